Source: an optimization exercise on an open RTL-to-GDS flow (aim: small area and few clock cycles per item). Production flows keep margins and buffers that such runs may drop.
Where RTL was checked, it was by simulation tests only, not by an equivalence proof against the original.
Order is by start time. A run may have started before the one above it ended, and the first run may already hold edits.
Not every run is shown, and edits may drop behaviour that the tests do not exercise.
Function not checked in run 1: the RTL went through the layout flow alone.
In runs 6 to 13 the design's own scripts or RTL, not TritonCTS, make the clock network.
No driver is modelled on the clock port, so clock power and skew are understated where the tree is cut down; a real chip needs a root buffer or a tree.
No activity file was given, so power comes from the tool's default toggle rates.

--- flow/run.sh ---
#!/bin/bash
# synth_recipe.tcl (not shown) runs the flow's synth.tcl, then flattens the netlist and writes it again
# the make line also repeats each setting of config.mk as NAME=value (left out here)
make -C /OpenROAD-flow-scripts/flow DESIGN_CONFIG=/design/flow/config.mk WORK_HOME=/design/flow/orfs CLKGATE_MAP_FILE= SYNTH_SCRIPT=/design/flow/synth_recipe.tcl finish
--- flow/config.mk ---
export PLATFORM = sky130hd
export DESIGN_NAME = udp_ipv4_frame_filter
export DESIGN_NICKNAME = udp_ipv4_frame_filter
export VERILOG_FILES = /design/flow/design.v
export SDC_FILE = /design/flow/constraint.sdc
export NUM_CORES = 4
export LEC_CHECK = 0
export CAP_MARGIN = 20
export CORE_MARGIN = 2
export CORE_UTILIZATION = 40
export SLEW_MARGIN = 20
--- flow/constraint.sdc ---
create_clock -name core_clock -period 6.0 [get_ports {clock}]
set_input_delay 1.2000 -clock core_clock [delete_from_list [all_inputs] [get_ports {clock}]]
set_output_delay 1.2000 -clock core_clock [all_outputs]
set_load 0.01 [all_outputs]
--- flow/design.v ---
`default_nettype none
module udp_ipv4_frame_filter (
   input  wire           clock,
   input  wire           reset,
   input  wire           req_valid,
   output wire           req_ready,
   input  wire  [7:0]    req_data_byte,
   input  wire           req_is_last,
   output wire           rsp_valid,
   input  wire           rsp_ready,
   output wire           rsp_accepted,
   output wire  [3:0]    rsp_verdict_code,
   output wire  [31:0]   rsp_source_addr,
   output wire  [31:0]   rsp_dest_addr,
   output wire  [6:0]    rsp_payload_offset,
   output wire  [13:0]   rsp_payload_length,
   input  wire           csr_valid,
   output wire           csr_ready,
   input  wire  [1:0]    csr_reg_index,
   input  wire  [31:0]   csr_write_data
);
   logic        en_ff, a_ok_ff, b_ok_ff;
   logic [31:0] a_ff, b_ff;
   assign csr_ready = 1'b1;
   always_ff @(posedge clock) begin
      if (reset) begin
         en_ff   <= 1'b0;
         a_ok_ff <= 1'b0;
         b_ok_ff <= 1'b0;
      end else if (csr_valid) begin
         if (csr_reg_index == 2'd0) en_ff <= csr_write_data[0];
         if (csr_reg_index == 2'd1) a_ok_ff <= 1'b1;
         if (csr_reg_index == 2'd2) b_ok_ff <= 1'b1;
      end
   end
   always_ff @(posedge clock) begin
      if (csr_valid && csr_reg_index == 2'd1) a_ff <= csr_write_data;
      if (csr_valid && csr_reg_index == 2'd2) b_ff <= csr_write_data;
   end
   logic [13:0] cnt_ff;      
   logic        pay_ff;      
   logic [3:0]  ihl_ff;
   logic        bad_eth_ff, bad_hdr_ff, bad_proto_ff, bad_ulen_ff;
   logic        hit_a_ff, hit_b_ff, hit_src_ff;
   logic        big_ff;      
   logic [13:0] rem_ff;      
   logic [31:0] src_ff, dst_ff;
   logic        rv_ff;       
   logic [1:0]  fill_ff;     
   logic        filled_ff;
   logic        accept, act, last, xfer, rsp_valid_w;
   logic [7:0]  e;           
   logic        e_neg;
   logic        hlen_ok;
   logic        pay_start, pay_inc;
   logic        in_src, in_dst, fill_shift;
   logic [7:0]  din;
   logic [1:0]  k;
   logic [7:0]  a_byte, b_byte;
   logic        eq_a, eq_b, restart;
   logic        short_f, ip_done, hit, zfill;
   logic [3:0]  code;
   always_comb begin
      xfer   = rsp_valid_w && rsp_ready;
      accept = req_valid && req_ready;
      act    = accept && !rv_ff && !pay_ff;
      last   = accept && req_is_last;
      hlen_ok = ihl_ff[3] || (ihl_ff[2] && (ihl_ff[1] || ihl_ff[0]));
      {e_neg, e} = {1'b0, cnt_ff[7:0]} - {3'b0, ihl_ff, 2'b00};
      pay_start = act && !e_neg && e == 8'd21 && hlen_ok;
      pay_inc   = accept && !rv_ff && pay_ff && !(!big_ff && rem_ff == 14'd8) &&
                  cnt_ff != (14'd16361 - {8'd0, ihl_ff, 2'b00});
      in_src = cnt_ff[7:2] == 6'b000110 ? cnt_ff[1] :
               cnt_ff[7:2] == 6'b000111 ? !cnt_ff[1] : 1'b0;    
      in_dst = cnt_ff[7:2] == 6'b000111 ? cnt_ff[1] :
               cnt_ff[7:2] == 6'b001000 ? !cnt_ff[1] : 1'b0;    
      in_src = in_src && cnt_ff[13:8] == 6'd0;
      in_dst = in_dst && cnt_ff[13:8] == 6'd0;
      k      = cnt_ff[1:0] ^ 2'b10;
      a_byte = a_ok_ff ? a_ff[8*(3-k) +: 8] : 8'd0;
      b_byte = b_ok_ff ? b_ff[8*(3-k) +: 8] : 8'd0;
      eq_a   = req_data_byte == a_byte;
      eq_b   = req_data_byte == b_byte;
      restart = cnt_ff[1:0] == 2'b10;
      short_f = !pay_ff && cnt_ff < 14'd34;
      ip_done = pay_ff || (!e_neg && e >= 8'd14);
      hit     = hit_src_ff || hit_a_ff || hit_b_ff;
      if (short_f)                    code = 4'd1;
      else if (bad_eth_ff)            code = 4'd2;
      else if (bad_hdr_ff)            code = 4'd3;
      else if (!ip_done)              code = 4'd4;
      else if (en_ff && !hit)         code = 4'd5;
      else if (bad_proto_ff)          code = 4'd6;
      else if (!pay_ff)               code = 4'd7;
      else if (bad_ulen_ff)           code = 4'd8;
      else                            code = 4'd0;
      zfill = short_f || !ip_done;
      rsp_valid_w = rv_ff && (filled_ff || !zfill);
      fill_shift  = rv_ff && zfill;
      din = (fill_shift || bad_eth_ff || bad_hdr_ff) ? 8'd0 : req_data_byte;
   end
   assign req_ready = !rv_ff || xfer;
   always_ff @(posedge clock) begin
      if (reset || xfer) begin
         cnt_ff <= {13'd0, accept && !reset};
         pay_ff <= 1'b0;
      end else if (pay_start) begin
         cnt_ff <= 14'd0;
         pay_ff <= 1'b1;
      end else if (pay_inc || (act && !cnt_ff[7])) begin
         cnt_ff <= cnt_ff + 14'd1;
      end
   end
   always_ff @(posedge clock) begin
      if (reset || xfer) begin
         rv_ff     <= 1'b0;
         fill_ff   <= 2'd0;
         filled_ff <= 1'b0;
      end else begin
         if (last) rv_ff <= 1'b1;
         if (fill_shift) begin
            fill_ff <= fill_ff + 2'd1;
            if (fill_ff == 2'd3) filled_ff <= 1'b1;
         end
      end
      if (!reset && last && xfer) rv_ff <= 1'b1;    
   end
   always_ff @(posedge clock) begin
      if (act) begin
         if (cnt_ff == 14'd12) bad_eth_ff <= req_data_byte != 8'h08;
         if (cnt_ff == 14'd13) bad_eth_ff <= bad_eth_ff || req_data_byte != 8'h00;
         if (cnt_ff == 14'd14) begin
            ihl_ff     <= req_data_byte[3:0];
            bad_hdr_ff <= req_data_byte[7:4] != 4'd4 || req_data_byte[3:0] < 4'd5;
         end
         if (cnt_ff == 14'd23) bad_proto_ff <= req_data_byte != 8'd17;
         if (in_src || in_dst) begin
            hit_a_ff <= (restart || hit_a_ff) && eq_a;
            hit_b_ff <= (restart || hit_b_ff) && eq_b;
         end
         if (cnt_ff == 14'd29) hit_src_ff <= (hit_a_ff && eq_a) || (hit_b_ff && eq_b);
         if (!e_neg && e == 8'd18) begin
            big_ff        <= req_data_byte[7:6] != 2'd0;
            rem_ff[13:8]  <= req_data_byte[5:0];
         end
         if (!e_neg && e == 8'd19) begin
            rem_ff[7:0] <= req_data_byte;
            bad_ulen_ff <= !big_ff && rem_ff[13:8] == 6'd0 && req_data_byte[7:3] == 5'd0;
         end
      end
      if (pay_inc) rem_ff <= rem_ff - 14'd1;
   end
   always_ff @(posedge clock) begin
      if ((act && in_src) || fill_shift) src_ff <= {src_ff[23:0], din};
      if ((act && in_dst) || fill_shift) dst_ff <= {dst_ff[23:0], din};
   end
   assign rsp_valid          = rsp_valid_w;
   assign rsp_verdict_code   = code;
   assign rsp_accepted       = code == 4'd0;
   assign rsp_source_addr    = src_ff;
   assign rsp_dest_addr      = dst_ff;
   assign rsp_payload_offset = code == 4'd0 ? {ihl_ff + 5'd5, 2'b10} : 7'd0;
   assign rsp_payload_length = code == 4'd0 ? cnt_ff : 14'd0;
endmodule
`default_nettype wire
==> impl_metrics.yaml, run 1 <==
yosys:
  synthCells: 622
  synth_area_um2: 8140
  yosys_register_bits: 176
  synth_edf_count: 155
  ys_seq_area_share_pct: 62.4
  yosysTopAreaCell: "edfxtp_1"
  yosys.cell_count.top_type: "edfxtp_1"
  synth.avg_cell_area_um2: 13.1
  synth_area_leaders: "edfxtp_1 (57%), dfxtp_1 (5.2%), mux4_2 (3.9%)"
  synth_top_area_share_pct: 57.2
  ys.flop_type: "edfxtp_1"
  syn-num-nets: 684
  synth_cell_types: 72
  ys_warn_count: 1
  async_flop_share_pct: 0
  synthTopCellsByCount: "edfxtp_1 (155), nor2_1 (42), nand2_1 (30), o21ai_0 (30), inv_1 (25)"
drt:
  postRouteAntennaNets: 0
  finalWirelength_um: 19100
  vias: 5557
  viasPerCell: 5.36
  wl_per_cell_um: 18.4
  drt_iter0_drc: 281
  remaining_drc_errors: 0
  first_pass_iters: 4
setup_path:
  critPathMaxStageDelay_ns: 0.71
  crit_path_max_fanout: 15
  worstSetupPathType: "reg -> out"
  critPathSlowestCell: "dfxtp_1"
  path_cells: "ha_1 > and4b_1 > a211oi_2 > mux2i_2 > a211oi_2 > or4_1 > a21oi_1 > clkdlybuf4s50_1"
  worstPathRequired_ns: 4.80
  reg2reg_from: "cnt_ff[2]"
  crit_path_end_kind: "primary output"
  critPathMostFrequentCell: "a211oi_2"
  cp.arrival_ns: 3.75
  start_kind: "flip-flop"
  cp-startpoint: "cnt_ff[3]"
sta:
  period_minus_slack_ns: 4.95
  tightestPinTransition_ns: 1.06
  drv_slew: 0
  hold_violations: 0
  setup_viol: 0
  max_freq_mhz: 202
  clock_skew_ns: 0.0102
  rsz0062_at_grt: "false"
  slew_headroom_pct: 29.0
  finalCritPeriodShare_pct: 82.5
  tns_ns: 0
grt:
  grt_usage_pct: 17.8
  antenna_found_initial: 0
  grt_max_degree: 34
  grt_pass1_wl_um: 30100
  grt_pass1_vias: 5487
  grt_overflow_total: 0
place:
  dp_cells: 1003
  gp_congestion: 0.867
  dp.final_hpwl_um: 14000
  port_buffers: 138
floorplanning:
  coreArea_um2: 20100
  ioPinCount: 141
  chipHeight_um: 147
  start_util_pct: 40.5
  die_w_um: 147
  die_area_um2: 21500
  rows: 52
cts:
  cts_resized: 0
  cts_tree: "built"
  cts_setup_buffers: 0
  clk_path_buf_depth: 2
  clk_latency_ns: 0.43
  clock_sink_count: 176
  htreeDepth: 4
  clk_pin_slew_ns: 0.07
  ctsHoldBuffers: 0
  cts_buffers: 17
  root_buffer: "clkbuf_16"
finish:
  fin_nets: 815
  area_growth_pct: 27.6
  stdcell_count: 1036
  diodes: 0
  final_layout_size_suffix_gt1_share_pct: 9.53
power_and_ir_drop:
  power_density_nw_per_um2: 263
  vdd_drop_max_mv: 0.190
  p_leak_uw: 0.00344
worst_hold_path:
  hold_start: "src_ff[15]"
  hold_path.class: "reg -> reg"
job:
  cap_violations: 0
run_status:
  status: "finished clean"
## state kept, by name, summed over array words and instances (netlist names)
name,cells
b_ff,32
pay_ff,1
rem_ff,14
ihl_ff,4
bad_hdr_ff,1
big_ff,1
filled_ff,1
bad_eth_ff,1
bad_ulen_ff,1
hit_src_ff,1
a_ff,32
fill_ff,2
hit_b_ff,1
b_ok_ff,1
rv_ff,1
bad_proto_ff,1
en_ff,1
dst_ff,32
src_ff,32
a_ok_ff,1
hit_a_ff,1
cnt_ff,14
## worst max-delay path, delay by kind of cell, from the launching register on
family | cells | cell delay [ns]
DFF | 1 | 0.71
and+or+nand+nor | 2 | 0.65
AOI/OAI and AO/OA | 3 | 0.65
buffers and inverters | 1 | 0.57
muxes | 1 | 0.39
adders and majority gates | 1 | 0.35
## layout make-up
class,count,area (um2)
repair buffers,145,1450
fillers,1709,9720
flip-flops and latches,176,5070
clock buffers,17,425
inverters,25,93.8
multi-input cells,388,2830
well taps,270,338
clock inverters,15,165
## stage by stage
stage / hold slack [ns] / area, um2 / utilization [%] / power (uW) / setup slack (ns)
6_report: 0.439 / 10400 / 51.6 / 2730 / 1.05
5_1_grt: 0.451 / 10400 / 51.6 / 2820 / 0.786
4_1_cts: 0.438 / 10400 / 51.5 / 2760 / 1.05
3_5_place_dp: 0.434 / 9760 / 48.6 / 1660 / 1.52
3_3_place_gp: 0.430 / 9760 / 48.6 / 1650 / 1.62
2_1_floorplan: 0.452 / 8140 / - / 1550 / 1.32
## layer usage
layer	vias up	track usage [%]	wire (um)
li1	2654	-	-
met1	2692	24.8	8720
met2	187	27.9	8780
met3	24	5.41	1320
met4	0	3.45	238
met5	-	0	0
## power by group
part / internal, uW / switching [uW] / leakage [uW]
logic: 114 / 118 / 0.00155
clock network: 593 / 503 / 0.000284
registers: 1380 / 18.7 / 0.00161
total: 2090 / 640 / 0.00344
## worst paths after layout
check | endpoint | slack, ns | depth (start not counted)
worst max-delay path | rsp_verdict_code[1] | 1.05 | 8
worst min-delay path | src_ff[23] | 0.44 | 0
worst max register to register | dst_ff[6] | 2.12 | 11
worst min register to register | src_ff[23] | 0.44 | 0
## cell families (layout without fill, tap and decap cells)
| kind of cell | count (synthesis) | count (layout) | share of synthesized area, % |
|---|---|---|---|
| and+or+nand+nor | 211 | 211 | 14.3 |
| DFF | 176 | 176 | 62.4 |
| AOI/OAI and AO/OA | 105 | 105 | 9.09 |
| buffers and inverters | 58 | 202 | 3.15 |
| xor gates and xnor gates | 32 | 32 | 3.61 |
| muxes | 24 | 24 | 5.20 |
| adders and majority gates | 14 | 14 | 2.24 |
| other | 2 | 2 | 0.0923 |
## placed cells by master (no fill, tap or decap), types with 5 or more instances in the layout
| cell | n |
|---|---|
| edfxtp_1 | 155 |
| clkdlybuf4s50_1 | 138 |
| nor2_1 | 42 |
| nand2_1 | 30 |
| o21ai_0 | 28 |
| inv_1 | 25 |
| nor3_1 | 24 |
| dfxtp_1 | 21 |
| nand3_1 | 18 |
| clkbuf_16 | 17 |
| xor2_1 | 16 |
| xnor2_1 | 15 |
| mux4_2 | 14 |
| nand4_1 | 13 |
| and2_1 | 13 |
| o211ai_1 | 13 |
| ha_1 | 13 |
| and3_1 | 12 |
| a21oi_1 | 12 |
| a211oi_1 | 11 |
| nor4_1 | 10 |
| or3_1 | 9 |
| nand3b_1 | 7 |
| mux2i_1 | 6 |
| nand2b_1 | 6 |
| inv_6 | 6 |
| buf_4 | 6 |
| or4_1 | 5 |
| o21ai_1 | 5 |
| a21o_1 | 5 |
==> inputs of run 2 (changes only) <==
--- a/flow/design.v
+++ b/flow/design.v
@@ -42,8 +42,7 @@
    logic [3:0]  ihl_ff;
    logic        bad_eth_ff, bad_hdr_ff, bad_proto_ff, bad_ulen_ff;
    logic        hit_a_ff, hit_b_ff, hit_src_ff;
-   logic        big_ff;      
-   logic [13:0] rem_ff;      
+      logic [15:0] ulen_ff;
    logic [31:0] src_ff, dst_ff;
    logic        rv_ff;       
    logic [1:0]  fill_ff;     
@@ -68,7 +67,7 @@
       hlen_ok = ihl_ff[3] || (ihl_ff[2] && (ihl_ff[1] || ihl_ff[0]));
       {e_neg, e} = {1'b0, cnt_ff[7:0]} - {3'b0, ihl_ff, 2'b00};
       pay_start = act && !e_neg && e == 8'd21 && hlen_ok;
-      pay_inc   = accept && !rv_ff && pay_ff && !(!big_ff && rem_ff == 14'd8) &&
+      pay_inc   = accept && !rv_ff && pay_ff && ({2'b0, cnt_ff} != ulen_ff - 16'd8) &&
                   cnt_ff != (14'd16361 - {8'd0, ihl_ff, 2'b00});
       in_src = cnt_ff[7:2] == 6'b000110 ? cnt_ff[1] :
                cnt_ff[7:2] == 6'b000111 ? !cnt_ff[1] : 1'b0;    
@@ -140,15 +139,13 @@
          end
          if (cnt_ff == 14'd29) hit_src_ff <= (hit_a_ff && eq_a) || (hit_b_ff && eq_b);
          if (!e_neg && e == 8'd18) begin
-            big_ff        <= req_data_byte[7:6] != 2'd0;
-            rem_ff[13:8]  <= req_data_byte[5:0];
+            ulen_ff[15:8]  <= req_data_byte;
          end
          if (!e_neg && e == 8'd19) begin
-            rem_ff[7:0] <= req_data_byte;
-            bad_ulen_ff <= !big_ff && rem_ff[13:8] == 6'd0 && req_data_byte[7:3] == 5'd0;
+            ulen_ff[7:0] <= req_data_byte;
+            bad_ulen_ff <= ulen_ff[15:8] == 8'd0 && req_data_byte[7:3] == 5'd0;
          end
       end
-      if (pay_inc) rem_ff <= rem_ff - 14'd1;
    end
    always_ff @(posedge clock) begin
       if ((act && in_src) || fill_shift) src_ff <= {src_ff[23:0], din};
==> run 2 against run 1 <==
Still clean. First-iteration DRC count rose by 19%. Final cell count is the same. Total power up 1.3%. Setup slack improved by 0.19 ns. Sequential share of layout area up 0.17 points. Sequential power is essentially flat. Non-clock buffer count fell by 3. Critical path depth grew 2.
==> impl_metrics.yaml, run 2 <==
yosys:
  synth_area_leaders: "edfxtp_1 (57%), dfxtp_1 (5.1%), mux4_2 (4.4%)"
  synth_edf_count: 156
  ys.flop_type: "edfxtp_1"
  async_flop_share_pct: 0
  synth_area_um2: 8190
  synthCells: 626
  synth_cell_types: 75
  yosys_register_bits: 177
  synth.avg_cell_area_um2: 13.1
  syn-num-nets: 687
  ys_warn_count: 1
  ys_seq_area_share_pct: 62.3
  yosys.cell_count.top_type: "edfxtp_1"
  synthTopCellsByCount: "edfxtp_1 (156), nor2_1 (38), o21ai_0 (33), nand2_1 (27), inv_1 (25)"
  synth_top_area_share_pct: 57.2
  yosysTopAreaCell: "edfxtp_1"
drt:
  met2_length_um: 9480
  remaining_drc_errors: 0
  drt_iter0_drc: 334
  vias: 5617
  postRouteAntennaNets: 0
  wl_per_cell_um: 18.3
  wl_met1_um: 8320
  finalWirelength_um: 19000
  dr.max_layer_used: "met4"
  viasPerCell: 5.42
  wl_met3_um: 949
  first_pass_iters: 5
power_and_ir_drop:
  power_density_nw_per_um2: 266
  seqPwrFrac_pct: 51.0
  vdd_drop_max_mv: 0.234
  p_leak_uw: 0.00349
  p_sw_share_pct: 24.8
  internal_power_uw: 2080
  clock_power_share_pct: 40.9
  switchingPower_uw: 687
  pwr-share-comb_pct: 8.2
setup_path:
  path_cells: "inv_1 > ha_1 > inv_1 > fa_1 > a21o_1 > a2111oi_0 > o21ai_0 > a21oi_1 > o21bai_1 > clkdlybuf4s50_1"
  crit_path_end_kind: "primary output"
  worstPathRequired_ns: 4.80
  worstSetupPathType: "reg -> out"
  critPathMostFrequentCell: "inv_1"
  critPathMaxStageDelay_ns: 0.72
  cp.arrival_ns: 3.56
  start_kind: "flip-flop"
  critPathSlowestCell: "a2111oi_0"
  crit_path_max_fanout: 9
finish:
  fin_nets: 814
  area_growth_pct: 27.1
  final_cell_mix: "edfxtp_1 (156), clkdlybuf4s50_1 (138), nor2_1 (38)"
  layout.cells.most_common: "edfxtp_1"
  multiInputGateArea_um2: 2840
  fillCellCount: 1769
  stdcell_count: 1036
  diodes: 0
  utilization_pct: 51.6
  final_layout_size_suffix_gt1_share_pct: 8.88
  area.sequential_um2: 5100
cts:
  cts_tree: "built"
  clock_sink_count: 177
  htreeDepth: 4
  clk_latency_ns: 0.43
  root_buffer: "clkbuf_16"
  clk_path_buf_depth: 2
  cts_resized: 0
  cts_setup_buffers: 0
  ctsHoldBuffers: 0
  cts_buffers: 17
  clk_pin_slew_ns: 0.08
grt:
  antenna_found_initial: 0
  grt_pass1_vias: 5524
  grt_overflow_total: 0
  grt_usage_pct: 17.4
  grt_max_degree: 34
  grt_pass1_wl_um: 29500
floorplanning:
  ioPinCount: 141
  coreArea_um2: 20200
  chipHeight_um: 147
  die_area_um2: 21600
  die_w_um: 147
  rows: 52
  start_util_pct: 40.6
sta:
  tns_ns: 0
  setup_viol: 0
  hold_slack_ns: 0.450
  clock_skew_ns: 0.0118
  max_freq_mhz: 210
  drv_slew: 0
  rsz0062_at_grt: "false"
  slew_headroom_pct: 39.9
  fin_ws_ns: 1.24
  hold_violations: 0
  tightestPinTransition_ns: 0.895
  finalCritPeriodShare_pct: 79.4
  period_minus_slack_ns: 4.76
place:
  port_buffers: 138
  dp_cells: 1004
  gp_congestion: 0.829
  dp_slack_ns: 1.70
  dp.final_hpwl_um: 13800
job:
  cap_violations: 0
worst_hold_path:
  hold_path.class: "reg -> reg"
run_status:
  status: "finished clean"
[run 2: cell count changes after synthesis, moves of 5 or more]
cell | before | now
a211oi_1 | 11 | 2
a21oi_1 | 12 | 20
a22oi_1 | 3 | 8
and3_1 | 12 | 6
buf_1 | 1 | 6
nand4_1 | 13 | 4
nor2b_1 | 3 | 10
o211ai_1 | 13 | 3
or4_1 | 5 | 13
[run 2: power groups by stage]
stage                     Sequential [uW]  Combinational, uW  Clock [uW]
after floorplan                      1440                112           0
after global placement               1430                224           0
after detailed placement             1440                228           0
after CTS                            1410                229        1160
after global routing                 1410                246        1210
final                                1410                226        1130
[run 2: metal layers]
metal  vias up  global-route usage [%]
li1       2663                       -
met1      2760                    22.4
met2       175                    29.9
met3        19                    3.76
met4         0                    5.00
met5         -                       0
[run 2: cells by family after synthesis]
| logic type | share of synthesized area [%] |
|---|---|
| AO/OA/AOI/OAI | 9.08 |
| XOR/XNOR | 3.27 |
| adder cells (fa/ha/maj) | 2.08 |
| buffers and inverters | 3.03 |
| flip-flops | 62.3 |
| multiplexers | 5.29 |
| other | 0.0917 |
| AND/OR/NAND/NOR | 14.8 |
[run 2: final timing paths]
path / from / end / slack, ns / cells after the start
setup / recovery: cnt_ff[2] / rsp_verdict_code[0] / 1.24 / 10
hold reg to reg: dst_ff[1] / dst_ff[9] / 0.45 / 0
hold / removal: dst_ff[1] / dst_ff[9] / 0.45 / 0
setup reg to reg: cnt_ff[2] / src_ff[30] / 2.33 / 10
[run 2: worst max-delay path: cells and delay by family (launching register included)]
family	cells	cell delay, ns
adders and majority gates	2	0.62
AOI/OAI and AO/OA	5	1.35
buffers and inverters	3	0.75
DFF	1	0.41
[run 2: final cells by class]
type | count | area share, %
Sequential cell | 177 | 49.0
Timing Repair Buffer | 142 | 13.6
Inverter | 25 | 0.902
Tap cell | 270 | 3.25
Clock buffer | 17 | 4.09
Clock inverter | 15 | 1.91
Multi-Input combinational cell | 390 | 27.3
[run 2: metrics by stage]
| stage | power [uW] | area (um2) |
|---|---|---|
| after global placement | 1660 | 9780 |
| after floorplan | 1550 | 8190 |
| after global routing | 2870 | 10400 |
| after detailed placement | 1670 | 9780 |
| final | 2760 | 10400 |
| after CTS | 2800 | 10400 |
Testbench counts for the RTL of run 2, summed over its fixed seeds: cycles 393,172, frames 1,200.
==> inputs of run 3 (changes only) <==
==> flow/flow/run.sh (new file) <==
#!/bin/bash
# the standard layout with three changes: an area-oriented abc script in synthesis,
# the smallest buffer on the ports, and a clock tree of smaller buffers
set -euo pipefail
here=$(pwd)
rm -rf "$here/scripts"
cp -r "$FLOW_HOME/scripts" "$here/scripts"
cp "$here/flow/abc.script" "$here/scripts/abc_speed.script"
export BUFFER_PORTS_ARGS="-buffer_cell sky130_fd_sc_hd__buf_1"
export CTS_ARGS="-sink_clustering_enable -repair_clock_nets -buf_list sky130_fd_sc_hd__clkbuf_8 -sink_clustering_size 16 -sink_clustering_max_diameter 60 -dont_use_dummy_load"
bash standard.sh SCRIPTS_DIR="$here/scripts" finish > standard_flow.log 2>&1
==> flow/flow/abc.script (new file) <==
&get -n
&st
&deepsyn -T 60
&dch
&nf -R 1000
&put
topo
==> flow/standard.sh (new file) <==
#!/bin/bash
# synth_recipe.tcl (not shown) runs the flow's synth.tcl, then flattens the netlist and writes it again
# the make line also repeats each setting of config.mk as NAME=value (left out here)
make -C /OpenROAD-flow-scripts/flow DESIGN_CONFIG=/design/flow/config.mk WORK_HOME=/design/flow/orfs CLKGATE_MAP_FILE= SYNTH_SCRIPT=/design/flow/synth_recipe.tcl "${@:-finish}"
removed: flow/run.sh
==> run 3 against run 2 <==
Highest routed layer unchanged. Global-route usage grew 0.50 points. Clock power down 46%. Largest power group unchanged. Hold slack worse by 0.018 ns. Still clean. Critical path depth up 6.
==> impl_metrics.yaml, run 3 <==
floorplanning:
  die_area_um2: 19400
  coreArea_um2: 18000
  rows: 49
  chipHeight_um: 139
  die_w_um: 139
  start_util_pct: 40.7
  ioPinCount: 141
yosys:
  yosys.cell_count.top_type: "edfxtp_1"
  synth_comb_area_leader: "simple AND/OR/NAND/NOR gates"
  synthCells: 542
  ys_seq_area_share_pct: 69.8
  synth_edf_count: 156
  yosys_register_bits: 177
  synth_cell_types: 49
  synthMuxAreaShare_pct: 0
  ys.flop_type: "edfxtp_1"
  synth_compound_area_share_pct: 8.95
  async_flop_share_pct: 0
  yosys.area_share.simple_pct: 13.4
  synth_area_leaders: "edfxtp_1 (64%), dfxtp_1 (5.7%), nand2_1 (2.8%)"
  synth.avg_cell_area_um2: 13.5
  syn-num-nets: 603
  synth_area_um2: 7310
  yosysTopAreaCell: "edfxtp_1"
  synthTopCellsByCount: "edfxtp_1 (156), nand2_1 (55), nor2_1 (40), clkinv_1 (25)"
  ys_warn_count: 1
  synth_top_area_share_pct: 64.1
  synthXorXnorAreaFrac_pct: 3.83
  synthAdderAreaFrac_pct: 2.33
finish:
  design_area_um2: 8420
  utilization_pct: 46.9
  fin_nets: 765
  layout.cells.most_common: "edfxtp_1"
  diodes: 0
  area_growth_pct: 15.2
  final_cell_mix: "edfxtp_1 (156), buf_1 (138), nand2_1 (55)"
  final_layout_size_suffix_gt1_share_pct: 3.85
sta:
  clock_skew_ns: 0.0324
  tns_ns: 0
  period_minus_slack_ns: 4.79
  slew_headroom_pct: 38.1
  rsz0062_at_grt: "false"
  hold_violations: 0
  finalCritPeriodShare_pct: 79.9
  max_freq_mhz: 209
  tightestPinTransition_ns: 0.922
  setup_viol: 0
  drv_slew: 0
grt:
  antenna_found_initial: 0
  grt_pass1_wl_um: 26900
  grt_overflow_total: 0
  grt_max_degree: 34
  grt_pass1_vias: 4961
  grt_usage_pct: 17.9
drt:
  postRouteAntennaNets: 0
  vias: 4979
  first_pass_iters: 5
  viasPerCell: 5.35
  remaining_drc_errors: 0
  drt_iter0_drc: 406
  wl_per_cell_um: 18.2
  finalWirelength_um: 16900
cts:
  cts_setup_buffers: 0
  cts_tree: "built"
  clk_pin_slew_ns: 0.09
  clock_sink_count: 177
  clk_latency_ns: 0.46
  cts_buffers: 17
  ctsHoldBuffers: 0
  root_buffer: "clkbuf_8"
  htreeDepth: 4
  cts_resized: 0
  clk_path_buf_depth: 2
setup_path:
  critPathSlowestCell: "edfxtp_1"
  worstPathRequired_ns: 4.80
  critPathMostFrequentCell: "nand2_1"
  ff2ff_setup_slack_ns: 1.73
  cp.arrival_ns: 3.59
  crit_path_max_fanout: 5
  crit_end: "req_ready"
  cp-startpoint: "ihl_ff[0]"
  r2r_end: "cnt_ff[0]"
  crit_path_end_kind: "primary output"
  worstSetupPathType: "reg -> out"
  path_cells: "ha_1 > clkinv_1 > fa_1 > a21o_1 > a21o_1 > nand2_1 > o21ai_0 > a21oi_1 > a21oi_1 > nor4_1 > clkinv_1 > o21ai_0 > a21boi_0 > nand2_1 > nand2_1 > buf_1"
  critPathMaxStageDelay_ns: 0.45
  start_kind: "flip-flop"
  reg2reg_from: "ihl_ff[0]"
  rr_worst_depth: 17
power_and_ir_drop:
  p_leak_uw: 0.00277
  vdd_drop_max_mv: 0.152
  power_density_nw_per_um2: 264
place:
  port_buffers: 138
  place_area_um2: 8160
  dp.final_hpwl_um: 12200
  gp_congestion: 0.849
run_status:
  status: "finished clean"
job:
  cap_violations: 0
worst_hold_path:
  hold_path.class: "reg -> reg"
-- run 3: cell types whose count changed after synthesis, sizes merged, moves of 8 or more --
cell,before,now
mux4,16,0
or4,13,3
clkbuf,18,0
nand2,27,55
a222oi,0,15
o21ai,34,18
inv,25,0
clkinv,0,25
buf,16,3
or3,10,2
-- run 3: logic make-up (layout without fill, tap and decap cells) --
family,after synthesis,after routing
xor+xnor,32,32
simple gates,196,196
flops,177,177
other cells,2,2
buf+inv,28,188
fa+ha+maj,13,13
compound gates,94,94
-- run 3: critical path, delay by kind of cell (launching register included) --
kind | cells | cell delay, ns
flops | 1 | 0.45
buf+inv | 3 | 0.39
fa+ha+maj | 2 | 0.60
compound gates | 7 | 1.22
simple gates | 4 | 0.52
-- run 3: power by group --
group	internal, uW	switching (uW)	total (uW)
logic	64.4	126	190
clock network	250	355	605
registers	1400	25.7	1430
total	1710	506	2220
-- run 3: per-layer routing --
metal	GRT usage, %	share of wire [%]	wire length [um]	up-vias
met5	0	0	0	-
met3	3.85	5.2	880	16
li1	-	-	-	2386
met2	29.4	48	8140	179
met1	24.0	45	7660	2398
met4	5.74	1.3	223	0
-- run 3: cell type report --
cell class                      instances  area (um2)
Multi-Input combinational cell        337        2110
Inverter                               25        93.8
Tap cell                              229         287
Sequential cell                       177        5100
Fill cell                            1639        9540
Timing Repair Buffer                  146         598
Clock buffer                           17         234
-- run 3: worst min-delay path by stage --
stage,from,endpoint,slack [ns],cells after the start
floorplan,fill_ff[0],fill_ff[0],0.44,1
global placement,dst_ff[19],dst_ff[27],0.43,0
detailed placement,dst_ff[22],dst_ff[30],0.43,0
CTS,dst_ff[21],dst_ff[29],0.44,0
global route,dst_ff[21],dst_ff[29],0.45,0
finish,dst_ff[21],dst_ff[29],0.43,0
-- run 3: stage by stage --
stage	hold slack [ns]	worst slack, ns	total power, uW	cells
2_1_floorplan	0.435	1.54	1550	542
3_3_place_gp	0.431	1.81	1640	913
3_5_place_dp	0.433	1.72	1640	913
4_1_cts	0.440	1.22	2250	930
5_1_grt	0.447	0.739	2320	931
6_report	0.433	1.21	2220	931
==> inputs of run 4 (changes only) <==
--- a/flow/design.v
+++ b/flow/design.v
@@ -40,9 +40,10 @@
    logic [13:0] cnt_ff;      
    logic        pay_ff;      
    logic [3:0]  ihl_ff;
-   logic        bad_eth_ff, bad_hdr_ff, bad_proto_ff, bad_ulen_ff;
+   logic        bad_eth_ff, bad_hdr_ff, bad_proto_ff;
    logic        hit_a_ff, hit_b_ff, hit_src_ff;
-      logic [15:0] ulen_ff;
+   logic [13:0] ulen_ff;     
+   logic        big_ff;      
    logic [31:0] src_ff, dst_ff;
    logic        rv_ff;       
    logic [1:0]  fill_ff;     
@@ -56,7 +57,9 @@
    logic [7:0]  din;
    logic [1:0]  k;
    logic [7:0]  a_byte, b_byte;
-   logic        eq_a, eq_b, restart;
+   logic        eq_a, eq_b, zero_byte, restart;
+   logic        at_len, at_bound;
+   logic        cnt_clr, cnt_inc;
    logic        short_f, ip_done, hit, zfill;
    logic [3:0]  code;
    always_comb begin
@@ -67,21 +70,22 @@
       hlen_ok = ihl_ff[3] || (ihl_ff[2] && (ihl_ff[1] || ihl_ff[0]));
       {e_neg, e} = {1'b0, cnt_ff[7:0]} - {3'b0, ihl_ff, 2'b00};
       pay_start = act && !e_neg && e == 8'd21 && hlen_ok;
-      pay_inc   = accept && !rv_ff && pay_ff && ({2'b0, cnt_ff} != ulen_ff - 16'd8) &&
-                  cnt_ff != (14'd16361 - {8'd0, ihl_ff, 2'b00});
+      at_len    = !big_ff && cnt_ff == ulen_ff - 14'd8;
+      at_bound  = cnt_ff[13:7] == 7'h7f && cnt_ff[1:0] == 2'b01 &&
+                  cnt_ff[6:2] == 5'd26 - {1'b0, ihl_ff};
+      pay_inc   = accept && !rv_ff && pay_ff && !at_len && !at_bound;
       in_src = cnt_ff[7:2] == 6'b000110 ? cnt_ff[1] :
                cnt_ff[7:2] == 6'b000111 ? !cnt_ff[1] : 1'b0;    
       in_dst = cnt_ff[7:2] == 6'b000111 ? cnt_ff[1] :
                cnt_ff[7:2] == 6'b001000 ? !cnt_ff[1] : 1'b0;    
-      in_src = in_src && cnt_ff[13:8] == 6'd0;
-      in_dst = in_dst && cnt_ff[13:8] == 6'd0;
       k      = cnt_ff[1:0] ^ 2'b10;
-      a_byte = a_ok_ff ? a_ff[8*(3-k) +: 8] : 8'd0;
-      b_byte = b_ok_ff ? b_ff[8*(3-k) +: 8] : 8'd0;
-      eq_a   = req_data_byte == a_byte;
-      eq_b   = req_data_byte == b_byte;
+      a_byte = a_ff[8*(3-k) +: 8];
+      b_byte = b_ff[8*(3-k) +: 8];
+      zero_byte = req_data_byte == 8'd0;
+      eq_a   = a_ok_ff ? req_data_byte == a_byte : zero_byte;
+      eq_b   = b_ok_ff ? req_data_byte == b_byte : zero_byte;
       restart = cnt_ff[1:0] == 2'b10;
-      short_f = !pay_ff && cnt_ff < 14'd34;
+      short_f = !pay_ff && cnt_ff[7:0] < 8'd34;
       ip_done = pay_ff || (!e_neg && e >= 8'd14);
       hit     = hit_src_ff || hit_a_ff || hit_b_ff;
       if (short_f)                    code = 4'd1;
@@ -91,7 +95,7 @@
       else if (en_ff && !hit)         code = 4'd5;
       else if (bad_proto_ff)          code = 4'd6;
       else if (!pay_ff)               code = 4'd7;
-      else if (bad_ulen_ff)           code = 4'd8;
+      else if (!big_ff && ulen_ff[13:3] == 11'd0)           code = 4'd8;
       else                            code = 4'd0;
       zfill = short_f || !ip_done;
       rsp_valid_w = rv_ff && (filled_ff || !zfill);
@@ -99,15 +103,16 @@
       din = (fill_shift || bad_eth_ff || bad_hdr_ff) ? 8'd0 : req_data_byte;
    end
    assign req_ready = !rv_ff || xfer;
+   always_comb begin
+      cnt_clr = reset || xfer || pay_start;
+      cnt_inc = !reset && (xfer ? accept : (pay_inc || (act && !cnt_ff[7] && !pay_start)));
+   end
    always_ff @(posedge clock) begin
+      cnt_ff <= (cnt_clr ? 14'd0 : cnt_ff) + {13'd0, cnt_inc};
       if (reset || xfer) begin
-         cnt_ff <= {13'd0, accept && !reset};
          pay_ff <= 1'b0;
       end else if (pay_start) begin
-         cnt_ff <= 14'd0;
          pay_ff <= 1'b1;
-      end else if (pay_inc || (act && !cnt_ff[7])) begin
-         cnt_ff <= cnt_ff + 14'd1;
       end
    end
    always_ff @(posedge clock) begin
@@ -126,24 +131,24 @@
    end
    always_ff @(posedge clock) begin
       if (act) begin
-         if (cnt_ff == 14'd12) bad_eth_ff <= req_data_byte != 8'h08;
-         if (cnt_ff == 14'd13) bad_eth_ff <= bad_eth_ff || req_data_byte != 8'h00;
-         if (cnt_ff == 14'd14) begin
+         if (cnt_ff[7:0] == 8'd12) bad_eth_ff <= req_data_byte != 8'h08;
+         if (cnt_ff[7:0] == 8'd13) bad_eth_ff <= bad_eth_ff || req_data_byte != 8'h00;
+         if (cnt_ff[7:0] == 8'd14) begin
             ihl_ff     <= req_data_byte[3:0];
             bad_hdr_ff <= req_data_byte[7:4] != 4'd4 || req_data_byte[3:0] < 4'd5;
          end
-         if (cnt_ff == 14'd23) bad_proto_ff <= req_data_byte != 8'd17;
+         if (cnt_ff[7:0] == 8'd23) bad_proto_ff <= req_data_byte != 8'd17;
          if (in_src || in_dst) begin
             hit_a_ff <= (restart || hit_a_ff) && eq_a;
             hit_b_ff <= (restart || hit_b_ff) && eq_b;
          end
-         if (cnt_ff == 14'd29) hit_src_ff <= (hit_a_ff && eq_a) || (hit_b_ff && eq_b);
+         if (cnt_ff[7:0] == 8'd29) hit_src_ff <= (hit_a_ff && eq_a) || (hit_b_ff && eq_b);
          if (!e_neg && e == 8'd18) begin
-            ulen_ff[15:8]  <= req_data_byte;
+            big_ff        <= req_data_byte[7:6] != 2'd0;
+            ulen_ff[13:8] <= req_data_byte[5:0];
          end
          if (!e_neg && e == 8'd19) begin
             ulen_ff[7:0] <= req_data_byte;
-            bad_ulen_ff <= ulen_ff[15:8] == 8'd0 && req_data_byte[7:3] == 5'd0;
          end
       end
    end
==> run 4 against run 3 <==
Sequential share of layout area rose by 0.69 points. First-iteration DRC count fell by 7.9%. Non-clock buffer count decreased by 3. Core utilization is 0.44 points higher. Critical path type is now reg -> reg. Fmax down 3.2%. Final area decreased by 2.5%.
==> impl_metrics.yaml, run 4 <==
cts:
  clk_latency_ns: 0.45
  ctsHoldBuffers: 0
  cts_resized: 0
  root_buffer: "clkbuf_8"
  cts_tree: "built"
  htreeDepth: 4
  cts_setup_buffers: 0
  clk_pin_slew_ns: 0.10
  clk_path_buf_depth: 2
  cts_buffers: 17
  clock_sink_count: 175
floorplanning:
  die_w_um: 138
  rows: 48
  die_area_um2: 18900
  coreArea_um2: 17400
  ioPinCount: 141
  start_util_pct: 41.1
  chipHeight_um: 138
yosys:
  async_flop_share_pct: 0
  ys_seq_area_share_pct: 70.6
  syn-num-nets: 579
  yosys.area_share.simple_pct: 13.8
  synthXorXnorAreaFrac_pct: 3.68
  ys_warn_count: 1
  synth_edf_count: 153
  yosysTopAreaCell: "edfxtp_1"
  synthTopCellsByCount: "edfxtp_1 (153), nand2_1 (44), nor2_1 (37), a21oi_1 (28)"
  ys.flop_type: "edfxtp_1"
  synthAdderAreaFrac_pct: 2.21
  synth_cell_types: 52
  synthCells: 519
  synth_area_um2: 7130
  synth_comb_area_leader: "simple AND/OR/NAND/NOR gates"
  synth.avg_cell_area_um2: 13.7
  synthMuxAreaShare_pct: 0
  synth_area_leaders: "edfxtp_1 (64%), dfxtp_1 (6.2%), xnor2_1 (2.6%)"
  synth_top_area_share_pct: 64.4
  yosys_register_bits: 175
  synth_compound_area_share_pct: 8.40
  yosys.cell_count.top_type: "edfxtp_1"
drt:
  remaining_drc_errors: 0
  postRouteAntennaNets: 0
  wl_per_cell_um: 18.7
  viasPerCell: 5.41
  vias: 4877
  finalWirelength_um: 16900
  drt_iter0_drc: 374
  first_pass_iters: 5
setup_path:
  ff2ff_setup_slack_ns: 1.05
  worstSetupPathType: "reg -> reg"
  cp.arrival_ns: 5.26
  worstPathRequired_ns: 6.31
  start_kind: "flip-flop"
  crit_path_max_fanout: 13
  crit_path_end_kind: "flip-flop"
place:
  dp_cells: 883
  port_buffers: 138
  dp.final_hpwl_um: 12100
  place_area_um2: 7950
  gp_congestion: 0.832
worst_hold_path:
  hold_path.class: "reg -> reg"
run_status:
  status: "finished clean"
power_and_ir_drop:
  vdd_drop_max_mv: 0.175
  p_leak_uw: 0.00269
  power_density_nw_per_um2: 266
finish:
  layout.cells.most_common: "edfxtp_1"
  design_area_um2: 8210
  fin_nets: 738
  utilization_pct: 47.3
  final_cell_mix: "edfxtp_1 (153), buf_1 (138), nand2_1 (44)"
  area_growth_pct: 15.2
  diodes: 0
  stdcell_count: 901
  final_layout_size_suffix_gt1_share_pct: 3.55
grt:
  grt_max_degree: 34
  grt_pass1_wl_um: 25500
  grt_usage_pct: 18.2
  antenna_found_initial: 0
  grt_overflow_total: 0
  grt_pass1_vias: 4693
sta:
  drv_slew: 0
  clock_skew_ns: 0.0427
  hold_slack_ns: 0.436
  rsz0062_at_grt: "false"
  setup_viol: 0
  slew_headroom_pct: 29.0
  tns_ns: 0
  hold_violations: 0
  tightestPinTransition_ns: 1.06
  finalCritPeriodShare_pct: 82.5
  period_minus_slack_ns: 4.95
  max_freq_mhz: 202
job:
  cap_violations: 0
[run 4: area by class of cell]
cell class / count / area [um2]
fillers: 1583 / 9140
clock buffers: 17 / 234
repair buffers: 143 / 576
flip-flops and latches: 175 / 5030
well taps: 225 / 282
multi-input cells: 325 / 2030
inverters: 16 / 60.1
[run 4: path summary, 6_finish.rpt]
check             startpoint          to  cells past startpoint
setup / recovery   cnt_ff[2]  cnt_ff[12]                     21
hold / removal     dst_ff[2]  dst_ff[10]                      0
setup reg to reg   cnt_ff[2]  cnt_ff[12]                     21
hold reg to reg    dst_ff[2]  dst_ff[10]                      0
[run 4: where the power goes]
part	switching, uW	internal (uW)	leakage [uW]	total (uW)
registers	25.4	1380	0.00160	1410
logic	125	58.8	0.000960	184
clock network	344	251	0.000122	595
[run 4: critical path: stages (launching register included)]
cell	delay, ns
dfxtp_1	0.43
clkinv_1	0.15
ha_1	0.16
clkinv_1	0.09
fa_1	0.42
a21o_1	0.17
a21o_1	0.18
nor4_1	0.28
a41oi_1	0.13
nor2b_1	0.19
o21a_1	0.19
and2_0	0.25
or3_1	0.60
nor2_1	0.17
ha_1	0.21
ha_1	0.22
and4_1	0.24
and3_1	0.21
and3_1	0.21
nand4_1	0.12
xor2_1	0.17
nor2_1	0.05
[run 4: routing by layer]
metal | GRT usage [%] | part of all wire, % | vias up
li1 | - | - | 2298
met3 | 4.30 | 6.5 | 17
met4 | 5.84 | 1.3 | 0
met5 | 0 | 0 | -
met2 | 29.7 | 48 | 198
met1 | 24.0 | 45 | 2364
[run 4: cell families after synthesis]
| kind of cell | count (synthesis) |
|---|---|
| AND/OR/NAND/NOR | 191 |
| flip-flops | 175 |
| AO/OA/AOI/OAI | 90 |
| XOR/XNOR | 30 |
| buffers and inverters | 19 |
| adder cells (fa/ha/maj) | 12 |
| other | 2 |
[run 4: per-stage QoR]
stage | worst slack (ns) | total power, uW
final | 1.05 | 2190
after global routing | 0.705 | 2280
after CTS | 1.12 | 2210
after detailed placement | 1.09 | 1620
after global placement | 1.37 | 1610
after floorplan | 1.33 | 1530
Testbench counts for the RTL of run 4, summed over its fixed seeds: cycles 393,172, frames 1,200.
==> inputs of run 5 (changes only) <==
==> flow/flow/run.sh (replaced) <==
#!/bin/bash
# the standard layout with three changes: an area-oriented abc script in synthesis,
# the smallest buffer on the ports, and a clock tree of smaller buffers
set -euo pipefail
here=$(pwd)
rm -rf "$here/scripts"
cp -r "$FLOW_HOME/scripts" "$here/scripts"
cp "$here/flow/abc.script" "$here/scripts/abc_speed.script"
export BUFFER_PORTS_ARGS="-buffer_cell sky130_fd_sc_hd__buf_1"
export CTS_ARGS="-sink_clustering_enable -repair_clock_nets -buf_list sky130_fd_sc_hd__clkbuf_16 -sink_clustering_size 30 -sink_clustering_max_diameter 100 -dont_use_dummy_load"
bash standard.sh SCRIPTS_DIR="$here/scripts" finish > standard_flow.log 2>&1
==> run 5 against run 4 <==
Via count is 0.29% lower. Critical path depth stayed put. Synthesized cell count stayed put. Critical path type unchanged.
==> impl_metrics.yaml, run 5 <==
run_status:
  status: "finished clean"
yosys:
  synthMuxAreaShare_pct: 0
  syn-num-nets: 579
  synth_compound_area_share_pct: 8.40
  yosys.area_share.simple_pct: 13.8
  synthCells: 519
  ys_seq_area_share_pct: 70.6
  synth_area_um2: 7130
  ys.flop_type: "edfxtp_1"
  synth.avg_cell_area_um2: 13.7
  synthTopCellsByCount: "edfxtp_1 (153), nand2_1 (44), nor2_1 (37), a21oi_1 (28)"
  ys_warn_count: 1
  synth_comb_area_leader: "simple AND/OR/NAND/NOR gates"
  yosysTopAreaCell: "edfxtp_1"
  synthAdderAreaFrac_pct: 2.21
  synth_cell_types: 52
  synth_area_leaders: "edfxtp_1 (64%), dfxtp_1 (6.2%), xnor2_1 (2.6%)"
  async_flop_share_pct: 0
  synth_edf_count: 153
  yosys_register_bits: 175
  synth_top_area_share_pct: 64.4
  synthXorXnorAreaFrac_pct: 3.68
  yosys.cell_count.top_type: "edfxtp_1"
place:
  dp.final_hpwl_um: 12100
  port_buffers: 138
  gp_congestion: 0.832
  place_area_um2: 7950
setup_path:
  crit_path_end_kind: "flip-flop"
  ff2ff_setup_slack_ns: 1.04
  crit_path_max_fanout: 13
  crit_end: "cnt_ff[12]"
  r2r_end: "cnt_ff[12]"
  reg2reg_from: "cnt_ff[2]"
  worstPathRequired_ns: 6.29
  worstSetupPathType: "reg -> reg"
  cp-startpoint: "cnt_ff[2]"
  cp.arrival_ns: 5.25
  rr_worst_depth: 21
  start_kind: "flip-flop"
sta:
  setup_viol: 0
  tns_ns: 0
  clock_skew_ns: 0.0273
  max_freq_mhz: 202
  tightestPinTransition_ns: 1.09
  rsz0062_at_grt: "false"
  slew_headroom_pct: 27.4
  drv_slew: 0
  finalCritPeriodShare_pct: 82.7
  hold_violations: 0
  period_minus_slack_ns: 4.96
drt:
  vias: 4863
  wl_per_cell_um: 18.7
  viasPerCell: 5.40
  remaining_drc_errors: 0
  first_pass_iters: 6
  postRouteAntennaNets: 0
  drt_iter0_drc: 403
  finalWirelength_um: 16900
finish:
  multiInputGateArea_um2: 2030
  diodes: 0
  fin_nets: 738
  layout.cells.most_common: "edfxtp_1"
  area_growth_pct: 17.9
  final_cell_mix: "edfxtp_1 (153), buf_1 (138), nand2_1 (44)"
  fillCellCount: 1565
  utilization_pct: 48.4
  final_layout_size_suffix_gt1_share_pct: 3.55
  area.sequential_um2: 5030
  design_area_um2: 8410
cts:
  root_buffer: "clkbuf_16"
  clk_pin_slew_ns: 0.07
  clk_path_buf_depth: 2
  clock_sink_count: 175
  cts_resized: 0
  cts_setup_buffers: 0
  htreeDepth: 4
  cts_buffers: 17
  clk_latency_ns: 0.42
  cts_tree: "built"
  ctsHoldBuffers: 0
power_and_ir_drop:
  vdd_drop_max_mv: 0.189
  internal_power_uw: 1940
  p_sw_share_pct: 21.5
  power_density_nw_per_um2: 293
  switchingPower_uw: 529
  clock_power_share_pct: 35.3
  p_leak_uw: 0.00277
  seqPwrFrac_pct: 57.2
  pwr-share-comb_pct: 7.5
  power.total_uw: 2460
job:
  cap_violations: 0
grt:
  grt_overflow_total: 0
  grt_usage_pct: 18.3
  grt_pass1_wl_um: 25600
  grt_pass1_vias: 4699
  antenna_found_initial: 0
  grt_max_degree: 34
floorplanning:
  rows: 48
  die_w_um: 138
  start_util_pct: 41.1
  die_area_um2: 18900
  ioPinCount: 141
  chipHeight_um: 138
  coreArea_um2: 17400
worst_hold_path:
  hold_start: "src_ff[18]"
  hold_path.class: "reg -> reg"
## run 5: cell counts after synthesis
Identical to the previous run, type by type.
## run 5: worst min path at each step
stage,to,slack [ns],depth (start not counted)
after floorplan,fill_ff[0],0.44,1
after global placement,dst_ff[11],0.43,0
after detailed placement,src_ff[10],0.43,0
after CTS,src_ff[30],0.45,0
after global routing,src_ff[10],0.45,0
final,src_ff[26],0.44,0
## run 5: worst max-delay path, cell delays in order, from the launching register on
cell	delay (ns)
dfxtp_1	0.43
clkinv_1	0.15
ha_1	0.16
clkinv_1	0.09
fa_1	0.42
a21o_1	0.17
a21o_1	0.18
nor4_1	0.28
a41oi_1	0.13
nor2b_1	0.19
o21a_1	0.18
and2_0	0.25
or3_1	0.60
nor2_1	0.17
ha_1	0.21
ha_1	0.22
and4_1	0.24
and3_1	0.21
and3_1	0.21
nand4_1	0.12
xor2_1	0.17
nor2_1	0.05
## run 5: layout make-up
cell class	instances	area share, %
clock buffer	17	5.06
tap	225	3.35
timing repair buffer	143	6.85
inverter	16	0.714
multi-input combinational	325	24.1
sequential	175	59.9
## run 5: cells by family (layout without fill, tap and decap cells)
family / after synthesis / in the layout
flip-flops: 175 / 175
AND/OR/NAND/NOR: 191 / 191
buffers and inverters: 19 / 176
adder cells (fa/ha/maj): 12 / 12
XOR/XNOR: 30 / 30
AO/OA/AOI/OAI: 90 / 90
other: 2 / 2
## run 5: metrics by stage
step                      hold slack [ns]  setup WS, ns  std cells
final                               0.445          1.04        901
after global routing                0.452         0.697        901
after CTS                           0.447          1.11        900
after detailed placement            0.430          1.09        883
after global placement              0.431          1.37        883
after floorplan                     0.435          1.33        519
## run 5: power groups by stage
stage | Combinational (uW) | Sequential, uW | Clock [uW]
floorplan | 87.6 | 1440 | 0
finish | 184 | 1410 | 870
detailed placement | 182 | 1440 | 0
CTS | 183 | 1410 | 891
global route | 204 | 1420 | 943
global placement | 179 | 1430 | 0
## run 5: per-layer routing
metal  global-route usage (%)  wire (um)  vias up
met1                     24.4       7580     2383
met4                     5.21        187        0
met2                     30.0       8090      163
li1                         -          -     2300
met5                        0          0        -
met3                     4.56       1010       17
==> inputs of run 6 (changes only) <==
==> flow/flow/run.sh (replaced) <==
#!/bin/bash
# the standard layout with three changes: an area-oriented abc script in synthesis,
# the smallest buffer on the ports, and a small hand-built clock tree (flow/mcts.tcl:
# one root buffer driving eleven leaf buffers, each leaf driving one balanced cluster
# of nearby registers) in place of TritonCTS's tree
set -euo pipefail
here=$(pwd)
rm -rf "$here/scripts"
cp -r "$FLOW_HOME/scripts" "$here/scripts"
cp "$here/flow/abc.script" "$here/scripts/abc_speed.script"
export BUFFER_PORTS_ARGS="-buffer_cell sky130_fd_sc_hd__buf_1"
export PRE_CTS_TCL="$here/flow/mcts.tcl"
export MCTS_LEAVES=11 MCTS_LEAF_CELL=sky130_fd_sc_hd__clkbuf_8 MCTS_ROOT_CELL=sky130_fd_sc_hd__clkbuf_8
bash standard.sh SCRIPTS_DIR="$here/scripts" finish > standard_flow.log 2>&1
==> flow/flow/mcts.tcl (new file) <==
rename clock_tree_synthesis _bench_cts_unused
proc clock_tree_synthesis { args } {
  set nleaf $::env(MCTS_LEAVES)
  set leafm $::env(MCTS_LEAF_CELL)
  set rootm $::env(MCTS_ROOT_CELL)
  set db [ord::get_db]
  set block [ord::get_db_block]
  set clk [$block findNet clock]
  set sinks {}
  foreach it [$clk getITerms] {
    set inst [$it getInst]
    lassign [$inst getLocation] x y
    set m [$inst getMaster]
    lappend sinks [list $it [expr {$x + [$m getWidth]/2}] [expr {$y + [$m getHeight]/2}]]
  }
  # k-means on the sink locations, seeded along a diagonal sort
  set sorted [lsort -real -index 1 $sinks]
  set n [llength $sorted]
  set cents {}
  for {set k 0} {$k < $nleaf} {incr k} {
    set s [lindex $sorted [expr {int(($k + 0.5) * $n / $nleaf)}]]
    lappend cents [list [lindex $s 1] [lindex $s 2]]
  }
  for {set iter 0} {$iter < 30} {incr iter} {
    # capacitated assignment: every cluster takes at most cap sinks; the pairs are
    # taken nearest first
    set cap [expr {($n + $nleaf - 1) / $nleaf}]
    set pairs {}
    set i 0
    foreach s $sinks {
      for {set k 0} {$k < $nleaf} {incr k} {
        lassign [lindex $cents $k] cx cy
        lappend pairs [list [expr {abs([lindex $s 1]-$cx) + abs([lindex $s 2]-$cy)}] $i $k]
      }
      incr i
    }
    set groups [lrepeat $nleaf {}]
    set size [lrepeat $nleaf 0]
    set done [lrepeat $n 0]
    foreach p [lsort -real -index 0 $pairs] {
      lassign $p d i k
      if {[lindex $done $i] || [lindex $size $k] >= $cap} continue
      lset done $i 1
      lset size $k [expr {[lindex $size $k] + 1}]
      lset groups $k [concat [lindex $groups $k] [list [lindex $sinks $i]]]
    }
    set cents {}
    foreach g $groups {
      set sx 0; set sy 0
      foreach s $g { set sx [expr {$sx + [lindex $s 1]}]; set sy [expr {$sy + [lindex $s 2]}] }
      set c [llength $g]; if {$c == 0} { set c 1 }
      lappend cents [list [expr {int($sx / $c)}] [expr {int($sy / $c)}]]
    }
  }
  set lm [$db findMaster $leafm]
  set drv $clk
  if {$rootm ne ""} {
    set rm [$db findMaster $rootm]
    set rx 0; set ry 0
    foreach c $cents { set rx [expr {$rx + [lindex $c 0]}]; set ry [expr {$ry + [lindex $c 1]}] }
    set rinst [odb::dbInst_create $block $rm clkbuf_root]
    $rinst setLocation [expr {int($rx / $nleaf)}] [expr {int($ry / $nleaf)}]
    $rinst setPlacementStatus PLACED
    set drv [odb::dbNet_create $block clknet_root]
    $drv setSigType CLOCK
    [$rinst findITerm A] connect $clk
    [$rinst findITerm X] connect $drv
  }
  for {set k 0} {$k < $nleaf} {incr k} {
    set g [lindex $groups $k]
    if {[llength $g] == 0} continue
    set inst [odb::dbInst_create $block $lm clkbuf_leaf_$k]
    lassign [lindex $cents $k] cx cy
    $inst setLocation [expr {$cx - [$lm getWidth]/2}] [expr {$cy - [$lm getHeight]/2}]
    $inst setPlacementStatus PLACED
    set net [odb::dbNet_create $block clknet_leaf_$k]
    $net setSigType CLOCK
    [$inst findITerm A] connect $drv
    [$inst findITerm X] connect $net
    foreach s $g {
      set it [lindex $s 0]
      $it disconnect
      $it connect $net
    }
    puts "manual cts: leaf $k drives [llength $g] clock pins"
  }
  set_propagated_clock [all_clocks]
}
==> run 6 against run 5 <==
Clock skew shrank 0.012 ns. Clock power shrank about 40%. Register-to-register slack lost 0.03 ns. Largest power group unchanged. Critical path depth is the same. Final cell count shrank 0.55%. Total power shrank 14%. Final area shrank 3.1%. Combinational power is essentially flat. Via count shrank 0.39%.
==> impl_metrics.yaml, run 6 <==
place:
  port_buffers: 138
  dp.final_hpwl_um: 12100
  dp_cells: 883
  gp_congestion: 0.832
  dp_slack_ns: 1.09
sta:
  drv_slew: 0
  setup_viol: 0
  tightestPinTransition_ns: 1.11
  rsz0062_at_grt: "false"
  max_freq_mhz: 200
  clock_skew_ns: 0.0154
  tns_ns: 0
  period_minus_slack_ns: 5.00
  fin_ws_ns: 1.00
  finalCritPeriodShare_pct: 83.3
  hold_violations: 0
  slew_headroom_pct: 25.9
floorplanning:
  ioPinCount: 141
  coreArea_um2: 17400
  die_area_um2: 18900
  die_w_um: 138
  start_util_pct: 41.1
  rows: 48
  chipHeight_um: 138
yosys:
  ys_warn_count: 1
  synth.avg_cell_area_um2: 13.7
  ys.flop_type: "edfxtp_1"
  synth_area_leaders: "edfxtp_1 (64%), dfxtp_1 (6.2%), xnor2_1 (2.6%)"
  ys_seq_area_share_pct: 70.6
  async_flop_share_pct: 0
  syn-num-nets: 579
  synth_top_area_share_pct: 64.4
  yosys_register_bits: 175
  synth_edf_count: 153
  synthTopCellsByCount: "edfxtp_1 (153), nand2_1 (44), nor2_1 (37), a21oi_1 (28)"
  yosysTopAreaCell: "edfxtp_1"
  yosys.cell_count.top_type: "edfxtp_1"
  synthCells: 519
  synth_area_um2: 7130
  synth_cell_types: 52
finish:
  stdcell_count: 896
  utilization_pct: 46.9
  fillCellCount: 1585
  fin_nets: 733
  final_cell_mix: "edfxtp_1 (153), buf_1 (138), nand2_1 (44)"
  diodes: 0
  area_growth_pct: 14.2
  layout.cells.most_common: "edfxtp_1"
  final_layout_size_suffix_gt1_share_pct: 2.83
setup_path:
  critPathMostFrequentCell: "ha_1"
  worstSetupPathType: "reg -> reg"
  rr_worst_depth: 21
  path_delay_family: "simple AND/OR/NAND/NOR gates"
  reg2reg_from: "cnt_ff[2]"
  worstPathRequired_ns: 6.32
  r2r_end: "cnt_ff[12]"
  crit_buf_inv: 2
  critPathMaxStageDelay_ns: 0.60
  ff2ff_setup_slack_ns: 1.00
  critPathSlowestCell: "or3_1"
  crit_path_max_fanout: 13
  cp.depth: 21
  path_cells: "clkinv_1 > ha_1 > clkinv_1 > fa_1 > a21o_1 > a21o_1 > nor4_1 > a41oi_1 > nor2b_1 > o21a_1 > and2_0 > or3_1 > nor2_1 > ha_1 > ha_1 > and4_1 > and3_1 > and3_1 > nand4_1 > xor2_1 > nor2_1"
  start_kind: "flip-flop"
  crit_path_end_kind: "flip-flop"
  cp.arrival_ns: 5.32
cts:
  cts_setup_buffers: 0
  cts_resized: 0
  ctsHoldBuffers: 0
  clk_latency_ns: 0.44
  clk_pin_slew_ns: 0.10
job:
  cap_violations: 0
grt:
  grt_overflow_total: 0
  grt_pass1_wl_um: 25600
  grt_pass1_vias: 4650
  grt_max_degree: 34
  grt_usage_pct: 17.4
  antenna_found_initial: 0
worst_hold_path:
  hold_depth: 0
  hold_path.class: "reg -> reg"
  hold-path-endpoint: "dst_ff[14]"
  hold_start: "dst_ff[6]"
drt:
  vias: 4844
  first_pass_iters: 7
  finalWirelength_um: 17000
  viasPerCell: 5.41
  wl_per_cell_um: 18.9
  postRouteAntennaNets: 0
  drt_iter0_drc: 385
  remaining_drc_errors: 0
power_and_ir_drop:
  p_leak_uw: 0.00265
  vdd_drop_max_mv: 0.201
  power_density_nw_per_um2: 260
run_status:
  status: "finished clean"
run 6: cell counts after synthesis:
Identical to the previous run, type by type.
run 6: worst max path at each step:
stage / start / to / slack [ns]
after global placement: cnt_ff[2] / cnt_ff[12] / 1.37
after detailed placement: cnt_ff[2] / cnt_ff[12] / 1.09
after CTS: cnt_ff[2] / cnt_ff[12] / 1.08
final: cnt_ff[2] / cnt_ff[12] / 1.00
after global routing: cnt_ff[2] / cnt_ff[12] / 0.67
after floorplan: req_valid / src_ff[0] / 1.33
run 6: kinds of logic after synthesis:
logic type               Yosys count  share of synthesized area [%]
flip-flops                       175                           70.6
XOR/XNOR                          30                           3.68
adder cells (fa/ha/maj)           12                           2.21
AO/OA/AOI/OAI                     90                           8.40
other                              2                          0.105
AND/OR/NAND/NOR                  191                           13.8
buffers and inverters             19                           1.16
run 6: layer usage:
metal | global-route usage, % | wire length, um | vias to the layer above
li1 | - | - | 2288
met5 | 0 | 0 | -
met4 | 2.41 | 243 | 0
met3 | 2.21 | 1290 | 20
met2 | 30.2 | 8050 | 200
met1 | 24.2 | 7370 | 2336
run 6: area by class of cell:
class / count / area, um2 / share of cell area [%]
Buffer: 12 / 165 / 2.03
Inverter: 16 / 60.1 / 0.737
Multi-Input combinational cell: 325 / 2030 / 24.9
Sequential cell: 175 / 5030 / 61.8
Tap cell: 225 / 282 / 3.46
Timing Repair Buffer: 143 / 576 / 7.07
run 6: per-stage QoR:
| stage | hold slack [ns] | total power, uW | instance area [um2] |
|---|---|---|---|
| global placement | 0.431 | 1610 | 7950 |
| detailed placement | 0.430 | 1620 | 7950 |
| CTS | 0.451 | 2140 | 8120 |
| floorplan | 0.435 | 1530 | 7130 |
| global route | 0.461 | 2210 | 8150 |
| finish | 0.451 | 2120 | 8150 |
run 6: power breakdown:
group          switching [uW]  leakage [uW]  total, uW  internal (uW)
logic                     126      0.000960        185           58.8
registers                25.4       0.00160       1410           1380
clock network             343     0.0000863        523            180
total                     495       0.00265       2120           1620
==> inputs of run 7 (changes only) <==
--- a/flow/config.mk
+++ b/flow/config.mk
@@ -5,7 +5,7 @@
 export SDC_FILE = /design/flow/constraint.sdc
 export NUM_CORES = 4
 export LEC_CHECK = 0
-export CAP_MARGIN = 20
+export CAP_MARGIN = 0
 export CORE_MARGIN = 2
 export CORE_UTILIZATION = 40
-export SLEW_MARGIN = 20
+export SLEW_MARGIN = 0
==> run 7 against run 6 <==
Setup slack improved by 0.0027 ns. Sequential cell count did not move. Synthesized area did not move. Final cell count fell by 0.11%. Fmax barely moved. Critical path type unchanged. Critical endpoint unchanged. Largest cell class unchanged. Largest power group unchanged.
==> impl_metrics.yaml, run 7 <==
yosys:
  synthXorXnorAreaFrac_pct: 3.68
  synth_edf_count: 153
  synthMuxAreaShare_pct: 0
  synth_top_area_share_pct: 64.4
  ys_seq_area_share_pct: 70.6
  synthAdderAreaFrac_pct: 2.21
  synth_cell_types: 52
  syn-num-nets: 579
  synth.avg_cell_area_um2: 13.7
  ys_warn_count: 1
  synthTopCellsByCount: "edfxtp_1 (153), nand2_1 (44), nor2_1 (37), a21oi_1 (28)"
  yosysTopAreaCell: "edfxtp_1"
  yosys.cell_count.top_type: "edfxtp_1"
  synthCells: 519
  synth_area_um2: 7130
  ys.flop_type: "edfxtp_1"
  synth_comb_area_leader: "simple AND/OR/NAND/NOR gates"
  yosys_register_bits: 175
  synth_area_leaders: "edfxtp_1 (64%), dfxtp_1 (6.2%), xnor2_1 (2.6%)"
  yosys.area_share.simple_pct: 13.8
  async_flop_share_pct: 0
  synth_compound_area_share_pct: 8.40
finish:
  final_layout_size_suffix_gt1_share_pct: 2.69
  multiInputGateArea_um2: 2030
  layout.cells.most_common: "edfxtp_1"
  area.sequential_um2: 5030
  diodes: 0
  fin_nets: 732
  utilization_pct: 46.8
  final_cell_mix: "edfxtp_1 (153), buf_1 (138), nand2_1 (44)"
  area_growth_pct: 13.8
  fillCellCount: 1590
sta:
  fin_ws_ns: 1.01
  max_freq_mhz: 200
  tns_ns: 0
  period_minus_slack_ns: 4.99
  hold_slack_ns: 0.449
  slew_headroom_pct: 25.7
  finalCritPeriodShare_pct: 83.2
  setup_viol: 0
  rsz0062_at_grt: "false"
  clock_skew_ns: 0.0120
  drv_slew: 0
  hold_violations: 0
  tightestPinTransition_ns: 1.11
grt:
  grt_usage_pct: 17.4
  grt_max_degree: 34
  grt_pass1_wl_um: 25600
  grt_pass1_vias: 4650
  grt_overflow_total: 0
  antenna_found_initial: 0
worst_hold_path:
  hold_path.class: "reg -> reg"
  hold_depth: 0
  hold-path-endpoint: "dst_ff[14]"
  hold_start: "dst_ff[6]"
setup_path:
  worstPathRequired_ns: 6.32
  ff2ff_setup_slack_ns: 1.01
  reg2reg_from: "cnt_ff[2]"
  worstSetupPathType: "reg -> reg"
  rr_worst_depth: 21
  start_kind: "flip-flop"
  cp-startpoint: "cnt_ff[2]"
  crit_path_end_kind: "flip-flop"
  r2r_end: "cnt_ff[12]"
  crit_path_max_fanout: 13
  cp.arrival_ns: 5.31
floorplanning:
  chipHeight_um: 138
  coreArea_um2: 17400
  rows: 48
  start_util_pct: 41.1
  die_area_um2: 18900
  ioPinCount: 141
  die_w_um: 138
cts:
  cts_setup_buffers: 0
  cts_resized: 0
  clk_pin_slew_ns: 0.10
  ctsHoldBuffers: 0
  clk_latency_ns: 0.44
place:
  port_buffers: 138
  dp_slack_ns: 1.09
  dp.final_hpwl_um: 12100
  gp_congestion: 0.832
drt:
  vias: 4802
  first_pass_iters: 5
  wl_per_cell_um: 18.9
  postRouteAntennaNets: 0
  viasPerCell: 5.37
  remaining_drc_errors: 0
  drt_iter0_drc: 421
  finalWirelength_um: 16900
job:
  cap_violations: 0
run_status:
  status: "finished clean"
power_and_ir_drop:
  power_density_nw_per_um2: 260
  vdd_drop_max_mv: 0.202
  p_leak_uw: 0.00264
[run 7: worst max-delay path, cell delays in order (launching register included)]
cell	delay, ns
dfxtp_1	0.45
clkinv_1	0.15
ha_1	0.16
clkinv_1	0.09
fa_1	0.42
a21o_1	0.17
a21o_1	0.18
nor4_1	0.28
a41oi_1	0.13
nor2b_1	0.19
o21a_1	0.19
and2_0	0.25
or3_1	0.60
nor2_1	0.18
ha_1	0.21
ha_1	0.22
and4_1	0.24
and3_1	0.21
and3_1	0.21
nand4_1	0.12
xor2_1	0.17
nor2_1	0.05
[run 7: stage by stage]
stage / total power, uW / cells / cell area (um2)
CTS: 2140 / 895 / 8120
finish: 2110 / 895 / 8120
global route: 2210 / 895 / 8120
floorplan: 1530 / 519 / 7130
detailed placement: 1620 / 883 / 7950
global placement: 1610 / 883 / 7950
[run 7: kinds of logic (layout without fill, tap and decap cells)]
kind of cell    Yosys count  after routing
compound gates           90             90
xor+xnor                 30             30
fa+ha+maj                12             12
buf+inv                  19            170
flops                   175            175
other cells               2              2
simple gates            191            191
[run 7: routing by layer]
metal	up-vias	part of all wire (%)	global-route usage, %
li1	2285	-	-
met1	2306	44	24.2
met2	193	47	30.2
met3	18	7.4	2.21
met4	0	1.3	2.41
met5	-	0	0
[run 7: layout make-up]
cell class | count | area share [%]
buffer | 12 | 2.03
multi-input combinational | 325 | 25.0
timing repair buffer | 142 | 6.75
tap | 225 | 3.47
inverter | 16 | 0.740
sequential | 175 | 62.0
[run 7: how the worst max path moves through the flow]
stage	to	slack (ns)	cells past startpoint
2_1_floorplan	src_ff[0]	1.33	7
3_5_place_dp	cnt_ff[12]	1.09	21
3_3_place_gp	cnt_ff[12]	1.37	21
6_report	cnt_ff[12]	1.01	21
4_1_cts	cnt_ff[12]	1.08	21
5_1_grt	cnt_ff[12]	0.67	21
[run 7: power by group]
part | switching (uW) | leakage, uW | internal [uW] | total, uW
registers | 25.3 | 0.00160 | 1380 | 1410
logic | 125 | 0.000948 | 56.0 | 181
clock network | 346 | 0.0000863 | 180 | 526
total | 496 | 0.00264 | 1620 | 2110
==> inputs of run 8 (changes only) <==
--- a/flow/design.v
+++ b/flow/design.v
@@ -49,8 +49,7 @@
    logic [1:0]  fill_ff;     
    logic        filled_ff;
    logic        accept, act, last, xfer, rsp_valid_w;
-   logic [7:0]  e;           
-   logic        e_neg;
+   logic        pact, udp_full;
    logic        hlen_ok;
    logic        pay_start, pay_inc;
    logic        in_src, in_dst, fill_shift;
@@ -60,20 +59,21 @@
    logic        eq_a, eq_b, zero_byte, restart;
    logic        at_len, at_bound;
    logic        cnt_clr, cnt_inc;
-   logic        short_f, ip_done, hit, zfill;
+   logic        short_f, hit, zfill;
    logic [3:0]  code;
    always_comb begin
       xfer   = rsp_valid_w && rsp_ready;
       accept = req_valid && req_ready;
       act    = accept && !rv_ff && !pay_ff;
+      pact   = accept && !rv_ff && pay_ff;
       last   = accept && req_is_last;
       hlen_ok = ihl_ff[3] || (ihl_ff[2] && (ihl_ff[1] || ihl_ff[0]));
-      {e_neg, e} = {1'b0, cnt_ff[7:0]} - {3'b0, ihl_ff, 2'b00};
-      pay_start = act && !e_neg && e == 8'd21 && hlen_ok;
-      at_len    = !big_ff && cnt_ff == ulen_ff - 14'd8;
+      pay_start = act && cnt_ff[7:0] == 8'd13 + {2'b0, ihl_ff, 2'b00} && hlen_ok;
+      udp_full  = cnt_ff[13:3] != 11'd0;    
+      at_len    = !big_ff && udp_full && cnt_ff == ulen_ff;
       at_bound  = cnt_ff[13:7] == 7'h7f && cnt_ff[1:0] == 2'b01 &&
-                  cnt_ff[6:2] == 5'd26 - {1'b0, ihl_ff};
-      pay_inc   = accept && !rv_ff && pay_ff && !at_len && !at_bound;
+                  cnt_ff[6:2] == 5'd28 - {1'b0, ihl_ff};
+      pay_inc   = pact && !at_len && !at_bound;
       in_src = cnt_ff[7:2] == 6'b000110 ? cnt_ff[1] :
                cnt_ff[7:2] == 6'b000111 ? !cnt_ff[1] : 1'b0;    
       in_dst = cnt_ff[7:2] == 6'b000111 ? cnt_ff[1] :
@@ -86,18 +86,17 @@
       eq_b   = b_ok_ff ? req_data_byte == b_byte : zero_byte;
       restart = cnt_ff[1:0] == 2'b10;
       short_f = !pay_ff && cnt_ff[7:0] < 8'd34;
-      ip_done = pay_ff || (!e_neg && e >= 8'd14);
       hit     = hit_src_ff || hit_a_ff || hit_b_ff;
       if (short_f)                    code = 4'd1;
       else if (bad_eth_ff)            code = 4'd2;
       else if (bad_hdr_ff)            code = 4'd3;
-      else if (!ip_done)              code = 4'd4;
+      else if (!pay_ff)               code = 4'd4;
       else if (en_ff && !hit)         code = 4'd5;
       else if (bad_proto_ff)          code = 4'd6;
-      else if (!pay_ff)               code = 4'd7;
+      else if (!udp_full)             code = 4'd7;
       else if (!big_ff && ulen_ff[13:3] == 11'd0)           code = 4'd8;
       else                            code = 4'd0;
-      zfill = short_f || !ip_done;
+      zfill = short_f || (!pay_ff && hlen_ok);
       rsp_valid_w = rv_ff && (filled_ff || !zfill);
       fill_shift  = rv_ff && zfill;
       din = (fill_shift || bad_eth_ff || bad_hdr_ff) ? 8'd0 : req_data_byte;
@@ -143,11 +142,13 @@
             hit_b_ff <= (restart || hit_b_ff) && eq_b;
          end
          if (cnt_ff[7:0] == 8'd29) hit_src_ff <= (hit_a_ff && eq_a) || (hit_b_ff && eq_b);
-         if (!e_neg && e == 8'd18) begin
+      end
+      if (pact) begin
+         if (cnt_ff == 14'd4) begin
             big_ff        <= req_data_byte[7:6] != 2'd0;
             ulen_ff[13:8] <= req_data_byte[5:0];
          end
-         if (!e_neg && e == 8'd19) begin
+         if (cnt_ff == 14'd5) begin
             ulen_ff[7:0] <= req_data_byte;
          end
       end
@@ -162,6 +163,6 @@
    assign rsp_source_addr    = src_ff;
    assign rsp_dest_addr      = dst_ff;
    assign rsp_payload_offset = code == 4'd0 ? {ihl_ff + 5'd5, 2'b10} : 7'd0;
-   assign rsp_payload_length = code == 4'd0 ? cnt_ff : 14'd0;
+   assign rsp_payload_length = code == 4'd0 ? cnt_ff - 14'd8 : 14'd0;
 endmodule
 `default_nettype wire
==> run 8 against run 7 <==
Still clean. Synthesized area decreased by 2.3%. Core utilization fell by 0.46 points. Total power is 3.3% higher. Routed wire length up 0.78%. Sequential share of layout area rose by 1.3 points. Sequential cell count unchanged. Combinational power up 34%. Final area fell by 2.0%.
==> impl_metrics.yaml, run 8 <==
yosys:
  yosys.area_share.simple_pct: 12.5
  async_flop_share_pct: 0
  synth_comb_area_leader: "simple AND/OR/NAND/NOR gates"
  synth_area_um2: 6970
  ys.flop_type: "edfxtp_1"
  synthAdderAreaFrac_pct: 1.26
  ys_seq_area_share_pct: 72.3
  synthXorXnorAreaFrac_pct: 3.39
  synthTopCellsByCount: "edfxtp_1 (153), nor2_1 (58), nand2_1 (47), clkinv_1 (24), dfxtp_1 (22)"
  synth_compound_area_share_pct: 8.85
  ys_warn_count: 1
  yosys_register_bits: 175
  synth_area_leaders: "edfxtp_1 (66%), dfxtp_1 (6.3%), nor2_1 (3.1%)"
  synth_top_area_share_pct: 65.9
  yosys.cell_count.top_type: "edfxtp_1"
  yosysTopAreaCell: "edfxtp_1"
  synth_cell_types: 44
  synthMuxAreaShare_pct: 0
  synth.avg_cell_area_um2: 13.6
  synth_edf_count: 153
  synthCells: 511
  syn-num-nets: 566
grt:
  antenna_found_initial: 0
  grt_usage_pct: 17.7
  grt_pass1_wl_um: 25200
  grt_max_degree: 34
  grt_overflow_total: 0
  grt_pass1_vias: 4564
setup_path:
  crit_path_end_kind: "primary output"
  reg2reg_from: "cnt_ff[3]"
  r2r_end: "cnt_ff[13]"
  worstSetupPathType: "reg -> out"
  critPathSlowestCell: "nand3_1"
  cp.arrival_ns: 4.03
  crit_path_max_fanout: 18
  path_cells: "nor2_1 > nand3_1 > or3_1 > or4_1 > nor2_1 > nor3_1 > nand3_1 > clkinv_1 > and3_1 > buf_1"
  critPathMaxStageDelay_ns: 0.59
  worstPathRequired_ns: 4.80
  start_kind: "flip-flop"
  rr_worst_depth: 22
  ff2ff_setup_slack_ns: 1.39
sta:
  hold_violations: 0
  clock_skew_ns: 0.0174
  tightestPinTransition_ns: 1.09
  max_freq_mhz: 191
  rsz0062_at_grt: "false"
  finalCritPeriodShare_pct: 87.2
  tns_ns: 0
  period_minus_slack_ns: 5.23
  setup_viol: 0
  drv_slew: 0
  slew_headroom_pct: 26.8
finish:
  layout.cells.most_common: "edfxtp_1"
  fillCellCount: 1603
  design_area_um2: 7960
  area.sequential_um2: 5030
  final_cell_mix: "edfxtp_1 (153), buf_1 (138), nor2_1 (57)"
  fin_nets: 719
  final_layout_size_suffix_gt1_share_pct: 2.87
  multiInputGateArea_um2: 1840
  diodes: 0
  area_growth_pct: 14.2
place:
  gp_congestion: 0.871
  port_buffers: 138
  place_area_um2: 7790
  dp.final_hpwl_um: 12000
drt:
  remaining_drc_errors: 0
  drt_iter0_drc: 383
  first_pass_iters: 5
  wl_met3_um: 1300
  viasPerCell: 5.37
  dr.max_layer_used: "met4"
  wl_per_cell_um: 19.2
  postRouteAntennaNets: 0
  finalWirelength_um: 17000
  vias: 4761
  met2_length_um: 7830
  wl_met1_um: 7340
power_and_ir_drop:
  seqPwrFrac_pct: 64.6
  pwr-share-comb_pct: 11.1
  power_density_nw_per_um2: 275
  vdd_drop_max_mv: 0.162
  p_sw_share_pct: 24.8
  p_leak_uw: 0.00260
  clock_power_share_pct: 24.3
  switchingPower_uw: 543
  internal_power_uw: 1640
floorplanning:
  chipHeight_um: 136
  start_util_pct: 40.6
  die_w_um: 136
  coreArea_um2: 17200
  die_area_um2: 18500
  ioPinCount: 141
  rows: 48
worst_hold_path:
  hold_path.class: "reg -> reg"
  hold-path-endpoint: "dst_ff[26]"
  hold_depth: 0
  hold_start: "dst_ff[18]"
run_status:
  status: "finished clean"
job:
  cap_violations: 0
cts:
  ctsHoldBuffers: 0
  cts_setup_buffers: 0
  clk_pin_slew_ns: 0.11
  cts_resized: 0
  clk_latency_ns: 0.46
-- run 8: critical path, delay by kind of cell, from the launching register on --
family	cells	cell delay, ns
buf+inv	2	0.39
flops	1	0.47
simple gates	8	2.70
-- run 8: power groups by stage --
| stage | Combinational [uW] | Sequential (uW) | Clock (uW) |
|---|---|---|---|
| after global routing | 268 | 1420 | 590 |
| final | 242 | 1410 | 530 |
| after detailed placement | 243 | 1440 | 0 |
| after global placement | 243 | 1440 | 0 |
| after CTS | 244 | 1410 | 550 |
| after floorplan | 130 | 1450 | 0 |
-- run 8: logic make-up after synthesis --
| logic type | Yosys count |
|---|---|
| buffers and inverters | 27 |
| other | 2 |
| AOI/OAI and AO/OA | 89 |
| xor gates and xnor gates | 27 |
| adders and majority gates | 7 |
| DFF | 175 |
| and+or+nand+nor | 184 |
-- run 8: how the worst max path moves through the flow --
stage               from                     end  depth (start not counted)  slack (ns)
2_1_floorplan  req_valid               src_ff[0]                          4        1.56
3_3_place_gp   cnt_ff[5]  rsp_payload_length[13]                         10        1.29
3_5_place_dp   cnt_ff[5]  rsp_payload_length[13]                         10        1.27
4_1_cts        cnt_ff[5]  rsp_payload_length[13]                         10        0.74
5_1_grt        cnt_ff[5]  rsp_payload_length[13]                         10        0.49
6_report       cnt_ff[5]  rsp_payload_length[13]                         10        0.77
-- run 8: metal layers --
| metal | vias up | global-route usage (%) |
|---|---|---|
| li1 | 2252 | - |
| met1 | 2269 | 24.4 |
| met2 | 205 | 29.5 |
| met3 | 35 | 2.20 |
| met4 | 0 | 5.03 |
| met5 | - | 0 |
-- run 8: area by class of cell --
cell class / count / area share, %
flip-flops and latches: 175 / 63.3
multi-input cells: 309 / 23.1
repair buffers: 142 / 6.89
well taps: 225 / 3.54
plain buffers: 12 / 2.08
inverters: 24 / 1.13
-- run 8: through the flow --
step	hold slack (ns)	instances	utilization, %	setup WS [ns]	power, uW
floorplan	0.433	511	-	1.56	1580
global placement	0.430	875	45.4	1.29	1680
detailed placement	0.430	875	45.4	1.27	1680
CTS	0.437	887	46.3	0.741	2210
global route	0.469	887	46.3	0.487	2280
finish	0.440	887	46.3	0.766	2180
Testbench counts for the RTL of run 8, summed over its fixed seeds: cycles 393,172, frames 1,200.
==> inputs of run 9 (changes only) <==
--- a/flow/design.v
+++ b/flow/design.v
@@ -46,8 +46,6 @@
    logic        big_ff;      
    logic [31:0] src_ff, dst_ff;
    logic        rv_ff;       
-   logic [1:0]  fill_ff;     
-   logic        filled_ff;
    logic        accept, act, last, xfer, rsp_valid_w;
    logic        pact, udp_full;
    logic        hlen_ok;
@@ -97,8 +95,8 @@
       else if (!big_ff && ulen_ff[13:3] == 11'd0)           code = 4'd8;
       else                            code = 4'd0;
       zfill = short_f || (!pay_ff && hlen_ok);
-      rsp_valid_w = rv_ff && (filled_ff || !zfill);
-      fill_shift  = rv_ff && zfill;
+      rsp_valid_w = rv_ff && (cnt_ff[13] || !zfill);
+      fill_shift  = rv_ff && zfill && !cnt_ff[13];
       din = (fill_shift || bad_eth_ff || bad_hdr_ff) ? 8'd0 : req_data_byte;
    end
    assign req_ready = !rv_ff || xfer;
@@ -107,7 +105,7 @@
       cnt_inc = !reset && (xfer ? accept : (pay_inc || (act && !cnt_ff[7] && !pay_start)));
    end
    always_ff @(posedge clock) begin
-      cnt_ff <= (cnt_clr ? 14'd0 : cnt_ff) + {13'd0, cnt_inc};
+      cnt_ff <= (cnt_clr ? 14'd0 : cnt_ff) + {13'd0, cnt_inc} + {fill_shift && !reset, 11'd0};
       if (reset || xfer) begin
          pay_ff <= 1'b0;
       end else if (pay_start) begin
@@ -117,14 +115,8 @@
    always_ff @(posedge clock) begin
       if (reset || xfer) begin
          rv_ff     <= 1'b0;
-         fill_ff   <= 2'd0;
-         filled_ff <= 1'b0;
       end else begin
          if (last) rv_ff <= 1'b1;
-         if (fill_shift) begin
-            fill_ff <= fill_ff + 2'd1;
-            if (fill_ff == 2'd3) filled_ff <= 1'b1;
-         end
       end
       if (!reset && last && xfer) rv_ff <= 1'b1;    
    end
==> run 9 against run 8 <==
Core utilization increased by 0.14 points. Global-route usage increased by 0.31 points. Die area about the same. Via count is 0.92% higher. Sequential power fell by 3%. Critical path depth rose by 2. Total power down 6.4%. Critical path type unchanged.
==> impl_metrics.yaml, run 9 <==
run_status:
  status: "finished clean"
floorplanning:
  start_util_pct: 40.6
  chipHeight_um: 136
  coreArea_um2: 17200
  ioPinCount: 141
  die_area_um2: 18500
  die_w_um: 136
  rows: 48
yosys:
  async_flop_share_pct: 0
  ys_warn_count: 1
  synthTopCellsByCount: "edfxtp_1 (153), nor2_1 (60), nand2_1 (49), clkinv_1 (26), xnor2_1 (21)"
  ys.flop_type: "edfxtp_1"
  synth_edf_count: 153
  yosysTopAreaCell: "edfxtp_1"
  synth_area_um2: 6970
  synth.avg_cell_area_um2: 13.7
  synth_top_area_share_pct: 65.9
  yosys.cell_count.top_type: "edfxtp_1"
  synth_area_leaders: "edfxtp_1 (66%), dfxtp_1 (5.5%), nor2_1 (3.2%)"
  synthCells: 510
  yosys_register_bits: 172
  ys_seq_area_share_pct: 71.4
  synth_cell_types: 47
  syn-num-nets: 567
grt:
  grt_pass1_vias: 4651
  antenna_found_initial: 0
  grt_usage_pct: 18.0
  grt_pass1_wl_um: 26000
  grt_max_degree: 34
  grt_overflow_total: 0
cts:
  clk_latency_ns: 0.46
  ctsHoldBuffers: 0
  clk_pin_slew_ns: 0.10
  cts_setup_buffers: 0
  cts_resized: 0
drt:
  first_pass_iters: 5
  wl_per_cell_um: 19.4
  postRouteAntennaNets: 0
  remaining_drc_errors: 0
  drt_iter0_drc: 407
  finalWirelength_um: 17300
  viasPerCell: 5.40
  vias: 4805
setup_path:
  start_kind: "flip-flop"
  worstPathRequired_ns: 4.80
  critPathSlowestCell: "nand3_1"
  path_cells: "clkinv_1 > ha_1 > nand2b_1 > nor4_1 > nor3b_1 > nand3_1 > nor2_1 > nor3_1 > nand3_1 > clkinv_1 > and3_1 > buf_1"
  crit_path_end_kind: "primary output"
  cp.arrival_ns: 3.97
  worstSetupPathType: "reg -> out"
  critPathMaxStageDelay_ns: 0.64
  crit_path_max_fanout: 18
job:
  cap_violations: 0
sta:
  tns_ns: 0
  clock_skew_ns: 0.0244
  slew_headroom_pct: 30.7
  rsz0062_at_grt: "false"
  fin_ws_ns: 0.830
  setup_viol: 0
  max_freq_mhz: 193
  drv_slew: 0
  tightestPinTransition_ns: 1.04
  hold_violations: 0
  period_minus_slack_ns: 5.17
  finalCritPeriodShare_pct: 86.2
power_and_ir_drop:
  power.total_uw: 2040
  power_density_nw_per_um2: 256
  p_leak_uw: 0.00260
  vdd_drop_max_mv: 0.175
finish:
  diodes: 0
  final_layout_size_suffix_gt1_share_pct: 3.16
  layout.cells.most_common: "edfxtp_1"
  fillCellCount: 1606
  area.sequential_um2: 4970
  area_growth_pct: 14.5
  multiInputGateArea_um2: 1890
  fin_nets: 723
  utilization_pct: 46.5
  final_cell_mix: "edfxtp_1 (153), buf_1 (138), nor2_1 (59)"
place:
  dp_slack_ns: 1.26
  gp_congestion: 0.915
  dp.final_hpwl_um: 12500
  port_buffers: 138
worst_hold_path:
  hold_path.class: "reg -> reg"
run 9: cell types whose count changed after synthesis, sizes merged, moves of 3 or more:
| cell | previous run | this run |
|---|---|---|
| a211oi | 1 | 4 |
| a21oi | 19 | 14 |
| a222oi | 13 | 19 |
| dfxtp | 22 | 19 |
| nand2b | 1 | 4 |
| nand3 | 15 | 11 |
| nor4 | 12 | 9 |
| o22ai | 10 | 4 |
| o2bb2ai | 3 | 0 |
| xnor2 | 17 | 21 |
| xor2 | 10 | 13 |
run 9: layout make-up:
cell class	count	share of cell area [%]
Timing Repair Buffer	145	7.15
Sequential cell	172	62.3
Buffer	12	2.07
Tap cell	225	3.53
Inverter	26	1.22
Multi-Input combinational cell	309	23.7
run 9: logic make-up (layout without fill, tap and decap cells):
kind of cell | count (synthesis) | count (layout) | share of synthesized area [%]
adders and majority gates | 9 | 9 | 1.62
AOI/OAI and AO/OA | 79 | 79 | 8.37
other | 2 | 2 | 0.108
and+or+nand+nor | 185 | 185 | 12.5
xor gates and xnor gates | 34 | 34 | 4.27
buffers and inverters | 29 | 183 | 1.72
DFF | 172 | 172 | 71.4
run 9: where the power goes:
part / leakage (uW) / switching [uW] / total [uW] / internal [uW]
Clock: 0.0000863 / 344 / 524 / 180
Combinational: 0.000933 / 103 / 150 / 47.3
Sequential: 0.00158 / 18.6 / 1370 / 1350
run 9: per-stage QoR:
stage	instance area [um2]	cells	hold slack, ns
5_1_grt	7980	889	0.477
3_3_place_gp	7810	877	0.432
6_report	7980	889	0.456
4_1_cts	7980	889	0.456
3_5_place_dp	7810	877	0.432
2_1_floorplan	6970	510	0.458
run 9: layer usage:
layer | part of all wire (%) | GRT usage [%] | up-vias | routed length [um]
li1 | - | - | 2248 | -
met1 | 44 | 24.1 | 2348 | 7540
met2 | 47 | 30.9 | 185 | 8130
met3 | 7.3 | 3.24 | 24 | 1250
met4 | 2.0 | 3.24 | 0 | 346
met5 | 0 | 0 | - | 0
run 9: worst max-delay path, delay by kind of cell, from the launching register on:
| kind | cells | cell delay [ns] |
|---|---|---|
| simple gates | 8 | 1.85 |
| fa+ha+maj | 1 | 0.30 |
| flops | 1 | 0.63 |
| buf+inv | 3 | 0.75 |
run 9: worst paths after layout:
path	start	end	slack, ns	cells after the start
worst max-delay path	cnt_ff[4]	rsp_payload_length[13]	0.83	12
worst max register to register	ihl_ff[0]	cnt_ff[13]	2.05	14
worst min register to register	src_ff[18]	src_ff[26]	0.46	0
worst min-delay path	src_ff[18]	src_ff[26]	0.46	0
Testbench counts for the RTL of run 9, summed over its fixed seeds: cycles 393,172, frames 1,200.
==> inputs of run 10 (changes only) <==
--- a/flow/config.mk
+++ b/flow/config.mk
@@ -7,5 +7,5 @@
 export LEC_CHECK = 0
 export CAP_MARGIN = 0
 export CORE_MARGIN = 2
-export CORE_UTILIZATION = 40
+export CORE_UTILIZATION = 65
 export SLEW_MARGIN = 0
==> run 10 against run 9 <==
Final cell count shrank 10%. Core utilization is 29 points higher. Routed wire length fell by 7.0%. Synthesized cell count is the same. Total power shrank 1.1%. Die area shrank 37%. Global-route usage rose by 9.2 points. Clock skew rose by 0.00061 ns. Critical path depth unchanged. Sequential cell count unchanged. Via count grew 1.9%.
==> impl_metrics.yaml, run 10 <==
yosys:
  async_flop_share_pct: 0
  ys_warn_count: 1
  synth_edf_count: 153
  synth_area_leaders: "edfxtp_1 (66%), dfxtp_1 (5.5%), nor2_1 (3.2%)"
  ys_seq_area_share_pct: 71.4
  synth_cell_types: 47
  yosys.cell_count.top_type: "edfxtp_1"
  syn-num-nets: 567
  synth_area_um2: 6970
  ys.flop_type: "edfxtp_1"
  yosys_register_bits: 172
  synth.avg_cell_area_um2: 13.7
  synth_top_area_share_pct: 65.9
  synthCells: 510
  synthTopCellsByCount: "edfxtp_1 (153), nor2_1 (60), nand2_1 (49), clkinv_1 (26), xnor2_1 (21)"
  yosysTopAreaCell: "edfxtp_1"
grt:
  grt_pass1_wl_um: 24200
  met2_usage_pct: 46.9
  grt_use_met3_pct: 3.03
  grtUsageMet1_pct: 36.5
  grt_max_degree: 34
  grt-busiest-layer: "met2"
  grt_usage_pct: 27.1
  grt_overflow_total: 0
  grt_pass1_vias: 4657
  antenna_found_initial: 0
sta:
  setup_viol: 0
  tns_ns: 0
  slew_headroom_pct: 24.6
  clock_skew_ns: 0.0250
  finalCritPeriodShare_pct: 83.3
  max_freq_mhz: 200
  period_minus_slack_ns: 5.00
  rsz0062_at_grt: "false"
  drv_slew: 0
  fin_ws_ns: 1.00
  hold_violations: 0
  tightestPinTransition_ns: 1.12
finish:
  layout.cells.most_common: "edfxtp_1"
  diodes: 0
  area.sequential_um2: 4970
  fillCellCount: 700
  final_cell_mix: "edfxtp_1 (153), buf_1 (138), nor2_1 (59)"
  final_layout_size_suffix_gt1_share_pct: 3.16
  multiInputGateArea_um2: 1890
  fin_nets: 723
  area_growth_pct: 12.9
place:
  dp.final_hpwl_um: 11700
  port_buffers: 138
  gp_congestion: 0.977
  dp_slack_ns: 1.29
floorplanning:
  rows: 37
  start_util_pct: 67.2
  chipHeight_um: 108
  coreArea_um2: 10400
  die_area_um2: 11600
  ioPinCount: 141
  die_w_um: 108
cts:
  clk_latency_ns: 0.43
  cts_resized: 0
  cts_setup_buffers: 0
  ctsHoldBuffers: 0
  clk_pin_slew_ns: 0.11
power_and_ir_drop:
  p_leak_uw: 0.00260
  power.total_uw: 2020
  power_density_nw_per_um2: 257
  vdd_drop_max_mv: 0.236
run_status:
  status: "finished clean"
setup_path:
  ff2ff_setup_slack_ns: 2.12
  cp.arrival_ns: 3.80
  path_cells: "clkinv_1 > ha_1 > nand2b_1 > nor4_1 > nor3b_1 > nand3_1 > nor2_1 > nor3_1 > nand3_1 > clkinv_1 > and3_1 > buf_1"
  crit_path_max_fanout: 18
  critPathMaxStageDelay_ns: 0.63
  start_kind: "flip-flop"
  critPathSlowestCell: "dfxtp_1"
  worstSetupPathType: "reg -> out"
  crit_path_end_kind: "primary output"
  worstPathRequired_ns: 4.80
job:
  cap_violations: 0
worst_hold_path:
  hold_path.class: "reg -> reg"
drt:
  drt_iter0_drc: 463
  viasPerCell: 6.12
  first_pass_iters: 8
  remaining_drc_errors: 0
  vias: 4896
  postRouteAntennaNets: 0
  finalWirelength_um: 16100
  wl_per_cell_um: 20.1
[run 10: cell counts after synthesis]
No cell type changed its count.
[run 10: power breakdown]
part	leakage [uW]	total (uW)	switching (uW)	internal [uW]
registers	0.00158	1370	20.4	1350
logic	0.000933	150	103	47.4
clock network	0.0000863	500	321	180
total	0.00260	2020	444	1580
[run 10: path summary, 6_finish.rpt]
kind,startpoint,to,depth (start not counted)
worst max-delay path,cnt_ff[4],rsp_payload_length[13],12
worst min-delay path,dst_ff[15],dst_ff[23],0
worst max register to register,ihl_ff[0],cnt_ff[13],14
worst min register to register,dst_ff[15],dst_ff[23],0
[run 10: metal layers]
layer / routed length (um) / part of all wire [%] / up-vias
met4: 431 / 2.7 / 0
met2: 8120 / 51 / 254
met5: 0 / 0 / -
li1: - / - / 2254
met1: 6230 / 39 / 2358
met3: 1280 / 8.0 / 30
[run 10: metrics by stage]
| step | area [um2] | std cells | hold WS (ns) | utilization [%] |
|---|---|---|---|---|
| 3_3_place_gp | 7700 | 788 | 0.426 | 74.3 |
| 3_5_place_dp | 7700 | 788 | 0.432 | 74.3 |
| 6_report | 7870 | 800 | 0.443 | 75.9 |
| 4_1_cts | 7870 | 800 | 0.447 | 75.9 |
| 5_1_grt | 7870 | 800 | 0.444 | 75.9 |
| 2_1_floorplan | 6970 | 510 | 0.458 | - |
[run 10: critical path: cells and delay by family, from the launching register on]
| family | cells | cell delay (ns) |
|---|---|---|
| buf+inv | 3 | 0.68 |
| simple gates | 8 | 1.77 |
| fa+ha+maj | 1 | 0.28 |
| flops | 1 | 0.63 |
[run 10: cell families after synthesis]
| kind of cell | after synthesis | synth area share [%] |
|---|---|---|
| XOR/XNOR | 34 | 4.27 |
| buffers and inverters | 29 | 1.72 |
| other | 2 | 0.108 |
| flip-flops | 172 | 71.4 |
| AO/OA/AOI/OAI | 79 | 8.37 |
| adder cells (fa/ha/maj) | 9 | 1.62 |
| AND/OR/NAND/NOR | 185 | 12.5 |
[run 10: layout make-up]
class,instances,area share (%)
Buffer,12,2.10
Inverter,26,1.24
Multi-Input combinational cell,309,24.0
Sequential cell,172,63.2
Tap cell,136,2.16
Timing Repair Buffer,145,7.25
==> inputs of run 11 (changes only) <==
--- a/flow/design.v
+++ b/flow/design.v
@@ -19,23 +19,24 @@
    input  wire  [1:0]    csr_reg_index,
    input  wire  [31:0]   csr_write_data
 );
-   logic        en_ff, a_ok_ff, b_ok_ff;
+   logic        en_ff;
    logic [31:0] a_ff, b_ff;
    assign csr_ready = 1'b1;
    always_ff @(posedge clock) begin
       if (reset) begin
-         en_ff   <= 1'b0;
-         a_ok_ff <= 1'b0;
-         b_ok_ff <= 1'b0;
-      end else if (csr_valid) begin
-         if (csr_reg_index == 2'd0) en_ff <= csr_write_data[0];
-         if (csr_reg_index == 2'd1) a_ok_ff <= 1'b1;
-         if (csr_reg_index == 2'd2) b_ok_ff <= 1'b1;
+         en_ff <= 1'b0;
+      end else if (csr_valid && csr_reg_index == 2'd0) begin
+         en_ff <= csr_write_data[0];
       end
    end
    always_ff @(posedge clock) begin
-      if (csr_valid && csr_reg_index == 2'd1) a_ff <= csr_write_data;
-      if (csr_valid && csr_reg_index == 2'd2) b_ff <= csr_write_data;
+      if (reset) begin
+         a_ff <= 32'd0;
+         b_ff <= 32'd0;
+      end else begin
+         if (csr_valid && csr_reg_index == 2'd1) a_ff <= csr_write_data;
+         if (csr_valid && csr_reg_index == 2'd2) b_ff <= csr_write_data;
+      end
    end
    logic [13:0] cnt_ff;      
    logic        pay_ff;      
@@ -46,6 +47,8 @@
    logic        big_ff;      
    logic [31:0] src_ff, dst_ff;
    logic        rv_ff;       
+   logic [1:0]  fill_ff;     
+   logic        filled_ff;
    logic        accept, act, last, xfer, rsp_valid_w;
    logic        pact, udp_full;
    logic        hlen_ok;
@@ -54,7 +57,7 @@
    logic [7:0]  din;
    logic [1:0]  k;
    logic [7:0]  a_byte, b_byte;
-   logic        eq_a, eq_b, zero_byte, restart;
+   logic        eq_a, eq_b, restart;
    logic        at_len, at_bound;
    logic        cnt_clr, cnt_inc;
    logic        short_f, hit, zfill;
@@ -79,9 +82,8 @@
       k      = cnt_ff[1:0] ^ 2'b10;
       a_byte = a_ff[8*(3-k) +: 8];
       b_byte = b_ff[8*(3-k) +: 8];
-      zero_byte = req_data_byte == 8'd0;
-      eq_a   = a_ok_ff ? req_data_byte == a_byte : zero_byte;
-      eq_b   = b_ok_ff ? req_data_byte == b_byte : zero_byte;
+      eq_a   = req_data_byte == a_byte;
+      eq_b   = req_data_byte == b_byte;
       restart = cnt_ff[1:0] == 2'b10;
       short_f = !pay_ff && cnt_ff[7:0] < 8'd34;
       hit     = hit_src_ff || hit_a_ff || hit_b_ff;
@@ -95,8 +97,8 @@
       else if (!big_ff && ulen_ff[13:3] == 11'd0)           code = 4'd8;
       else                            code = 4'd0;
       zfill = short_f || (!pay_ff && hlen_ok);
-      rsp_valid_w = rv_ff && (cnt_ff[13] || !zfill);
-      fill_shift  = rv_ff && zfill && !cnt_ff[13];
+      rsp_valid_w = rv_ff && (filled_ff || !zfill);
+      fill_shift  = rv_ff && zfill;
       din = (fill_shift || bad_eth_ff || bad_hdr_ff) ? 8'd0 : req_data_byte;
    end
    assign req_ready = !rv_ff || xfer;
@@ -105,7 +107,7 @@
       cnt_inc = !reset && (xfer ? accept : (pay_inc || (act && !cnt_ff[7] && !pay_start)));
    end
    always_ff @(posedge clock) begin
-      cnt_ff <= (cnt_clr ? 14'd0 : cnt_ff) + {13'd0, cnt_inc} + {fill_shift && !reset, 11'd0};
+      cnt_ff <= (cnt_clr ? 14'd0 : cnt_ff) + {13'd0, cnt_inc};
       if (reset || xfer) begin
          pay_ff <= 1'b0;
       end else if (pay_start) begin
@@ -115,8 +117,14 @@
    always_ff @(posedge clock) begin
       if (reset || xfer) begin
          rv_ff     <= 1'b0;
+         fill_ff   <= 2'd0;
+         filled_ff <= 1'b0;
       end else begin
          if (last) rv_ff <= 1'b1;
+         if (fill_shift) begin
+            fill_ff <= fill_ff + 2'd1;
+            if (fill_ff == 2'd3) filled_ff <= 1'b1;
+         end
       end
       if (!reset && last && xfer) rv_ff <= 1'b1;    
    end
@@ -125,7 +133,6 @@
          if (cnt_ff[7:0] == 8'd12) bad_eth_ff <= req_data_byte != 8'h08;
          if (cnt_ff[7:0] == 8'd13) bad_eth_ff <= bad_eth_ff || req_data_byte != 8'h00;
          if (cnt_ff[7:0] == 8'd14) begin
-            ihl_ff     <= req_data_byte[3:0];
             bad_hdr_ff <= req_data_byte[7:4] != 4'd4 || req_data_byte[3:0] < 4'd5;
          end
          if (cnt_ff[7:0] == 8'd23) bad_proto_ff <= req_data_byte != 8'd17;
@@ -136,18 +143,30 @@
          if (cnt_ff[7:0] == 8'd29) hit_src_ff <= (hit_a_ff && eq_a) || (hit_b_ff && eq_b);
       end
       if (pact) begin
-         if (cnt_ff == 14'd4) begin
+      end
+   end
+   always_ff @(posedge clock) begin
+      if (reset) begin
+         ihl_ff  <= 4'd0;
+         big_ff  <= 1'b0;
+         ulen_ff <= 14'd0;
+      end else begin
+         if (act && cnt_ff[7:0] == 8'd14) ihl_ff <= req_data_byte[3:0];
+         if (pact && cnt_ff == 14'd4) begin
             big_ff        <= req_data_byte[7:6] != 2'd0;
             ulen_ff[13:8] <= req_data_byte[5:0];
          end
-         if (cnt_ff == 14'd5) begin
-            ulen_ff[7:0] <= req_data_byte;
-         end
+         if (pact && cnt_ff == 14'd5) ulen_ff[7:0] <= req_data_byte;
       end
    end
    always_ff @(posedge clock) begin
-      if ((act && in_src) || fill_shift) src_ff <= {src_ff[23:0], din};
-      if ((act && in_dst) || fill_shift) dst_ff <= {dst_ff[23:0], din};
+      if (reset) begin
+         src_ff <= 32'd0;
+         dst_ff <= 32'd0;
+      end else begin
+         if ((act && in_src) || fill_shift) src_ff <= {src_ff[23:0], din};
+         if ((act && in_dst) || fill_shift) dst_ff <= {dst_ff[23:0], din};
+      end
    end
    assign rsp_valid          = rsp_valid_w;
    assign rsp_verdict_code   = code;
--- a/flow/flow/run.sh
+++ b/flow/flow/run.sh
@@ -1,7 +1,7 @@
 #!/bin/bash
 # the standard layout with three changes: an area-oriented abc script in synthesis,
 # the smallest buffer on the ports, and a small hand-built clock tree (flow/mcts.tcl:
-# one root buffer driving eleven leaf buffers, each leaf driving one balanced cluster
+# one root buffer driving 11 leaf buffers, each leaf driving one balanced cluster
 # of nearby registers) in place of TritonCTS's tree
 set -euo pipefail
 here=$(pwd)
--- a/flow/config.mk
+++ b/flow/config.mk
@@ -7,5 +7,5 @@
 export LEC_CHECK = 0
 export CAP_MARGIN = 0
 export CORE_MARGIN = 2
-export CORE_UTILIZATION = 65
+export CORE_UTILIZATION = 40
 export SLEW_MARGIN = 0
==> run 11 against run 10 <==
Still clean. Register-to-register slack lost 0.55 ns. Combinational power grew 23%. Total power shrank 6.3%. Final cell count grew 28%. Hold slack gained 0.039 ns. Highest routed layer unchanged.
==> impl_metrics.yaml, run 11 <==
run_status:
  status: "finished clean"
setup_path:
  worstSetupPathType: "reg -> out"
  path_cells: "clkinv_1 > ha_1 > nand2b_1 > or3_1 > nor2_1 > nand2_1 > or4_1 > nor2_1 > clkinv_1 > nand3_1 > clkinv_1 > and3_1 > buf_1"
  worstPathRequired_ns: 4.80
  crit_path_max_fanout: 18
  path_delay_family: "simple AND/OR/NAND/NOR gates"
  crit_buf_inv: 4
  reg2reg_from: "cnt_ff[4]"
  start_kind: "flip-flop"
  crit_path_end_kind: "primary output"
  cp-startpoint: "cnt_ff[4]"
  critPathSlowestCell: "nand3_1"
  critPathMaxStageDelay_ns: 0.49
  critPathMostFrequentCell: "clkinv_1"
  cp.arrival_ns: 3.68
sta:
  tns_ns: 0
  finalCritPeriodShare_pct: 81.3
  setup_viol: 0
  clock_skew_ns: 0.0152
  slew_headroom_pct: 19.8
  hold_violations: 0
  rsz0062_at_grt: "false"
  tightestPinTransition_ns: 1.20
  drv_slew: 0
  period_minus_slack_ns: 4.88
  max_freq_mhz: 205
  hold_slack_ns: 0.482
drt:
  viasPerCell: 5.77
  postRouteAntennaNets: 0
  vias: 5886
  drt_iter0_drc: 378
  remaining_drc_errors: 0
  finalWirelength_um: 19000
  wl_per_cell_um: 18.6
  first_pass_iters: 5
finish:
  multiInputGateArea_um2: 3160
  final_layout_size_suffix_gt1_share_pct: 3.13
  stdcell_count: 1020
  fin_nets: 858
  fillCellCount: 1608
  design_area_um2: 7750
  area.sequential_um2: 3520
  diodes: 0
  layout.cells.most_common: "dfxtp_1"
  area_growth_pct: 15.2
  final_cell_mix: "dfxtp_1 (167), a22o_1 (149), buf_1 (138)"
power_and_ir_drop:
  p_leak_uw: 0.00290
  vdd_drop_max_mv: 0.160
  power_density_nw_per_um2: 244
  power.total_uw: 1900
yosys:
  syn-num-nets: 704
  synthTopCellsByCount: "dfxtp_1 (167), a22o_1 (149), nor2_1 (76), o22ai_1 (35), xnor2_1 (31)"
  synth_area_leaders: "dfxtp_1 (50%), a22o_1 (19%), nor2_1 (4.2%)"
  synthCells: 648
  synth_cell_types: 45
  ys.flop_type: "dfxtp_1"
  synth_edf_count: 6
  synth_top_area_share_pct: 49.7
  synth_area_um2: 6730
  synth.avg_cell_area_um2: 10.4
  yosys_register_bits: 173
  ys_warn_count: 1
  yosys.cell_count.top_type: "dfxtp_1"
  async_flop_share_pct: 0
  ys_seq_area_share_pct: 52.3
  yosysTopAreaCell: "dfxtp_1"
floorplanning:
  start_util_pct: 40.7
  chipHeight_um: 134
  die_w_um: 134
  die_area_um2: 17900
  coreArea_um2: 16500
  rows: 47
  ioPinCount: 141
cts:
  cts_setup_buffers: 0
  ctsHoldBuffers: 0
  clk_latency_ns: 0.44
  cts_resized: 0
  clk_pin_slew_ns: 0.10
worst_hold_path:
  hold_start: "dst_ff[29]"
  hold_path.class: "reg -> reg"
grt:
  grt_usage_pct: 20.5
  grt_overflow_total: 0
  grtUsageMet1_pct: 30.0
  antenna_found_initial: 0
  grt_pass1_vias: 5544
  grt_max_degree: 33
  grt-busiest-layer: "met2"
  grt_pass1_wl_um: 30400
  grt_use_met3_pct: 1.56
  met2_usage_pct: 33.6
place:
  gp_congestion: 0.893
  place_area_um2: 7590
  port_buffers: 138
  dp_cells: 1008
  dp.final_hpwl_um: 13200
job:
  cap_violations: 0
==> run 11: kinds of logic (layout without fill, tap and decap cells) <==
kind of cell	count (synthesis)	in the layout	synth area share (%)
fa+ha+maj	8	8	1.49
other cells	2	2	0.112
xor+xnor	42	42	5.46
mux	1	1	0.149
buf+inv	22	174	1.39
simple gates	168	168	11.9
flops	173	173	52.3
compound gates	232	232	27.1
==> run 11: path summary, 6_finish.rpt <==
path | slack, ns | end | cells past startpoint
setup / recovery | 1.12 | rsp_payload_length[13] | 13
hold / removal | 0.48 | dst_ff[29] | 1
setup reg to reg | 1.57 | cnt_ff[10] | 20
hold reg to reg | 0.48 | dst_ff[29] | 1
==> run 11: per-layer routing <==
| metal | vias to the layer above | share of wire (%) |
|---|---|---|
| met5 | - | 0 |
| met4 | 0 | 1.8 |
| met3 | 20 | 5.6 |
| met2 | 201 | 46 |
| met1 | 2863 | 47 |
| li1 | 2802 | - |
==> run 11: worst reg2reg max path, cell delays in order (launching register included) <==
cell and delay (ns):
dfxtp_1 0.48, clkinv_1 0.17, ha_1 0.17, nand2b_1 0.08
or3_1 0.33, nor2_1 0.16, nand2_1 0.09, or4_1 0.42
nor2_1 0.12, clkinv_1 0.13, a21oi_1 0.15, a211oi_1 0.07
nor4bb_1 0.39, ha_1 0.28, ha_1 0.23, nand3_1 0.09
nor2_1 0.20, and3_1 0.27, nor2b_1 0.20, a21oi_1 0.10
a211oi_1 0.22
==> run 11: per-stage QoR <==
stage | utilization, % | worst slack, ns
finish | 46.9 | 1.12
global route | 46.9 | 0.712
CTS | 46.9 | 1.09
detailed placement | 45.9 | 1.61
global placement | 45.9 | 1.71
floorplan | - | 2.05
==> run 11: power by group <==
group / switching [uW] / internal, uW / total (uW)
clock: 348 / 180 / 528
combinational: 120 / 64.4 / 184
sequential: 12.2 / 1170 / 1180
total: 480 / 1420 / 1900
==> run 11: final cells by class <==
type | count | area share (%)
buffer | 12 | 2.13
inverter | 19 | 0.920
multi-input combinational | 453 | 40.8
sequential | 173 | 45.4
tap | 220 | 3.55
timing repair buffer | 143 | 7.16
Testbench counts for the RTL of run 11, summed over its fixed seeds: cycles 393,172, frames 1,200.
==> inputs of run 12 (changes only) <==
==> flow/flow/run.sh (replaced) <==
#!/bin/bash
# the standard layout with three changes: an area-oriented abc script in synthesis,
# the smallest buffer on the ports, and a small hand-built clock tree (flow/mcts.tcl:
# one root buffer driving 12 leaf buffers, each leaf driving one balanced cluster
# of nearby registers) in place of TritonCTS's tree
set -euo pipefail
here=$(pwd)
rm -rf "$here/scripts"
cp -r "$FLOW_HOME/scripts" "$here/scripts"
cp "$here/flow/abc.script" "$here/scripts/abc_speed.script"
export BUFFER_PORTS_ARGS="-buffer_cell sky130_fd_sc_hd__buf_1"
export PRE_CTS_TCL="$here/flow/mcts.tcl"
export MCTS_LEAVES=12 MCTS_LEAF_CELL=sky130_fd_sc_hd__clkbuf_8 MCTS_ROOT_CELL=sky130_fd_sc_hd__clkbuf_8
bash standard.sh SCRIPTS_DIR="$here/scripts" finish > standard_flow.log 2>&1
==> run 12 against run 11 <==
Synthesized cell count unchanged. Total power up 1.2%. Critical path depth unchanged. Die area unchanged. Combinational power about the same. Sequential power about the same. Final area up 0.18%. Core utilization up 0.083 points. Sequential share of layout area down 0.080 points. Critical endpoint unchanged.
==> impl_metrics.yaml, run 12 <==
run_status:
  status: "finished clean"
yosys:
  ys.flop_type: "dfxtp_1"
  synthTopCellsByCount: "dfxtp_1 (167), a22o_1 (149), nor2_1 (76), o22ai_1 (35), xnor2_1 (31)"
  synth_cell_types: 45
  synth_area_um2: 6730
  synth_comb_area_leader: "compound AO/OA/AOI/OAI gates"
  synthAdderAreaFrac_pct: 1.49
  synth_compound_area_share_pct: 27.1
  ys_seq_area_share_pct: 52.3
  yosys_register_bits: 173
  yosys.area_share.simple_pct: 11.9
  synthXorXnorAreaFrac_pct: 5.46
  synthCells: 648
  ys_warn_count: 1
  synth.avg_cell_area_um2: 10.4
  synth_area_leaders: "dfxtp_1 (50%), a22o_1 (19%), nor2_1 (4.2%)"
  async_flop_share_pct: 0
  syn-num-nets: 704
  yosys.cell_count.top_type: "dfxtp_1"
  yosysTopAreaCell: "dfxtp_1"
  synth_top_area_share_pct: 49.7
  synth_edf_count: 6
  synthMuxAreaShare_pct: 0.149
setup_path:
  worstSetupPathType: "reg -> out"
  crit_path_max_fanout: 18
  worstPathRequired_ns: 4.80
  crit_path_end_kind: "primary output"
  r2r_end: "cnt_ff[13]"
  reg2reg_from: "cnt_ff[4]"
  ff2ff_setup_slack_ns: 1.57
  rr_worst_depth: 22
  start_kind: "flip-flop"
  cp.arrival_ns: 3.69
drt:
  wl_met3_um: 1090
  vias: 5855
  viasPerCell: 5.73
  first_pass_iters: 5
  remaining_drc_errors: 0
  met2_length_um: 8670
  finalWirelength_um: 19100
  dr.max_layer_used: "met4"
  postRouteAntennaNets: 0
  drt_iter0_drc: 413
  wl_met1_um: 8880
  wl_per_cell_um: 18.7
place:
  gp_congestion: 0.893
  dp.final_hpwl_um: 13200
  place_area_um2: 7590
  port_buffers: 138
  dp_slack_ns: 1.61
  dp_cells: 1008
sta:
  setup_viol: 0
  drv_slew: 0
  period_minus_slack_ns: 4.89
  finalCritPeriodShare_pct: 81.6
  hold_violations: 0
  rsz0062_at_grt: "false"
  slew_headroom_pct: 18.3
  tns_ns: 0
  tightestPinTransition_ns: 1.21
  fin_ws_ns: 1.11
  max_freq_mhz: 204
  clock_skew_ns: 0.0229
grt:
  grt_usage_pct: 20.6
  antenna_found_initial: 0
  grt_overflow_total: 0
  grt_pass1_vias: 5522
  grt_max_degree: 33
  grt_pass1_wl_um: 30400
power_and_ir_drop:
  vdd_drop_max_mv: 0.153
  seqPwrFrac_pct: 61.7
  switchingPower_uw: 489
  p_leak_uw: 0.00291
  p_sw_share_pct: 25.5
  power_density_nw_per_um2: 247
  pwr-share-comb_pct: 9.6
  clock_power_share_pct: 28.7
  internal_power_uw: 1430
floorplanning:
  chipHeight_um: 134
  ioPinCount: 141
  die_w_um: 134
  coreArea_um2: 16500
  die_area_um2: 17900
  rows: 47
  start_util_pct: 40.7
cts:
  cts_resized: 0
  ctsHoldBuffers: 0
  clk_latency_ns: 0.48
  cts_setup_buffers: 0
  clk_pin_slew_ns: 0.09
finish:
  fillCellCount: 1604
  final_layout_size_suffix_gt1_share_pct: 3.25
  final_cell_mix: "dfxtp_1 (167), a22o_1 (149), buf_1 (138)"
  diodes: 0
  area_growth_pct: 15.4
  stdcell_count: 1021
  layout.cells.most_common: "dfxtp_1"
  fin_nets: 859
  design_area_um2: 7770
worst_hold_path:
  hold-path-endpoint: "dst_ff[27]"
  hold_depth: 1
  hold_path.class: "reg -> reg"
  hold_start: "dst_ff[27]"
job:
  cap_violations: 0
[run 12: changes by cell type in the layout (fill, tap and decap cells not counted)]
cell,change
clkbuf_8,+1
[run 12: worst max-delay path: stages, from the launching register on]
cell and delay [ns]:
dfxtp_1 0.48, clkinv_1 0.17, ha_1 0.17, nand2b_1 0.08, or3_1 0.33, nor2_1 0.16, nand2_1 0.09, or4_1 0.42
nor2_1 0.12, clkinv_1 0.13, nand3_1 0.49, clkinv_1 0.25, and3_1 0.23, buf_1 0.12
[run 12: layer usage]
metal  track usage [%]  vias up
met4              4.55        0
li1                  -     2804
met3              1.60       31
met2              33.4      204
met1              29.9     2816
met5                 0        -
[run 12: how the worst max path moves through the flow]
stage | cells past startpoint | startpoint | slack, ns | endpoint
finish | 13 | cnt_ff[4] | 1.11 | rsp_payload_length[13]
global placement | 13 | cnt_ff[4] | 1.71 | rsp_payload_length[13]
floorplan | 12 | cnt_ff[4] | 2.05 | rsp_payload_length[13]
CTS | 13 | cnt_ff[4] | 1.08 | rsp_payload_length[13]
detailed placement | 13 | cnt_ff[4] | 1.61 | rsp_payload_length[13]
global route | 13 | cnt_ff[4] | 0.71 | rsp_payload_length[13]
[run 12: layout make-up]
cell class / count / area (um2) / area share (%)
timing repair buffer: 143 / 556 / 7.15
buffer: 13 / 179 / 2.30
inverter: 19 / 71.3 / 0.918
tap: 220 / 275 / 3.54
sequential: 173 / 3520 / 45.4
multi-input combinational: 453 / 3160 / 40.7
[run 12: power groups by stage]
stage                     clock, uW  sequential [uW]  combinational, uW
after global routing            609             1190                201
after detailed placement          0             1210                184
final                           550             1180                184
after floorplan                   0             1210                114
after CTS                       569             1180                185
after global placement            0             1210                182
[run 12: cell families after synthesis]
| group | count (synthesis) |
|---|---|
| fa+ha+maj | 8 |
| compound gates | 232 |
| flops | 173 |
| mux | 1 |
| xor+xnor | 42 |
| simple gates | 168 |
| buf+inv | 22 |
| other cells | 2 |
[run 12: stage by stage]
stage | hold WS [ns] | utilization, % | total power (uW)
CTS | 0.487 | 47.0 | 1940
detailed placement | 0.460 | 45.9 | 1390
global route | 0.503 | 47.0 | 2000
global placement | 0.453 | 45.9 | 1390
finish | 0.483 | 47.0 | 1920
floorplan | 0.437 | - | 1320
==> inputs of run 13 (changes only) <==
--- a/flow/design.v
+++ b/flow/design.v
@@ -47,8 +47,6 @@
    logic        big_ff;      
    logic [31:0] src_ff, dst_ff;
    logic        rv_ff;       
-   logic [1:0]  fill_ff;     
-   logic        filled_ff;
    logic        accept, act, last, xfer, rsp_valid_w;
    logic        pact, udp_full;
    logic        hlen_ok;
@@ -97,8 +95,8 @@
       else if (!big_ff && ulen_ff[13:3] == 11'd0)           code = 4'd8;
       else                            code = 4'd0;
       zfill = short_f || (!pay_ff && hlen_ok);
-      rsp_valid_w = rv_ff && (filled_ff || !zfill);
-      fill_shift  = rv_ff && zfill;
+      rsp_valid_w = rv_ff && (cnt_ff[13] || !zfill);
+      fill_shift  = rv_ff && zfill && !cnt_ff[13];
       din = (fill_shift || bad_eth_ff || bad_hdr_ff) ? 8'd0 : req_data_byte;
    end
    assign req_ready = !rv_ff || xfer;
@@ -107,7 +105,7 @@
       cnt_inc = !reset && (xfer ? accept : (pay_inc || (act && !cnt_ff[7] && !pay_start)));
    end
    always_ff @(posedge clock) begin
-      cnt_ff <= (cnt_clr ? 14'd0 : cnt_ff) + {13'd0, cnt_inc};
+      cnt_ff <= (cnt_clr ? 14'd0 : cnt_ff) + {13'd0, cnt_inc} + {fill_shift && !reset, 11'd0};
       if (reset || xfer) begin
          pay_ff <= 1'b0;
       end else if (pay_start) begin
@@ -117,14 +115,8 @@
    always_ff @(posedge clock) begin
       if (reset || xfer) begin
          rv_ff     <= 1'b0;
-         fill_ff   <= 2'd0;
-         filled_ff <= 1'b0;
       end else begin
          if (last) rv_ff <= 1'b1;
-         if (fill_shift) begin
-            fill_ff <= fill_ff + 2'd1;
-            if (fill_ff == 2'd3) filled_ff <= 1'b1;
-         end
       end
       if (!reset && last && xfer) rv_ff <= 1'b1;    
    end
==> flow/flow/run.sh (replaced) <==
#!/bin/bash
# the standard layout with three changes: an area-oriented abc script in synthesis,
# the smallest buffer on the ports, and a small hand-built clock tree (flow/mcts.tcl:
# one root buffer driving 11 leaf buffers, each leaf driving one balanced cluster
# of nearby registers) in place of TritonCTS's tree
set -euo pipefail
here=$(pwd)
rm -rf "$here/scripts"
cp -r "$FLOW_HOME/scripts" "$here/scripts"
cp "$here/flow/abc.script" "$here/scripts/abc_speed.script"
export BUFFER_PORTS_ARGS="-buffer_cell sky130_fd_sc_hd__buf_1"
export PRE_CTS_TCL="$here/flow/mcts.tcl"
export MCTS_LEAVES=11 MCTS_LEAF_CELL=sky130_fd_sc_hd__clkbuf_8 MCTS_ROOT_CELL=sky130_fd_sc_hd__clkbuf_8
bash standard.sh SCRIPTS_DIR="$here/scripts" finish > standard_flow.log 2>&1
==> run 13 against run 12 <==
Still clean. Register-to-register slack improved by 0.09 ns. Core utilization barely moved. Total power fell by 1.8%. Final area fell by 0.34%. Die area fell by 0.60%. Via count barely moved. First-iteration DRC count rose by 18%. Largest power group unchanged.
==> impl_metrics.yaml, run 13 <==
run_status:
  status: "finished clean"
yosys:
  synthTopCellsByCount: "dfxtp_1 (164), a22o_1 (146), nor2_1 (64), nand2_1 (48), xnor2_1 (26)"
  yosysTopAreaCell: "dfxtp_1"
  ys.flop_type: "dfxtp_1"
  synthAdderAreaFrac_pct: 1.50
  synth_cell_types: 43
  yosys.area_share.simple_pct: 12.9
  synthMuxAreaShare_pct: 0
  yosys.cell_count.top_type: "dfxtp_1"
  ys_seq_area_share_pct: 51.8
  ys_warn_count: 1
  synthCells: 653
  synth_edf_count: 6
  synthXorXnorAreaFrac_pct: 5.37
  synth_area_leaders: "dfxtp_1 (49%), a22o_1 (19%), nor2_1 (3.6%)"
  synth_area_um2: 6690
  synth_comb_area_leader: "compound AO/OA/AOI/OAI gates"
  synth_compound_area_share_pct: 26.9
  async_flop_share_pct: 0
  synth.avg_cell_area_um2: 10.2
  synth_top_area_share_pct: 49.1
  syn-num-nets: 709
  yosys_register_bits: 170
drt:
  vias: 5852
  finalWirelength_um: 19300
  drt_iter0_drc: 487
  first_pass_iters: 5
  remaining_drc_errors: 0
  wl_per_cell_um: 18.7
  postRouteAntennaNets: 0
  viasPerCell: 5.69
cts:
  ctsHoldBuffers: 0
  clk_latency_ns: 0.45
  cts_setup_buffers: 0
  clk_pin_slew_ns: 0.09
  cts_resized: 0
power_and_ir_drop:
  power_density_nw_per_um2: 243
  p_leak_uw: 0.00287
  power.total_uw: 1880
  vdd_drop_max_mv: 0.181
finish:
  utilization_pct: 47.0
  diodes: 0
  layout.cells.most_common: "dfxtp_1"
  area_growth_pct: 15.7
  final_layout_size_suffix_gt1_share_pct: 3.59
  fillCellCount: 1640
  final_cell_mix: "dfxtp_1 (164), a22o_1 (146), buf_1 (138)"
  fin_nets: 866
place:
  port_buffers: 138
  dp.final_hpwl_um: 13400
  gp_congestion: 0.868
grt:
  grt_pass1_vias: 5605
  grt_overflow_total: 0
  grt_max_degree: 33
  grt_usage_pct: 20.8
  antenna_found_initial: 0
  grt_pass1_wl_um: 30600
floorplanning:
  die_w_um: 133
  start_util_pct: 40.6
  die_area_um2: 17800
  ioPinCount: 141
  coreArea_um2: 16500
  chipHeight_um: 133
  rows: 47
setup_path:
  cp-startpoint: "cnt_ff[4]"
  reg2reg_from: "cnt_ff[3]"
  crit_path_max_fanout: 17
  start_kind: "flip-flop"
  worstSetupPathType: "reg -> out"
  crit_path_end_kind: "primary output"
  cp.arrival_ns: 3.76
  worstPathRequired_ns: 4.80
sta:
  clock_skew_ns: 0.0251
  tns_ns: 0
  drv_slew: 0
  tightestPinTransition_ns: 1.11
  rsz0062_at_grt: "false"
  hold_violations: 0
  finalCritPeriodShare_pct: 82.6
  slew_headroom_pct: 25.7
  setup_viol: 0
  period_minus_slack_ns: 4.96
  max_freq_mhz: 202
job:
  cap_violations: 0
worst_hold_path:
  hold_path.class: "reg -> reg"
  hold_start: "src_ff[27]"
-- run 13: cell type report --
cell class | instances | area [um2] | share of cell area (%)
Tap cell | 220 | 275 | 3.56
Multi-Input combinational cell | 460 | 3190 | 41.1
Inverter | 20 | 75.1 | 0.970
Timing Repair Buffer | 146 | 578 | 7.47
Sequential cell | 170 | 3460 | 44.7
Buffer | 12 | 165 | 2.13
-- run 13: critical path, cell delays in order (launching register included) --
cell and delay [ns]:
dfxtp_1 0.45, clkinv_1 0.17, ha_1 0.17, nand2_1 0.08, or3_1 0.36, nor4_1 0.43, nand3b_1 0.24, nor2_1 0.21
nor3_1 0.10, nand3_1 0.49, clkinv_1 0.27, and3_1 0.24, buf_1 0.12
-- run 13: path summary, 6_finish.rpt --
check             slack (ns)                     end  cells after the start
hold reg to reg         0.48              src_ff[27]                      1
setup / recovery        1.04  rsp_payload_length[13]                     12
hold / removal          0.48              src_ff[27]                      1
setup reg to reg        1.66              cnt_ff[12]                     16
-- run 13: logic make-up (layout without fill, tap and decap cells) --
| group | after synthesis | after routing |
|---|---|---|
| simple gates | 185 | 185 |
| other cells | 2 | 2 |
| fa+ha+maj | 8 | 8 |
| buf+inv | 23 | 178 |
| compound gates | 224 | 224 |
| xor+xnor | 41 | 41 |
| flops | 170 | 170 |
-- run 13: stage by stage --
step	worst slack [ns]	instance area [um2]	hold WS, ns	std cells
finish	1.04	7740	0.477	1028
global route	0.566	7740	0.494	1028
global placement	1.62	7580	0.455	1016
detailed placement	1.47	7580	0.453	1016
floorplan	1.98	6690	0.432	653
CTS	0.986	7740	0.483	1028
-- run 13: where the power goes --
group,switching (uW),internal (uW),total [uW]
combinational,127,63.8,191
sequential,14.2,1150,1170
clock,346,180,526
total,488,1390,1880
-- run 13: routing by layer --
metal	GRT usage [%]	vias to the layer above	share of wire [%]
met2	34.5	206	46
met3	2.55	40	6.2
met5	0	-	0
met4	5.50	0	3.2
met1	29.0	2789	45
li1	-	2817	-
Testbench counts for the RTL of run 13, summed over its fixed seeds: cycles 393,172, frames 1,200.

[afterwards: timing with drivers on the ports]
The flow's constraints put no driver on any port. The routed layouts listed below were extracted and timed again, unchanged, in two steps.
Step 1 assumes that a clkbuf_16 drives the clock port and a buf_2 every other input.
Step 2 also shifts input and output timing later by t, the mid clock arrival at the registers, as if the neighbouring blocks saw the same clock.
a / b / c = no drivers / after step 1 / after step 2; a / b = the first two.
| run | t (ns) | setup WS [ns] | worst hold slack (ns) | clock arrival spread, ns | pins driven straight from the clock port |
|---|---|---|---|---|---|
| run 1 | 0.465 | 1.050 / 1.007 / 1.472 | 0.439 / 0.439 / 0.439 | 0.010 / 0.010 | 1 |
| run 2 | 0.461 | 1.238 / 1.197 / 1.658 | 0.450 / 0.450 / 0.450 | 0.016 / 0.016 | 1 |
| run 3 | 0.479 | 1.207 / 1.171 / 1.649 | 0.433 / 0.433 / 0.433 | 0.035 / 0.035 | 1 |
| run 4 | 0.467 | 1.050 / 1.050 / 1.050 | 0.436 / 0.436 / 0.436 | 0.043 / 0.042 | 1 |
| run 5 | 0.448 | 1.038 / 1.038 / 1.038 | 0.445 / 0.445 / 0.445 | 0.027 / 0.028 | 1 |
| run 6 | 0.470 | 1.005 / 1.005 / 1.005 | 0.451 / 0.451 / 0.451 | 0.019 / 0.019 | 1 |
| run 7 | 0.467 | 1.007 / 1.007 / 1.007 | 0.449 / 0.449 / 0.449 | 0.017 / 0.018 | 1 |
| run 8 | 0.491 | 0.766 / 0.726 / 1.217 | 0.440 / 0.440 / 0.440 | 0.019 / 0.018 | 1 |
| run 9 | 0.483 | 0.830 / 0.791 / 1.202 | 0.456 / 0.456 / 0.456 | 0.025 / 0.025 | 1 |
| run 10 | 0.456 | 1.004 / 0.970 / 1.190 | 0.443 / 0.443 / 0.443 | 0.025 / 0.026 | 1 |
| run 11 | 0.472 | 1.122 / 1.085 / 1.557 | 0.482 / 0.482 / 0.482 | 0.015 / 0.016 | 1 |
| run 12 | 0.504 | 1.107 / 1.067 / 1.571 | 0.483 / 0.483 / 0.483 | 0.024 / 0.024 | 1 |
| run 13 | 0.479 | 1.044 / 1.002 / 1.480 | 0.477 / 0.477 / 0.477 | 0.025 / 0.025 | 1 |
After both steps every run listed still meets setup and hold.
